Background: an optimization exercise with open tools, aiming at small area, a short achievable clock period and few clock cycles per item. Do not read the settings as production practice.
The RTL was checked by simulation tests, not by an equivalence proof against the original design.
Runs are listed by start time; runs that overlapped did not see each other's results, and the first one shown may already differ from the original design.
Some runs may be left out. An edit can pass the tests and still lose a function that they never use.
Power is estimated from default activity; no workload was simulated.

### run.sh
#!/bin/bash
# synth_recipe.tcl (not shown) runs the flow's synth.tcl, then flattens the netlist and writes it again
# the make line also repeats each setting of config.mk as NAME=value (left out here)
make -C /OpenROAD-flow-scripts/flow DESIGN_CONFIG=/design/flow/config.mk WORK_HOME=/design/flow/orfs CLKGATE_MAP_FILE= SYNTH_SCRIPT=/design/flow/synth_recipe.tcl finish
### config.mk
export PLATFORM = sky130hd
export DESIGN_NAME = vehicle_arc_pose_integrator
export DESIGN_NICKNAME = vehicle_arc_pose_integrator
export VERILOG_FILES = /design/flow/design.v
export SDC_FILE = /design/flow/constraint.sdc
export NUM_CORES = 4
export LEC_CHECK = 0
export CAP_MARGIN = 20
export CORE_MARGIN = 2
export CORE_UTILIZATION = 40
export SLEW_MARGIN = 20
### constraint.sdc
create_clock -name core_clock -period 13.5 [get_ports {clk}]
set_input_delay 2.7000 -clock core_clock [delete_from_list [all_inputs] [get_ports {clk}]]
set_output_delay 2.7000 -clock core_clock [all_outputs]
set_load 0.01 [all_outputs]
### design.v
package vapi_pkg;
  localparam int CordicSteps = 24;
  localparam int StepW = $clog2(CordicSteps + 1);
  localparam logic signed [31:0] CordicGainQ30 = 32'sd652032874;
  localparam logic [31:0] InvTwoPiQ32 = 32'd683565276;
  localparam logic [15:0] MinTurnRadiusReset = 16'd914;
  typedef enum logic [1:0] {
    CMD_MOVE  = 2'd0,
    CMD_STEER = 2'd1,
    CMD_LOAD  = 2'd2,
    CMD_NONE  = 2'd3
  } cmd_t;
  function automatic logic [31:0] atan_bam(input logic [4:0] i);
    logic [31:0] r;
    unique case (i)
      5'd0: r = 32'h20000000;  5'd1: r = 32'h12E4051E;  5'd2: r = 32'h09FB385B;
      5'd3: r = 32'h051111D4;  5'd4: r = 32'h028B0D43;  5'd5: r = 32'h0145D7E1;
      5'd6: r = 32'h00A2F61E;  5'd7: r = 32'h00517C55;  5'd8: r = 32'h0028BE53;
      5'd9: r = 32'h00145F2F;  5'd10: r = 32'h000A2F98; 5'd11: r = 32'h000517CC;
      5'd12: r = 32'h00028BE6; 5'd13: r = 32'h000145F3; 5'd14: r = 32'h0000A2FA;
      5'd15: r = 32'h0000517D; 5'd16: r = 32'h000028BE; 5'd17: r = 32'h0000145F;
      5'd18: r = 32'h00000A30; 5'd19: r = 32'h00000518; 5'd20: r = 32'h0000028C;
      5'd21: r = 32'h00000146; 5'd22: r = 32'h000000A3; 5'd23: r = 32'h00000051;
      5'd24: r = 32'h00000029; 5'd25: r = 32'h00000014; 5'd26: r = 32'h0000000A;
      5'd27: r = 32'h00000005; 5'd28: r = 32'h00000003; 5'd29: r = 32'h00000001;
      5'd30: r = 32'h00000001; default: r = 32'h00000000;
    endcase
    atan_bam = r;
  endfunction
endpackage
module vehicle_arc_pose_integrator (
  input  logic         clk,
  input  logic         rst,
  input  logic         cfg_we,
  input  logic [15:0]  cfg_wdata,
  input  logic         s_tvalid,
  output logic         s_tready,
  input  logic [151:0] s_tdata,
  output logic         m_tvalid,
  input  logic         m_tready,
  output logic [143:0] m_tdata
);
  typedef enum logic [3:0] {
    S_IDLE, S_DIV, S_DIVEND, S_TURN, S_COR, S_CORDONE, S_MUL0, S_MUL1, S_POS, S_OUT
  } state_t;
  state_t state;
  logic [15:0] min_turn_radius;
  logic signed [31:0] x_position, y_position, r_reg;
  logic [31:0] heading_angle;
  logic signed [15:0] steer_amount;
  logic mode_steer, arc, second;
  logic signed [31:0] travel;
  logic [63:0] quo;
  logic [64:0] rem;
  logic [31:0] dvs;
  logic neg_q;
  logic [6:0] dcnt;
  logic signed [33:0] cx, cy;
  logic signed [33:0] cz;
  logic flip;
  logic [vapi_pkg::StepW-1:0] ci;
  logic signed [33:0] c0, s0, c1, s1;
  logic signed [63:0] prod;
  logic [1:0] mstep;
  logic signed [63:0] acc_a;
  logic [64:0] rem_sh;
  logic [64:0] rem_sub;
  always_comb begin
    rem_sh = {rem[63:0], quo[63]};
    rem_sub = rem_sh - {33'd0, dvs};
  end
  logic signed [33:0] xs, ys, atv;
  always_comb begin
    xs = cx >>> ci;
    ys = cy >>> ci;
    atv = $signed({2'b00, vapi_pkg::atan_bam(5'(ci))});
  end
  logic signed [33:0] mul_a;
  logic signed [31:0] mul_b;
  always_comb begin
    mul_a = '0; mul_b = '0;
    unique case (mstep)
      2'd0: begin mul_a = arc ? (s1 - s0) : c0; mul_b = arc ? r_reg : travel; end
      2'd1: begin mul_a = arc ? (c0 - c1) : s0; mul_b = arc ? r_reg : travel; end
      default: begin mul_a = '0; mul_b = '0; end
    endcase
  end
  function automatic logic signed [31:0] sat32(input logic signed [65:0] v);
    if (v > 66'sd2147483647) sat32 = 32'sh7fffffff;
    else if (v < -66'sd2147483648) sat32 = 32'sh80000000;
    else sat32 = v[31:0];
  endfunction
  logic [63:0] mag;
  assign s_tready = (state == S_IDLE) && !m_tvalid;
  assign m_tdata = {r_reg, steer_amount, heading_angle, y_position, x_position};
  always_ff @(posedge clk) begin
    if (rst) begin
      state <= S_IDLE; m_tvalid <= 1'b0; min_turn_radius <= vapi_pkg::MinTurnRadiusReset;
      x_position <= '0; y_position <= '0; heading_angle <= '0;
      steer_amount <= '0; r_reg <= '0;
    end else begin
      if (cfg_we) min_turn_radius <= cfg_wdata;
      if (m_tvalid && m_tready) m_tvalid <= 1'b0;
      unique case (state)
        S_IDLE: if (s_tvalid && s_tready) begin
          travel <= 32'($signed(s_tdata[33:18]) * $signed({1'b0, s_tdata[49:34]}));
          second <= 1'b0;
          unique case (s_tdata[1:0])
            vapi_pkg::CMD_STEER: begin
              logic signed [15:0] sv;
              sv = $signed(s_tdata[17:2]);
              if (sv > 16'sd16384) sv = 16'sd16384;
              if (sv < -16'sd16384) sv = -16'sd16384;
              steer_amount <= sv;
              mode_steer <= 1'b1;
              if (sv == 0) begin
                r_reg <= '0; m_tvalid <= 1'b1;
              end else begin
                quo <= {26'd0, min_turn_radius, 22'd0};
                dvs <= 32'(sv < 0 ? -sv : sv);
                neg_q <= sv < 0; rem <= '0; dcnt <= '0; state <= S_DIV;
              end
            end
            vapi_pkg::CMD_MOVE: begin
              logic signed [33:0] z;
              mode_steer <= 1'b0;
              arc <= (steer_amount != 0) && (r_reg != 0);
              cx <= 34'(vapi_pkg::CordicGainQ30); cy <= '0; ci <= '0;
              state <= S_COR;
              z = $signed({{2{heading_angle[31]}}, heading_angle});
              if (z > 34'sd1073741824) begin
                cz <= z - 34'sd2147483648; flip <= 1'b1;
              end else if (z < -34'sd1073741824) begin
                cz <= z + 34'sd2147483648; flip <= 1'b1;
              end else begin
                cz <= z; flip <= 1'b0;
              end
            end
            vapi_pkg::CMD_LOAD: begin
              x_position <= $signed(s_tdata[81:50]);
              y_position <= $signed(s_tdata[113:82]);
              heading_angle <= s_tdata[145:114];
              m_tvalid <= 1'b1;
            end
            default: m_tvalid <= 1'b1;
          endcase
        end
        S_DIV: begin
          if (!rem_sub[64]) begin
            rem <= rem_sub; quo <= {quo[62:0], 1'b1};
          end else begin
            rem <= rem_sh; quo <= {quo[62:0], 1'b0};
          end
          dcnt <= dcnt + 7'd1;
          if (dcnt == 7'd63) state <= S_DIVEND;
        end
        S_DIVEND: begin
          if (mode_steer) begin
            r_reg <= sat32(neg_q ? -$signed({2'b00, quo}) : $signed({2'b00, quo}));
            m_tvalid <= 1'b1; state <= S_IDLE;
          end else begin
            mag <= quo; state <= S_TURN;
          end
        end
        S_TURN: begin
          logic [63:0] tlo, thi;
          logic [31:0] turn, h;
          logic signed [33:0] z;
          tlo = 64'(mag[31:0]) * 64'(vapi_pkg::InvTwoPiQ32);
          thi = 64'(mag[63:32]) * 64'(vapi_pkg::InvTwoPiQ32);
          turn = thi[31:0] + tlo[63:32];
          if (neg_q) turn = 32'd0 - turn;
          heading_angle <= heading_angle + turn;
          h = heading_angle + turn;
          z = $signed({{2{h[31]}}, h});
          if (z > 34'sd1073741824) begin
            cz <= z - 34'sd2147483648; flip <= 1'b1;
          end else if (z < -34'sd1073741824) begin
            cz <= z + 34'sd2147483648; flip <= 1'b1;
          end else begin
            cz <= z; flip <= 1'b0;
          end
          cx <= 34'(vapi_pkg::CordicGainQ30); cy <= '0; ci <= '0; second <= 1'b1;
          state <= S_COR;
        end
        S_COR: begin
          if (cz >= 0) begin
            cx <= cx - ys; cy <= cy + xs; cz <= cz - atv;
          end else begin
            cx <= cx + ys; cy <= cy - xs; cz <= cz + atv;
          end
          ci <= ci + 1'b1;
          if (ci == vapi_pkg::StepW'(vapi_pkg::CordicSteps - 1)) state <= S_CORDONE;
        end
        S_CORDONE: begin
          if (!second) begin
            c0 <= flip ? -cx : cx; s0 <= flip ? -cy : cy;
            if (arc) begin
              quo <= 64'(travel < 0 ? -travel : travel) << 24;
              dvs <= 32'(r_reg < 0 ? -r_reg : r_reg);
              neg_q <= (travel < 0) != (r_reg < 0);
              rem <= '0; dcnt <= '0; state <= S_DIV;
            end else begin
              mstep <= 2'd0; state <= S_MUL0;
            end
          end else begin
            c1 <= flip ? -cx : cx; s1 <= flip ? -cy : cy;
            mstep <= 2'd0; state <= S_MUL0;
          end
        end
        S_MUL0: begin
          prod <= 64'(mul_a * mul_b); mstep <= 2'd1; state <= S_MUL1;
        end
        S_MUL1: begin
          acc_a <= prod; prod <= 64'(mul_a * mul_b); state <= S_POS;
        end
        S_POS: begin
          if (arc) begin
            x_position <= sat32(66'(x_position) + 66'(acc_a >>> 30));
            y_position <= sat32(66'(y_position) + 66'(prod >>> 30));
          end else begin
            x_position <= sat32(66'(x_position) + 66'(acc_a >>> 38));
            y_position <= sat32(66'(y_position) + 66'(prod >>> 38));
          end
          state <= S_OUT;
        end
        S_OUT: begin
          m_tvalid <= 1'b1; state <= S_IDLE;
        end
        default: state <= S_IDLE;
      endcase
    end
  end
endmodule
==> results.py, run 1 <==
metrics = {
    "clock_tree": {
        "cts_tree": "done",
        "cts_htree_levels": 3,
        "cts.sinks": 773,
        "cts_buffers": 91,
        "cts_buffer_depth": 3,
        "path_clk_slew_ns": 0.08,
        "root_buffer": "clkbuf_16",
        "insertion_delay_ns": 0.74,
    },
    "routing": {
        "routed_wl_um": 396000,
        "wl_per_cell_um": 21.5,
        "postRouteAntennaNets": 0,
        "drc": 0,
        "drt_iter0_markers": 8443,
        "drtPass1Iterations": 6,
        "viasPerCell": 5.43,
        "via_count": 100000,
    },
    "timing": {
        "rsz0062_at_grt": "no",
        "relSlewSlack_pct": 24.1,
        "finalMaxSlewViolations": 0,
        "period_needed_ns": 12.93,
        "hold_violations": 0,
        "min_period_over_period_pct": 95.8,
        "fin_skew_ns": 0.0389,
        "setup_viol": 0,
        "timing.setup.tns_ns": 0,
        "worstMarginPinSlew_ns": 1.12,
        "fmax_mhz": 77.3,
    },
    "synth": {
        "synth.area.top_cells": "fa_1, edfxtp_1, ha_1",
        "yosysTopAreaCell": "fa_1",
        "synth_cells": 14000,
        "avgSynthCellArea_um2": 9.12,
        "yosysWarningCount": 1,
        "synth_edf_count": 578,
        "ys_async_sr_fraction_pct": 0,
        "syn_nets": 17300,
        "synthesis.area_um2": 128000,
        "synth_ff_type": "edfxtp_1",
        "synth_top_area_share_pct": 29.0,
        "ys_ff_latch": 773,
        "ys_seq_area_share_pct": 16.6,
        "ys_types": 102,
    },
    "setup_path": {
        "path_delay_family": "adder cells",
        "critPathBufInv": 11,
        "worst_ep_required_time_ns": 14.07,
        "slowest_stage": "mux4_2",
        "cp_data_arrival_time_ns": 13.50,
        "critical-path-max-stage-delay_ns": 0.71,
        "cp_max_fo": 6,
        "start_kind": "register",
        "crit_path_end_kind": "register",
        "crit_path_frequent_cell": "fa_1",
        "critical_path_class": "reg -> reg",
    },
    "global_routing": {
        "antenna_found_initial": 35,
        "grt_pass1_wl_um": 611000,
        "grt_pass1_vias": 100000,
        "grt_use_total_pct": 24.5,
        "overflow": 0,
        "grt_max_degree": 120,
    },
    "placed_design": {
        "place.gp.congestion": 0.950,
        "detailed_place_hpwl_um": 322000,
        "portBuffers": 312,
    },
    "die": {
        "start_util_pct": 40.2,
        "fp.dieW_um": 570,
        "die_y_um": 570,
        "std_cell_rows": 207,
        "dieArea_um2": 325000,
        "io_pins": 319,
        "core_area_um2": 318000,
    },
    "final_layout": {
        "final_util_pct": 43.9,
        "area_growth_pct": 9.20,
        "top_regs": "quo: 64 flops, rem: 64 flops, mag: 62 flops",
        "layout_commonest_cell": "inv_1",
        "post_route_cells_drive_above_1_share_pct": 5.10,
        "mostFrequentLayoutCells": "inv_1, fa_1, nand2_1",
        "final_nets": 17400,
    },
    "min_path": {
        "hold_path.class": "reg -> reg",
    },
    "flow_run": {
        "max_cap_violations": 0,
    },
    "run_status": {
        "outcome": "no timing/DRC/antenna violations",
    },
}
[worst paths after layout]
path	slack, ns	start	cells past startpoint	to
worst min register to register	0.49	steer_amount[12]	2	steer_amount[12]
worst min-delay path	0.49	steer_amount[12]	2	steer_amount[12]
worst max-delay path	0.57	c0[0]	45	prod[63]
worst max register to register	0.57	c0[0]	45	prod[63]
[worst reg2reg max path, delay by kind of cell, from the launching register on]
kind / cells / cell delay, ns
buffers and inverters: 11 / 1.13
adders and majority gates: 11 / 5.15
DFF: 1 / 0.37
AOI/OAI and AO/OA: 18 / 4.49
and+or+nand+nor: 2 / 0.51
xor gates and xnor gates: 2 / 0.40
muxes: 1 / 0.71
[kinds of logic after synthesis]
family	share of synthesized area [%]
flops	16.6
compound gates	11.7
buf+inv	9.17
fa+ha+maj	40.8
simple gates	13.3
mux	2.95
xor+xnor	5.45
[routing by layer]
| layer | GRT usage (%) | vias up | wire length, µm |
|---|---|---|---|
| met4 | 6.89 | 10 | 11800 |
| met2 | 39.3 | 3400 | 181000 |
| met1 | 33.5 | 50100 | 170000 |
| li1 | - | 46200 | - |
| met3 | 4.93 | 535 | 33000 |
| met5 | 0 | - | 69 |
[synth_stat cells, types with 43 or more instances]
cell type / number
nand3_1: 159
nor3_1: 133
mux2_2: 60
a31oi_1: 78
and2_1: 222
clkbuf_1: 457
ha_1: 1199
o21a_1: 109
xnor2_1: 500
o21ai_0: 548
mux2i_1: 86
edfxtp_1: 578
fa_1: 1857
a21oi_1: 654
xor2_1: 296
mux4_2: 88
or2_2: 51
nand2b_1: 167
o31ai_1: 108
o21bai_1: 76
or4_1: 43
inv_1: 2553
or3_1: 87
a21o_1: 248
nand2_1: 1707
a211oi_1: 104
nor2b_1: 109
dfxtp_1: 195
nor4_1: 58
and3_1: 110
nor2_1: 759
[through the flow]
stage	instance area (µm²)	hold WS, ns	setup slack [ns]	std cells
after floorplan	128000	0.424	0.847	14000
after global placement	136000	0.468	0.344	18300
after detailed placement	136000	0.476	0.371	18300
after CTS	140000	0.485	0.265	18400
after global routing	140000	0.508	0.00543	18400
final	140000	0.486	0.571	18400
[area by class of cell]
class / instances / area [µm²]
Fill cell: 31000 / 179000
Sequential cell: 773 / 21300
Clock inverter: 53 / 517
Tap cell: 4180 / 5230
Timing Repair Buffer: 568 / 5090
Clock buffer: 117 / 2610
Multi-Input combinational cell: 10200 / 95400
Antenna cell: 14 / 35.0
Inverter: 2558 / 9610
[what timing repair did]
action	CTS	global route
hold buffers	0	0
gates resized for setup	0	25
setup endpoints to repair	0	10
setup buffers	0	5
Testbench counts, summed over its fixed seeds: cycles 775,721, items 9,600.
Power of run 1 is left out: the tool's default activity adds up to more than one toggle a clock period on the data nets, which glitch-free logic cannot reach.
==> run 2: changes to the inputs <==
==> design.v (replaced) <==
package vapi_pkg;
  localparam int CordicSteps = 24;
  localparam int StepW = $clog2(CordicSteps + 1);
  localparam logic signed [31:0] CordicGainQ30 = 32'sd652032874;
  localparam logic [31:0] InvTwoPiQ32 = 32'd683565276;
  localparam logic [15:0] MinTurnRadiusReset = 16'd914;
  typedef enum logic [1:0] {
    CMD_MOVE  = 2'd0,
    CMD_STEER = 2'd1,
    CMD_LOAD  = 2'd2,
    CMD_NONE  = 2'd3
  } cmd_t;
  function automatic logic [31:0] atan_bam(input logic [4:0] i);
    logic [31:0] r;
    unique case (i)
      5'd0: r = 32'h20000000;  5'd1: r = 32'h12E4051E;  5'd2: r = 32'h09FB385B;
      5'd3: r = 32'h051111D4;  5'd4: r = 32'h028B0D43;  5'd5: r = 32'h0145D7E1;
      5'd6: r = 32'h00A2F61E;  5'd7: r = 32'h00517C55;  5'd8: r = 32'h0028BE53;
      5'd9: r = 32'h00145F2F;  5'd10: r = 32'h000A2F98; 5'd11: r = 32'h000517CC;
      5'd12: r = 32'h00028BE6; 5'd13: r = 32'h000145F3; 5'd14: r = 32'h0000A2FA;
      5'd15: r = 32'h0000517D; 5'd16: r = 32'h000028BE; 5'd17: r = 32'h0000145F;
      5'd18: r = 32'h00000A30; 5'd19: r = 32'h00000518; 5'd20: r = 32'h0000028C;
      5'd21: r = 32'h00000146; 5'd22: r = 32'h000000A3; 5'd23: r = 32'h00000051;
      5'd24: r = 32'h00000029; 5'd25: r = 32'h00000014; 5'd26: r = 32'h0000000A;
      5'd27: r = 32'h00000005; 5'd28: r = 32'h00000003; 5'd29: r = 32'h00000001;
      5'd30: r = 32'h00000001; default: r = 32'h00000000;
    endcase
    atan_bam = r;
  endfunction
endpackage
module vehicle_arc_pose_integrator (
  input  logic         clk,
  input  logic         rst,
  input  logic         cfg_we,
  input  logic [15:0]  cfg_wdata,
  input  logic         s_tvalid,
  output logic         s_tready,
  input  logic [151:0] s_tdata,
  output logic         m_tvalid,
  input  logic         m_tready,
  output logic [143:0] m_tdata
);
  typedef enum logic [2:0] {
    S_IDLE, S_DMUL, S_DFIN, S_ST0, S_DIV, S_TURN, S_MUL, S_ADD
  } state_t;
  state_t state;
  logic [15:0] min_turn_radius;
  logic signed [31:0] x_position, y_position, r_reg;
  logic [31:0] heading_angle;
  logic signed [15:0] steer_amount;
  logic arc, steer_mode, qneg, sgn_d;
  logic signed [31:0] c0x, c0y;
  logic c0f;
  logic signed [31:0] cx, cy, cz;
  logic cflip, cbusy, cbg;
  logic [4:0] ci;
  logic [30:0] rem;
  logic [22:0] dvd;
  logic [5:0] dcnt;
  logic skipping;
  logic [63:0] hacc;
  logic signed [31:0] mop;
  logic mprev;
  logic signed [34:0] acc_a, acc_b;
  logic [1:0] lo_a, lo_b;
  logic [3:0] mcnt;
  logic neg_a, neg_b;
  assign s_tready = (state == S_IDLE) && !m_tvalid;
  assign m_tdata = {r_reg, steer_amount, heading_angle, y_position, x_position};
  function automatic logic fold_flip(input logic [31:0] h);
    fold_flip = (h[31:30] == 2'b10) || ((h[31:30] == 2'b01) && (h[29:0] != 30'd0));
  endfunction
  function automatic logic [31:0] fold_z(input logic [31:0] h);
    fold_z = fold_flip(h) ? {~h[31], h[30:0]} : h;
  endfunction
  function automatic logic signed [31:0] sat32(input logic signed [37:0] v);
    if (v > 38'sd2147483647) sat32 = 32'sh7fffffff;
    else if (v < -38'sd2147483648) sat32 = 32'sh80000000;
    else sat32 = v[31:0];
  endfunction
  function automatic logic [36:0] bpp(input logic signed [32:0] a, input logic [2:0] b,
                                      input logic flip);
    logic one, two, neg;
    logic signed [36:0] v;
    one = b[1] ^ b[0];
    two = (b[2] & ~b[1] & ~b[0]) | (~b[2] & b[1] & b[0]);
    neg = b[2] ^ flip;
    v = one ? 37'(a) : two ? 37'(a) <<< 1 : 37'sd0;
    bpp = v ^ {37{neg}};
  endfunction
  function automatic logic bneg(input logic [2:0] b, input logic flip);
    bneg = (b[2] ^ flip);
  endfunction
  logic signed [31:0] xs, ys, atv;
  logic signed [31:0] cx_n, cy_n, cz_n;
  always_comb begin
    xs = cx >>> ci;
    ys = cy >>> ci;
    atv = $signed(vapi_pkg::atan_bam(ci));
    if (!cz[31]) begin
      cx_n = cx - ys; cy_n = cy + xs; cz_n = cz - atv;
    end else begin
      cx_n = cx + ys; cy_n = cy - xs; cz_n = cz + atv;
    end
  end
  logic signed [31:0] dsel;
  logic [31:0] dx;
  logic use8;
  logic [32:0] trial;
  always_comb begin
    dsel = steer_mode ? mop : r_reg;
    use8 = skipping && (dcnt >= 6'd9) && (rem[30:24] == 7'd0);
    dx = use8 ? {rem[23:0], dvd[22:15]} : {rem, dvd[22]};
    trial = {1'b0, dx} + (dsel[31] ? {dsel[31], dsel} : ~{dsel[31], dsel}) + {32'd0, ~dsel[31]};
  end
  logic signed [32:0] ma, mb;
  logic [2:0] bd0, bd1;
  logic e01;
  logic signed [36:0] sum_a, sum_b;
  always_comb begin
    e01 = c0f ^ cflip;
    if (state == S_DMUL) begin
      ma = $signed({1'b0, rem[15:0], 16'd0});
    end else if (arc) begin
      ma = e01 ? 33'(cy) + 33'(c0y) : 33'(cy) - 33'(c0y);
    end else begin
      ma = 33'(c0x);
    end
    if (arc) mb = e01 ? 33'(cx) + 33'(c0x) : 33'(cx) - 33'(c0x);
    else mb = 33'(c0y);
    bd0 = {mop[1:0], mprev};
    bd1 = mop[3:1];
    sum_a = 37'(acc_a) + $signed(bpp(ma, bd0, neg_a)) + ($signed(bpp(ma, bd1, neg_a)) <<< 2)
          + 37'(bneg(bd0, neg_a)) + (37'(bneg(bd1, neg_a)) << 2);
    sum_b = 37'(acc_b) + $signed(bpp(mb, bd0, neg_b)) + ($signed(bpp(mb, bd1, neg_b)) <<< 2)
          + 37'(bneg(bd0, neg_b)) + (37'(bneg(bd1, neg_b)) << 2);
  end
  logic signed [36:0] dpa, dpb;
  logic signed [31:0] x_upd, y_upd;
  always_comb begin
    dpa = arc ? $signed({acc_a, lo_a}) : 37'(acc_a >>> 6);
    dpb = arc ? $signed({acc_b, lo_b}) : 37'(acc_b >>> 6);
    x_upd = sat32(38'(x_position) + 38'(dpa));
    y_upd = sat32(38'(y_position) + 38'(dpb));
  end
  logic [31:0] h_turn;
  assign h_turn = qneg ? heading_angle - hacc[63:32] : heading_angle + hacc[63:32];
  logic signed [15:0] sv_in;
  always_comb begin
    sv_in = $signed(s_tdata[17:2]);
    if (sv_in > 16'sd16384) sv_in = 16'sd16384;
    if (sv_in < -16'sd16384) sv_in = -16'sd16384;
  end
  logic signed [15:0] ovf_lim;
  assign ovf_lim = {9'd0, min_turn_radius[15:9]};
  always_ff @(posedge clk) begin
    if (rst) begin
      state <= S_IDLE; m_tvalid <= 1'b0; min_turn_radius <= vapi_pkg::MinTurnRadiusReset;
      x_position <= '0; y_position <= '0; heading_angle <= '0;
      steer_amount <= '0; r_reg <= '0;
      c0x <= 32'sd1073741826; c0y <= -32'sd76; c0f <= 1'b0;
      cbusy <= 1'b0;
    end else begin
      if (cfg_we) min_turn_radius <= cfg_wdata;
      if (m_tvalid && m_tready) m_tvalid <= 1'b0;
      if (cbusy) begin
        cx <= cx_n; cy <= cy_n; cz <= cz_n;
        ci <= ci + 5'd1;
        if (ci == 5'(vapi_pkg::CordicSteps - 1)) begin
          cbusy <= 1'b0;
          if (cbg) begin
            c0x <= cx_n; c0y <= cy_n; c0f <= cflip;
          end
        end
      end
      unique case (state)
        S_IDLE: if (s_tvalid && s_tready) begin
          unique case (s_tdata[1:0])
            2'd1: begin   
              mop <= 32'(sv_in);
              steer_mode <= 1'b1;
              state <= S_ST0;
            end
            2'd0: begin   
              mop <= 32'($signed(s_tdata[33:18]));
              mprev <= 1'b0;
              rem <= 31'(s_tdata[49:34]);
              sgn_d <= s_tdata[33];
              neg_a <= s_tdata[33];
              acc_a <= '0;
              mcnt <= 4'd3;
              steer_mode <= 1'b0;
              arc <= (steer_amount != 0) && (r_reg != 0);
              state <= S_DMUL;
            end
            2'd2: begin   
              x_position <= $signed(s_tdata[81:50]);
              y_position <= $signed(s_tdata[113:82]);
              heading_angle <= s_tdata[145:114];
              m_tvalid <= 1'b1;
              cx <= vapi_pkg::CordicGainQ30; cy <= '0; ci <= '0;
              cz <= fold_z(s_tdata[145:114]); cflip <= fold_flip(s_tdata[145:114]);
              cbusy <= 1'b1; cbg <= 1'b1;
            end
            default: m_tvalid <= 1'b1;
          endcase
        end
        S_ST0: begin
          if (mop == 0) begin
            steer_amount <= '0; r_reg <= '0; m_tvalid <= 1'b1; state <= S_IDLE;
          end else if (($signed(mop[15:0]) <= ovf_lim) && ($signed(mop[15:0]) >= -ovf_lim)) begin
            steer_amount <= mop[15:0];
            r_reg <= mop[31] ? 32'sh80000000 : 32'sh7fffffff;
            m_tvalid <= 1'b1; state <= S_IDLE;
          end else begin
            rem <= 31'(min_turn_radius[15:9]);
            dvd <= {min_turn_radius[8:0], 14'd0};
            dcnt <= 6'd31; hacc <= '0; skipping <= 1'b1;
            qneg <= mop[31];
            state <= S_DIV;
          end
        end
        S_DMUL: begin
          acc_a <= 35'(sum_a >>> 4);
          mop <= mop >>> 4; mprev <= mop[3];
          mcnt <= mcnt - 4'd1;
          if (mcnt == 4'd0) state <= S_DFIN;
        end
        S_DFIN: begin
          if (arc) begin
            rem <= 31'(acc_a[30:23]);
            dvd <= acc_a[22:0];
            dcnt <= 6'd47; hacc <= '0; skipping <= 1'b1;
            qneg <= sgn_d ^ r_reg[31];
            state <= S_DIV;
          end else if (!cbusy) begin
            mop <= acc_a[31:0]; mprev <= 1'b0;
            neg_a <= sgn_d ^ c0f; neg_b <= sgn_d ^ c0f;
            acc_a <= '0; acc_b <= '0; mcnt <= 4'd7;
            state <= S_MUL;
          end
        end
        S_DIV: begin
          if (use8) begin
            if (trial[32]) begin
              rem <= {rem[22:0], dvd[22:15]};
              dvd <= {dvd[14:0], 8'd0};
              dcnt <= dcnt - 6'd8;
            end else begin
              skipping <= 1'b0;
            end
          end else begin
            dvd <= {dvd[21:0], 1'b0};
            dcnt <= dcnt - 6'd1;
            skipping <= 1'b0;
            if (!trial[32]) begin
              rem <= trial[30:0];
              hacc <= {hacc[62:0], 1'b0} + (steer_mode ? (qneg ? 64'hFFFFFFFF : 64'd1)
                                                        : 64'(vapi_pkg::InvTwoPiQ32));
            end else begin
              rem <= dx[30:0];
              hacc <= {hacc[62:0], 1'b0};
            end
            if (dcnt == 6'd1) state <= S_TURN;
          end
        end
        S_TURN: begin
          if (steer_mode) begin
            steer_amount <= mop[15:0];
            r_reg <= hacc[31:0];
            m_tvalid <= 1'b1; state <= S_IDLE;
          end else if (!cbusy) begin
            heading_angle <= h_turn;
            cx <= vapi_pkg::CordicGainQ30; cy <= '0; ci <= '0;
            cz <= fold_z(h_turn); cflip <= fold_flip(h_turn);
            cbusy <= 1'b1; cbg <= 1'b0;
            mop <= r_reg; mprev <= 1'b0;
            neg_a <= fold_flip(h_turn); neg_b <= !fold_flip(h_turn);
            acc_a <= '0; acc_b <= '0; mcnt <= 4'd7;
            state <= S_MUL;
          end
        end
        S_MUL: begin
          if (!cbusy) begin
            acc_a <= 35'(sum_a >>> 4); lo_a <= sum_a[3:2];
            acc_b <= 35'(sum_b >>> 4); lo_b <= sum_b[3:2];
            mop <= mop >>> 4; mprev <= mop[3];
            mcnt <= mcnt - 4'd1;
            if (mcnt == 4'd0) state <= S_ADD;
          end
        end
        S_ADD: begin
          x_position <= x_upd;
          y_position <= y_upd;
          if (arc) begin
            c0x <= cx; c0y <= cy; c0f <= cflip;
          end
          m_tvalid <= 1'b1; state <= S_IDLE;
        end
        default: state <= S_IDLE;
      endcase
    end
  end
endmodule
==> results.py, run 2 <==
metrics = {
    "run_status": {
        "outcome": "no timing/DRC/antenna violations",
    },
    "final_layout": {
        "layout_commonest_cell": "nand2_1",
        "final_cells": 10000,
        "top_regs": "hacc: 64 flops, acc_a: 33 flops, acc_b: 33 flops",
        "mostFrequentLayoutCells": "nand2_1, a21oi_1, nor2_1",
        "largest_register": "hacc",
        "final_nets": 8638,
        "largest_register_ffs": 64,
        "post_route_cells_drive_above_1_share_pct": 6.27,
        "area_growth_pct": 12.3,
    },
    "timing": {
        "setup_viol": 0,
        "min_period_over_period_pct": 65.7,
        "setup_ws_ns": 4.63,
        "finalMaxSlewViolations": 0,
        "hold_violations": 0,
        "worstMarginPinSlew_ns": 1.22,
        "relSlewSlack_pct": 18.2,
        "fmax_mhz": 113,
        "period_needed_ns": 8.87,
        "rsz0062_at_grt": "no",
        "fin_skew_ns": 0.0628,
        "timing.setup.tns_ns": 0,
    },
    "die": {
        "core_area_um2": 158000,
        "start_util_pct": 40.3,
        "fp.dieW_um": 403,
        "die_y_um": 403,
        "std_cell_rows": 146,
        "dieArea_um2": 163000,
        "io_pins": 319,
    },
    "setup_path": {
        "reg2reg_depth": 30,
        "critical_path_class": "reg -> reg",
        "start_kind": "register",
        "crit_path_end_kind": "register",
        "slowest_stage": "a211oi_1",
        "cp_data_arrival_time_ns": 9.31,
        "cp_max_fo": 6,
        "worst_ep_required_time_ns": 13.94,
        "critical-path-max-stage-delay_ns": 0.59,
    },
    "clock_tree": {
        "path_clk_slew_ns": 0.06,
        "cts_htree_levels": 3,
        "cts_tree": "done",
        "cts_resized": 0,
        "hold_buffers": 0,
        "insertion_delay_ns": 0.73,
        "cts.sinks": 601,
        "post-cts-setup-buffer-count": 0,
        "cts_buffers": 82,
        "cts_buffer_depth": 3,
        "root_buffer": "clkbuf_16",
    },
    "placed_design": {
        "portBuffers": 312,
        "placed_cells": 9862,
        "pre_cts_ws_ns": 4.72,
        "detailed_place_hpwl_um": 179000,
        "place.gp.congestion": 0.971,
    },
    "synth": {
        "synthesis.area_um2": 63800,
        "synth_xor_area_share_pct": 9.64,
        "ys_types": 112,
        "synth_fa_ha_area_share_pct": 12.5,
        "synth.area.top_cells": "edfxtp_1, ha_1, dfxtp_1",
        "synth_edf_count": 341,
        "ys_top_cells_by_count": "nand2_1, a21oi_1, nor2_1",
        "ys_async_sr_fraction_pct": 0,
        "ys_ff_latch": 601,
        "avgSynthCellArea_um2": 8.17,
        "synthSimpleGateAreaFrac_pct": 17.0,
        "syn_nets": 8575,
        "synth.area.mux_share_pct": 7.49,
        "synth_cells": 7811,
        "synth_compound_area_share_pct": 24.6,
        "yosysWarningCount": 1,
        "synth_top_area_share_pct": 16.0,
        "yosysTopAreaCell": "edfxtp_1",
        "synth.most_common_cell": "nand2_1",
        "ys_seq_area_share_pct": 24.2,
        "synth_ff_type": "edfxtp_1",
        "synth_comb_area_leader": "compound AO/OA/AOI/OAI gates",
    },
    "routing": {
        "drt_iter0_markers": 6362,
        "postRouteAntennaNets": 0,
        "top_layer": "met5",
        "via_count": 61500,
        "viasPerCell": 6.14,
        "wl_per_cell_um": 23.8,
        "drc": 0,
        "drtPass1Iterations": 8,
        "wl_met3_um": 17800,
        "routed_wl_um": 238000,
        "routed-wl-met2_um": 107000,
        "wl_met1_um": 103000,
    },
    "global_routing": {
        "grt_pass1_wl_um": 359000,
        "grt_pass1_vias": 58000,
        "antenna_found_initial": 7,
        "grt_max_degree": 82,
        "grt_use_total_pct": 28.2,
        "overflow": 0,
    },
    "min_path": {
        "hold_path.class": "reg -> reg",
        "holdPathStages": 2,
    },
    "flow_run": {
        "max_cap_violations": 0,
    },
}
[run 2: cell types whose count changed after synthesis, moves of 95 or more]
cell,previous run,this run
nand2_1,1707,930
and2_1,222,43
clkbuf_1,457,360
ha_1,1199,509
fa_1,1857,82
o21ai_0,548,448
nor2_1,759,664
edfxtp_1,578,341
inv_1,2553,274
mux2i_1,86,241
nand2b_1,167,71
[run 2: area by class of cell]
class	instances	area [µm²]
flip-flops and latches	601	15400
inverters	284	1070
repair buffers	435	4050
diodes	2	5.00
clock buffers	107	2230
well taps	2072	2590
clock inverters	44	498
fillers	15600	86700
multi-input cells	6470	45800
[run 2: cells by family (layout without fill, tap and decap cells)]
family,after synthesis,count (layout)
other,0,2
AO/OA/AOI/OAI,2410,2410
XOR/XNOR,702,702
adder cells (fa/ha/maj),591,591
multiplexers,374,374
flip-flops,601,601
buffers and inverters,740,870
AND/OR/NAND/NOR,2393,2393
[run 2: per-stage QoR]
stage | instance area [µm²] | hold slack [ns] | utilization (%)
3_3_place_gp | 69000 | 0.483 | 43.5
3_5_place_dp | 69000 | 0.495 | 43.5
2_1_floorplan | 63800 | 0.443 | -
5_1_grt | 71700 | 0.515 | 45.3
6_report | 71700 | 0.502 | 45.3
4_1_cts | 71700 | 0.507 | 45.3
[run 2: worst max-delay path: cells and delay by family (launching register included)]
family / cells / cell delay, ns
AND/OR/NAND/NOR: 5 / 1.35
flip-flops: 1 / 0.37
buffers and inverters: 1 / 0.04
AO/OA/AOI/OAI: 15 / 4.30
adder cells (fa/ha/maj): 4 / 1.51
XOR/XNOR: 4 / 0.66
multiplexers: 1 / 0.36
[run 2: final timing paths]
kind	startpoint	end	slack (ns)
max	c0x[2]	acc_b[29]	4.63
min	y_position[12]	y_position[12]	0.50
max reg2reg	c0x[2]	acc_b[29]	4.63
min reg2reg	y_position[12]	y_position[12]	0.50
[run 2: layer usage]
| metal | track usage [%] | up-vias |
|---|---|---|
| li1 | - | 28900 |
| met1 | 38.5 | 29700 |
| met2 | 44.7 | 2376 |
| met3 | 4.40 | 456 |
| met4 | 11.0 | 2 |
| met5 | 0 | - |
Testbench counts for the RTL of run 2, summed over its fixed seeds: cycles 475,494, items 9,600.
Power of run 2 is left out for the same reason.
==> run 3: changes to the inputs <==
==> design.v (replaced) <==
package vapi_pkg;
  localparam int CordicSteps = 24;
  localparam int StepW = $clog2(CordicSteps + 1);
  localparam logic signed [31:0] CordicGainQ30 = 32'sd652032874;
  localparam logic [31:0] InvTwoPiQ32 = 32'd683565276;
  localparam logic [15:0] MinTurnRadiusReset = 16'd914;
  typedef enum logic [1:0] {
    CMD_MOVE  = 2'd0,
    CMD_STEER = 2'd1,
    CMD_LOAD  = 2'd2,
    CMD_NONE  = 2'd3
  } cmd_t;
  function automatic logic [31:0] atan_bam(input logic [4:0] i);
    logic [31:0] r;
    unique case (i)
      5'd0: r = 32'h20000000;  5'd1: r = 32'h12E4051E;  5'd2: r = 32'h09FB385B;
      5'd3: r = 32'h051111D4;  5'd4: r = 32'h028B0D43;  5'd5: r = 32'h0145D7E1;
      5'd6: r = 32'h00A2F61E;  5'd7: r = 32'h00517C55;  5'd8: r = 32'h0028BE53;
      5'd9: r = 32'h00145F2F;  5'd10: r = 32'h000A2F98; 5'd11: r = 32'h000517CC;
      5'd12: r = 32'h00028BE6; 5'd13: r = 32'h000145F3; 5'd14: r = 32'h0000A2FA;
      5'd15: r = 32'h0000517D; 5'd16: r = 32'h000028BE; 5'd17: r = 32'h0000145F;
      5'd18: r = 32'h00000A30; 5'd19: r = 32'h00000518; 5'd20: r = 32'h0000028C;
      5'd21: r = 32'h00000146; 5'd22: r = 32'h000000A3; 5'd23: r = 32'h00000051;
      5'd24: r = 32'h00000029; 5'd25: r = 32'h00000014; 5'd26: r = 32'h0000000A;
      5'd27: r = 32'h00000005; 5'd28: r = 32'h00000003; 5'd29: r = 32'h00000001;
      5'd30: r = 32'h00000001; default: r = 32'h00000000;
    endcase
    atan_bam = r;
  endfunction
endpackage
module vehicle_arc_pose_integrator (
  input  logic         clk,
  input  logic         rst,
  input  logic         cfg_we,
  input  logic [15:0]  cfg_wdata,
  input  logic         s_tvalid,
  output logic         s_tready,
  input  logic [151:0] s_tdata,
  output logic         m_tvalid,
  input  logic         m_tready,
  output logic [143:0] m_tdata
);
  typedef enum logic [2:0] {
    F_IDLE, F_DMUL, F_ST0, F_DIV, F_FLUSH, F_WAIT
  } fstate_t;
  typedef enum logic [1:0] {
    R_IDLE, R_COR, R_DIFF
  } rstate_t;
  typedef enum logic [1:0] {
    P_IDLE, P_MUL, P_ADD
  } pstate_t;
  fstate_t fstate;
  rstate_t rstate;
  pstate_t pstate;
  logic [15:0] min_turn_radius;
  logic signed [31:0] x_position, y_position, r_reg;
  logic [31:0] heading_angle;    
  logic [31:0] heading_work;     
  logic signed [15:0] steer_amount;
  logic signed [31:0] r_work;
  logic signed [15:0] steer_work;
  typedef enum logic [1:0] {T_NONE, T_AFTER_R, T_AFTER_P, T_READY} tstate_t;
  tstate_t tstate;
  logic tok_steer;
  logic [1:0] fcmd;
  logic f_arc, f_sgn, qneg;
  logic signed [15:0] sv_f;
  logic [30:0] rem;
  logic [23:0] dvd;
  logic [5:0] dcnt;
  logic skipping;
  logic [63:0] hacc;
  logic signed [33:0] d3;
  logic [1:0] qd_r;
  logic div_steer;
  logic dphase;
  logic signed [31:0] c0x, c0y;
  logic c0f;
  logic signed [31:0] cx, cy, cz;
  logic cflip, cbusy, cbg;
  logic [4:0] ci;
  logic p_arc;
  logic signed [32:0] ma_r, mb_r;
  logic signed [31:0] mop;
  logic mprev;
  logic signed [34:0] acc_a, acc_b;
  logic [1:0] lo_a, lo_b;
  logic [3:0] mcnt;
  logic neg_a, neg_b;
  logic out_free;
  assign out_free = !m_tvalid || m_tready;
  assign s_tready = (fstate == F_IDLE);
  assign m_tdata = {r_reg, steer_amount, heading_angle, y_position, x_position};
  function automatic logic fold_flip(input logic [31:0] h);
    fold_flip = (h[31:30] == 2'b10) || ((h[31:30] == 2'b01) && (h[29:0] != 30'd0));
  endfunction
  function automatic logic [31:0] fold_z(input logic [31:0] h);
    fold_z = fold_flip(h) ? {~h[31], h[30:0]} : h;
  endfunction
  function automatic logic signed [31:0] sat32(input logic signed [37:0] v);
    if (v > 38'sd2147483647) sat32 = 32'sh7fffffff;
    else if (v < -38'sd2147483648) sat32 = 32'sh80000000;
    else sat32 = v[31:0];
  endfunction
  function automatic logic [36:0] bpp(input logic signed [32:0] a, input logic [2:0] b,
                                      input logic flip);
    logic one, two, neg;
    logic signed [36:0] v;
    one = b[1] ^ b[0];
    two = (b[2] & ~b[1] & ~b[0]) | (~b[2] & b[1] & b[0]);
    neg = b[2] ^ flip;
    v = one ? 37'(a) : two ? 37'(a) <<< 1 : 37'sd0;
    bpp = v ^ {37{neg}};
  endfunction
  logic f_move_ready, take_arc, take_straight, f_commit, back_idle;
  logic diff_go, f_defer, r_free, ld_r_go, ld_r_done;
  always_comb begin
    back_idle = (rstate == R_IDLE) && (pstate == P_IDLE);
    f_move_ready = (fstate == F_WAIT) && (fcmd == 2'd0);
    diff_go = (rstate == R_DIFF) && (pstate == P_IDLE) && out_free
              && (tstate != T_AFTER_P) && (tstate != T_READY);
    r_free = ((rstate == R_IDLE) && (!cbusy || (ci == 5'(vapi_pkg::CordicSteps)))) || diff_go;
    take_arc = f_move_ready && f_arc && r_free;
    take_straight = f_move_ready && !f_arc && back_idle && !cbusy && (tstate == T_NONE);
    ld_r_go = (fstate == F_WAIT) && (fcmd == 2'd2) && !ld_r_done && (rstate == R_IDLE);
    f_commit = (fstate == F_WAIT) && (fcmd != 2'd0) && out_free && (tstate == T_NONE)
               && ((fcmd == 2'd2) ? ((ld_r_done || (rstate == R_IDLE)) && (pstate == P_IDLE))
                                  : back_idle);
    f_defer = (fstate == F_WAIT) && fcmd[1:0] != 2'd0 && fcmd != 2'd2 && !back_idle
              && (tstate == T_NONE);
  end
  logic signed [31:0] xs, ys, atv, xb, yb;
  logic signed [31:0] cx_n, cy_n, cz_n;
  logic [32:0] cx_w, cy_w, cz_w;
  logic xsub, ysub, diff_step, e01;
  always_comb begin
    diff_step = (rstate == R_DIFF);
    e01 = c0f ^ cflip;
    xs = cx >>> ci;
    ys = cy >>> ci;
    atv = $signed(vapi_pkg::atan_bam(ci));
    xb = diff_step ? c0x : ys;
    yb = diff_step ? c0y : xs;
    xsub = diff_step ? !e01 : !cz[31];
    ysub = diff_step ? !e01 : cz[31];
    cx_w = {cx, 1'b1} + {xb ^ {32{xsub}}, xsub};
    cy_w = {cy, 1'b1} + {yb ^ {32{ysub}}, ysub};
    cz_w = {cz, 1'b1} + {atv ^ {32{!cz[31]}}, !cz[31]};
    cx_n = cx_w[32:1];
    cy_n = cy_w[32:1];
    cz_n = cz_w[32:1];
  end
  logic dneg;
  logic signed [31:0] dsel;
  logic [31:0] dm, sm;
  logic skip16, skip8;
  logic signed [34:0] dd1, dd2, dd3;
  logic [32:0] x2;
  logic signed [34:0] t1, t2, t3;
  logic [35:0] t1w, t2w, t3w;
  logic [1:0] qd;
  logic [30:0] rem_n;
  logic [63:0] hadd;
  always_comb begin
    dsel = div_steer ? 32'(sv_f) : r_work;
    dneg = dsel[31];
    dm = dneg ? ~dsel : dsel;
    sm = dm;
    sm = sm | (sm >> 1);
    sm = sm | (sm >> 2);
    sm = sm | (sm >> 4);
    sm = sm | (sm >> 8);
    sm = sm | (sm >> 16);
    skip16 = skipping && (dcnt >= 6'd18) && sm[16] && ((rem & ~sm[47-16:17]) == 31'd0);
    skip8 = skipping && (dcnt >= 6'd10) && sm[8] && ((rem & ~sm[39-8:9]) == 31'd0);
    dd1 = 35'(dsel) ^ {35{!dneg}};
    dd2 = (35'(dsel) <<< 1) ^ {35{!dneg}};
    dd3 = 35'(d3) ^ {35{!dneg}};
    x2 = {rem, dvd[23:22]};
    t1w = {35'(x2), 1'b1} + {dd1, !dneg};
    t2w = {35'(x2), 1'b1} + {dd2, !dneg};
    t3w = {35'(x2), 1'b1} + {dd3, !dneg};
    t1 = t1w[35:1];
    t2 = t2w[35:1];
    t3 = t3w[35:1];
    if (!t3[34]) begin qd = 2'd3; rem_n = t3[30:0]; end
    else if (!t2[34]) begin qd = 2'd2; rem_n = t2[30:0]; end
    else if (!t1[34]) begin qd = 2'd1; rem_n = t1[30:0]; end
    else begin qd = 2'd0; rem_n = x2[30:0]; end
    if (div_steer) begin
      unique case (qd_r)
        2'd0: hadd = 64'd0;
        2'd1: hadd = qneg ? 64'hFFFFFFFF : 64'd1;
        2'd2: hadd = qneg ? 64'hFFFFFFFE : 64'd2;
        default: hadd = qneg ? 64'hFFFFFFFD : 64'd3;
      endcase
    end else begin
      hadd = 64'(qd_r) * 64'(vapi_pkg::InvTwoPiQ32);
    end
  end
  logic signed [32:0] ma, mb;
  logic [2:0] bd0, bd1;
  logic signed [36:0] sum_a, sum_b;
  always_comb begin
    ma = ma_r;
    mb = mb_r;
    bd0 = {mop[1:0], mprev};
    bd1 = mop[3:1];
    sum_a = 37'(acc_a) + $signed(bpp(ma, bd0, neg_a)) + ($signed(bpp(ma, bd1, neg_a)) <<< 2)
          + 37'(bd0[2] ^ neg_a) + (37'(bd1[2] ^ neg_a) << 2);
    sum_b = 37'(acc_b) + $signed(bpp(mb, bd0, neg_b)) + ($signed(bpp(mb, bd1, neg_b)) <<< 2)
          + 37'(bd0[2] ^ neg_b) + (37'(bd1[2] ^ neg_b) << 2);
  end
  logic [24:0] dpart;
  always_comb begin
    logic [7:0] nv;
    logic [8:0] sp;
    sp = dphase ? sv_f[15:7] : {sv_f[7:0], 1'b0};
    nv = '0;
    dpart = dphase ? hacc[24:0] : 25'd0;
    for (int k = 0; k < 4; k++) begin
      logic [2:0] b;
      logic one, two, ng;
      logic [18:0] v;
      b = sp[2*k +: 3];
      one = b[1] ^ b[0];
      two = (b[2] & ~b[1] & ~b[0]) | (~b[2] & b[1] & b[0]);
      ng = (b[2] ^ f_sgn) & (one | two);
      v = one ? {3'b000, rem[15:0]} : two ? {2'b00, rem[15:0], 1'b0} : 19'd0;
      v = v ^ {19{ng}};
      dpart = dpart + (25'($signed(v)) << (2 * k));
      nv[2*k] = ng;
    end
    dpart = dpart + 25'(nv);
  end
  logic signed [36:0] dpa, dpb;
  logic signed [31:0] x_upd, y_upd;
  always_comb begin
    dpa = p_arc ? $signed({acc_a, lo_a}) : 37'(acc_a >>> 6);
    dpb = p_arc ? $signed({acc_b, lo_b}) : 37'(acc_b >>> 6);
    x_upd = sat32(38'(x_position) + 38'(dpa));
    y_upd = sat32(38'(y_position) + 38'(dpb));
  end
  logic [31:0] h_turn;
  logic [32:0] h_turn_w;
  assign h_turn_w = {heading_work, 1'b1} + {hacc[63:32] ^ {32{qneg}}, qneg};
  assign h_turn = h_turn_w[32:1];
  logic signed [15:0] sv_in;
  always_comb begin
    sv_in = $signed(s_tdata[17:2]);
    if (sv_in > 16'sd16384) sv_in = 16'sd16384;
    if (sv_in < -16'sd16384) sv_in = -16'sd16384;
  end
  logic signed [15:0] ovf_lim;
  assign ovf_lim = {9'd0, min_turn_radius[15:9]};
  logic [31:0] load_h;
  assign load_h = {rem[7:0], dvd};
  logic signed [31:0] d3_src;
  logic signed [33:0] d3_n;
  assign d3_src = (fstate == F_ST0) ? 32'(sv_f) : r_work;
  assign d3_n = 34'(d3_src) + (34'(d3_src) <<< 1);
  always_ff @(posedge clk) begin
    if (rst) begin
      fstate <= F_IDLE; rstate <= R_IDLE; pstate <= P_IDLE;
      m_tvalid <= 1'b0; min_turn_radius <= vapi_pkg::MinTurnRadiusReset;
      x_position <= '0; y_position <= '0; heading_angle <= '0; heading_work <= '0;
      steer_amount <= '0; r_reg <= '0; steer_work <= '0; r_work <= '0;
      tstate <= T_NONE;
      c0x <= 32'sd1073741826; c0y <= -32'sd76; c0f <= 1'b0;
      cbusy <= 1'b0;
    end else begin
      if (cfg_we) min_turn_radius <= cfg_wdata;
      if (m_tvalid && m_tready) m_tvalid <= 1'b0;
      if (cbusy) begin
        if (ci != 5'(vapi_pkg::CordicSteps)) begin
          cx <= cx_n; cy <= cy_n; cz <= cz_n;
          ci <= ci + 5'd1;
        end else begin
          cbusy <= 1'b0;
          if (cbg) begin
            c0x <= cx; c0y <= cy; c0f <= cflip;
          end
        end
      end
      unique case (fstate)
        F_IDLE: if (s_tvalid) begin
          fcmd <= s_tdata[1:0];
          unique case (s_tdata[1:0])
            2'd0: begin   
              sv_f <= $signed(s_tdata[33:18]);
              rem <= 31'(s_tdata[49:34]);
              f_sgn <= s_tdata[33];
              f_arc <= (steer_work != 0) && (r_work != 0);
              dphase <= 1'b0;
              fstate <= F_DMUL;
            end
            2'd1: begin   
              sv_f <= sv_in;
              fstate <= F_ST0;
            end
            2'd2: begin   
              ld_r_done <= 1'b0;
              hacc <= s_tdata[113:50];
              {rem[7:0], dvd} <= s_tdata[145:114];
              fstate <= F_WAIT;
            end
            default: fstate <= F_WAIT;
          endcase
        end
        F_DMUL: if (!dphase) begin
          dvd[7:0] <= dpart[7:0];
          hacc[24:0] <= 25'($signed(dpart[24:8]));
          dphase <= 1'b1;
        end else begin
          rem <= 31'(dpart[22:16]);
          dvd[23:8] <= dpart[15:0];
          if (f_arc) begin
            dcnt <= 6'd48; hacc <= '0; skipping <= 1'b1; qd_r <= 2'd0;
            div_steer <= 1'b0;
            qneg <= f_sgn ^ r_work[31];
            d3 <= d3_n;
            fstate <= F_DIV;
          end else begin
            fstate <= F_WAIT;
          end
        end
        F_ST0: begin
          if (sv_f == 0) begin
            hacc <= '0; fstate <= F_WAIT;
          end else if ((sv_f <= ovf_lim) && (sv_f >= -ovf_lim)) begin
            hacc <= {32'd0, sv_f[15] ? 32'h80000000 : 32'h7fffffff};
            fstate <= F_WAIT;
          end else begin
            rem <= 31'(min_turn_radius[15:10]);
            dvd <= {min_turn_radius[9:0], 14'd0};
            dcnt <= 6'd32; hacc <= '0; skipping <= 1'b1; qd_r <= 2'd0;
            qneg <= sv_f[15];
            div_steer <= 1'b1;
            d3 <= d3_n;
            fstate <= F_DIV;
          end
        end
        F_DIV: begin
          if (skip16) begin
            rem <= {rem[14:0], dvd[23:8]};
            dvd <= {dvd[7:0], 16'd0};
            dcnt <= dcnt - 6'd16;
          end else if (skip8) begin
            rem <= {rem[22:0], dvd[23:16]};
            dvd <= {dvd[15:0], 8'd0};
            dcnt <= dcnt - 6'd8;
          end else begin
            skipping <= 1'b0;
            rem <= rem_n;
            dvd <= {dvd[21:0], 2'd0};
            dcnt <= dcnt - 6'd2;
            qd_r <= qd;
            hacc <= {hacc[61:0], 2'd0} + hadd;
            if (dcnt == 6'd2) fstate <= F_FLUSH;
          end
        end
        F_FLUSH: begin
          hacc <= {hacc[61:0], 2'd0} + hadd;
          fstate <= F_WAIT;
        end
        F_WAIT: begin
          if (take_arc || take_straight) fstate <= F_IDLE;
          if (ld_r_go) begin
            heading_work <= load_h;
            cx <= vapi_pkg::CordicGainQ30; cy <= '0; ci <= '0;
            cz <= fold_z(load_h); cflip <= fold_flip(load_h);
            cbusy <= 1'b1; cbg <= 1'b1;
            ld_r_done <= 1'b1;
          end
          if (f_defer) begin
            if (fcmd == 2'd1) begin
              steer_work <= sv_f;
              r_work <= hacc[31:0];
            end
            tok_steer <= (fcmd == 2'd1);
            if ((rstate != R_IDLE) && !diff_go) tstate <= T_AFTER_R;
            else if (((pstate != P_IDLE) && !((pstate == P_ADD) && out_free)) || diff_go)
              tstate <= T_AFTER_P;
            else tstate <= T_READY;
            fstate <= F_IDLE;
          end
          if (f_commit) begin
            unique case (fcmd)
              2'd1: begin
                steer_amount <= sv_f;
                r_reg <= hacc[31:0];
                steer_work <= sv_f;
                r_work <= hacc[31:0];
              end
              2'd2: begin
                x_position <= hacc[31:0];
                y_position <= hacc[63:32];
                heading_angle <= load_h;
              end
              default: ;
            endcase
            m_tvalid <= 1'b1;
            fstate <= F_IDLE;
          end
        end
        default: fstate <= F_IDLE;
      endcase
      if (diff_go) begin
        ma_r <= 33'(cy_n); mb_r <= 33'(cx_n);
        neg_a <= cflip; neg_b <= !cflip;
        p_arc <= 1'b1;
        mop <= r_reg; mprev <= 1'b0;
        acc_a <= '0; acc_b <= '0; mcnt <= 4'd7;
        c0x <= cx; c0y <= cy; c0f <= cflip;
        heading_angle <= heading_work;
        if (tstate == T_AFTER_R) tstate <= T_AFTER_P;
        pstate <= P_MUL;
        rstate <= R_IDLE;
      end
      if ((rstate == R_COR) && (ci == 5'(vapi_pkg::CordicSteps - 1))) rstate <= R_DIFF;
      if (take_arc) begin
        heading_work <= h_turn;
        cx <= vapi_pkg::CordicGainQ30; cy <= '0; ci <= '0;
        cz <= fold_z(h_turn); cflip <= fold_flip(h_turn);
        cbusy <= 1'b1; cbg <= 1'b0;
        rstate <= R_COR;
      end
      unique case (pstate)
        P_IDLE: if (take_straight) begin
          ma_r <= 33'(c0x); mb_r <= 33'(c0y);
          mop <= {1'b0, rem[6:0], dvd}; mprev <= 1'b0;
          neg_a <= f_sgn ^ c0f; neg_b <= f_sgn ^ c0f;
          acc_a <= '0; acc_b <= '0; mcnt <= 4'd7;
          p_arc <= 1'b0;
          pstate <= P_MUL;
        end
        P_MUL: begin
          acc_a <= 35'(sum_a >>> 4); lo_a <= sum_a[3:2];
          acc_b <= 35'(sum_b >>> 4); lo_b <= sum_b[3:2];
          mop <= mop >>> 4; mprev <= mop[3];
          mcnt <= mcnt - 4'd1;
          if (mcnt == 4'd0) pstate <= P_ADD;
        end
        P_ADD: if (out_free) begin
          x_position <= x_upd;
          y_position <= y_upd;
          m_tvalid <= 1'b1;
          if (tstate == T_AFTER_P) tstate <= T_READY;
          pstate <= P_IDLE;
        end
        default: pstate <= P_IDLE;
      endcase
      if ((tstate == T_READY) && out_free) begin
        if (tok_steer) begin
          steer_amount <= steer_work;
          r_reg <= r_work;
        end
        m_tvalid <= 1'b1;
        tstate <= T_NONE;
      end
    end
  end
endmodule
--- a/config.mk
+++ b/config.mk
@@ -7,5 +7,5 @@
 export LEC_CHECK = 0
 export CAP_MARGIN = 20
 export CORE_MARGIN = 2
-export CORE_UTILIZATION = 40
+export CORE_UTILIZATION = 35
 export SLEW_MARGIN = 20
==> results.py, run 3 <==
metrics = {
    "global_routing": {
        "grt_max_degree": 127,
        "grt_pass1_vias": 68800,
        "grt_pass1_wl_um": 457000,
        "overflow": 0,
        "antenna_found_initial": 16,
        "grt_use_total_pct": 27.0,
    },
    "die": {
        "die_y_um": 472,
        "std_cell_rows": 171,
        "start_util_pct": 35.3,
        "fp.dieW_um": 472,
        "io_pins": 319,
        "core_area_um2": 218000,
        "dieArea_um2": 223000,
    },
    "synth": {
        "synth_edf_count": 469,
        "avgSynthCellArea_um2": 8.22,
        "ys_types": 105,
        "synthesis.area_um2": 76700,
        "ys_ff_latch": 815,
        "synth_cells": 9334,
        "synth_ff_type": "edfxtp_1",
        "ys_async_sr_fraction_pct": 0,
        "synth_top_area_share_pct": 18.3,
        "synth.area.top_cells": "edfxtp_1, ha_1, dfxtp_1",
        "ys_seq_area_share_pct": 27.4,
        "syn_nets": 10200,
        "synth.most_common_cell": "nand2_1",
        "yosysWarningCount": 1,
        "ys_top_cells_by_count": "nand2_1, a21oi_1, nor2_1",
        "yosysTopAreaCell": "edfxtp_1",
    },
    "setup_path": {
        "cp_max_fo": 52,
        "path_delay_family": "compound AO/OA/AOI/OAI gates",
        "path_cells": "buf_4 -> mux2i_1 -> xnor2_1 -> nand2b_1 -> clkinv_1 -> xnor2_1 -> fa_1 -> fa_1 -> fa_1 -> ha_1 -> nor2b_1 -> o21ai_0 -> a21boi_0 -> o21ai_0 -> a21boi_0 -> o21bai_1 -> a21boi_0 -> o21ai_0 -> a21boi_0 -> o21ai_0 -> xnor2_1 -> a221oi_1 -> nor2_1",
        "critical-path-max-stage-delay_ns": 0.74,
        "cp_data_arrival_time_ns": 9.18,
        "crit_path_end_kind": "register",
        "critPathBufInv": 2,
        "r2r_slack_ns": 4.95,
        "worst_ep_required_time_ns": 14.12,
        "start_kind": "register",
        "critical_path_class": "reg -> reg",
        "slowest_stage": "clkinv_1",
    },
    "timing": {
        "hold_violations": 0,
        "min_period_over_period_pct": 63.3,
        "worstMarginPinSlew_ns": 1.38,
        "period_needed_ns": 8.55,
        "timing.setup.tns_ns": 0,
        "finalMaxSlewViolations": 0,
        "setup_viol": 0,
        "fin_skew_ns": 0.0548,
        "relSlewSlack_pct": 7.37,
        "fmax_mhz": 117,
        "rsz0062_at_grt": "no",
    },
    "final_layout": {
        "largest_register_ffs": 64,
        "layout_commonest_cell": "nand2_1",
        "final_nets": 10200,
        "largest_register": "hacc",
        "top_regs": "hacc: 64 flops, acc_a: 35 flops, acc_b: 35 flops",
        "mostFrequentLayoutCells": "nand2_1, a21oi_1, nor2_1",
        "area_growth_pct": 12.6,
        "final_util_pct": 39.7,
        "post_route_cells_drive_above_1_share_pct": 6.18,
    },
    "clock_tree": {
        "cts_buffer_depth": 3,
        "cts_resized": 0,
        "path_clk_slew_ns": 0.07,
        "cts_buffers": 100,
        "root_buffer": "clkbuf_16",
        "hold_buffers": 0,
        "post-cts-setup-buffer-count": 0,
        "insertion_delay_ns": 0.78,
        "cts_htree_levels": 3,
        "cts_tree": "done",
        "cts.sinks": 815,
    },
    "placed_design": {
        "place.gp.congestion": 0.979,
        "portBuffers": 312,
        "detailed_place_hpwl_um": 238000,
    },
    "routing": {
        "wl_met1_um": 128000,
        "wl_met3_um": 22800,
        "drc": 0,
        "routed_wl_um": 314000,
        "top_layer": "met5",
        "via_count": 72500,
        "viasPerCell": 5.90,
        "wl_per_cell_um": 25.5,
        "drt_iter0_markers": 8061,
        "drtPass1Iterations": 6,
        "routed-wl-met2_um": 141000,
        "postRouteAntennaNets": 0,
    },
    "min_path": {
        "hold_path.class": "reg -> reg",
    },
    "pwr": {
        "ir_worst_vdd_uv": 553,
        "power_leakage_nw": 35.5,
        "p_per_area_nw_per_um2": 260,
        "power_w": 0.0225,
    },
    "flow_run": {
        "max_cap_violations": 0,
    },
    "run_status": {
        "outcome": "no timing/DRC/antenna violations",
    },
}
==> run 3: changes by cell type after synthesis, sizes merged, moves of 33 or more <==
cell,delta
nand2,+550
a21oi,+256
edfxtp,+128
clkbuf,+118
xnor2,+102
dfxtp,+86
inv,+80
ha,+77
o21ai,+74
fa,+53
nor3,-45
a211oi,+37
a311oi,-37
o211ai,+33
==> run 3: worst reg2reg max path, cell delays in order, from the launching register on <==
cell and delay, ns:
edfxtp_1 0.32, buf_4 0.50, mux2i_1 0.73, xnor2_1 0.19, nand2b_1 0.51, clkinv_1 0.74, xnor2_1 0.41, fa_1 0.48
fa_1 0.52, fa_1 0.43, ha_1 0.32, nor2b_1 0.17, o21ai_0 0.11, a21boi_0 0.23, o21ai_0 0.12, a21boi_0 0.44
o21bai_1 0.16, a21boi_0 0.26, o21ai_0 0.19, a21boi_0 0.38, o21ai_0 0.18, xnor2_1 0.72, a221oi_1 0.17, nor2_1 0.15
==> run 3: path summary, 6_finish.rpt <==
kind	from	end	depth (start not counted)
worst min register to register	c0x[17]	c0x[17]	2
worst max register to register	dphase	hacc[13]	23
worst min-delay path	c0x[17]	c0x[17]	2
worst max-delay path	dphase	hacc[13]	23
==> run 3: stage by stage <==
step	setup WS (ns)	area (µm²)	hold WS [ns]	cells
detailed placement	5.32	82900	0.458	12100
floorplan	2.32	76700	0.441	9334
finish	4.95	86400	0.467	12300
CTS	5.26	86300	0.465	12300
global placement	5.40	82900	0.448	12100
global route	4.51	86400	0.489	12300
==> run 3: layout make-up <==
cell class	count	area, µm²
Multi-Input combinational cell	7567	52500
Fill cell	22000	131000
Inverter	362	1370
Sequential cell	815	21000
Clock inverter	46	460
Tap cell	2854	3570
Timing Repair Buffer	493	4560
Clock buffer	144	2930
Antenna cell	10	25.0
==> run 3: cells by family (layout without fill, tap and decap cells) <==
group,Yosys count,in the layout,synth area share (%)
XOR/XNOR,836,836,9.54
buffers and inverters,952,1045,4.83
other,0,10,0
AO/OA/AOI/OAI,2795,2795,23.5
flip-flops,815,815,27.4
multiplexers,351,351,5.52
AND/OR/NAND/NOR,2863,2863,16.1
adder cells (fa/ha/maj),722,722,13.1
==> run 3: metal layers <==
layer	vias up	GRT usage [%]
met3	633	3.93
met4	6	16.1
li1	33600	-
met2	3117	43.0
met5	-	0
met1	35100	34.7
==> run 3: power by group <==
| group | total, W | internal, W | switching, W | leakage (nW) |
|---|---|---|---|---|
| clock network | 0.00285 | 0.00162 | 0.00123 | 1.65 |
| logic | 0.0158 | 0.00582 | 0.0100 | 26.5 |
| registers | 0.00380 | 0.00316 | 0.000636 | 7.30 |
| total | 0.0225 | 0.0106 | 0.0119 | 35.5 |
Testbench counts for the RTL of run 3, summed over its fixed seeds: cycles 199,480, items 9,600.
==> run 4: changes to the inputs <==
--- a/design.v
+++ b/design.v
@@ -73,12 +73,12 @@
   logic signed [33:0] d3;
   logic [1:0] qd_r;
   logic div_steer;
-  logic dphase;
+  logic dphase, dprev;
   logic signed [31:0] c0x, c0y;
   logic c0f;
   logic signed [31:0] cx, cy, cz;
   logic cflip, cbusy, cbg;
-  logic [4:0] ci;
+  logic [4:0] ci, ciy_n;
   logic p_arc;
   logic signed [32:0] ma_r, mb_r;
   logic signed [31:0] mop;
@@ -137,8 +137,8 @@
     diff_step = (rstate == R_DIFF);
     e01 = c0f ^ cflip;
     xs = cx >>> ci;
-    ys = cy >>> ci;
-    atv = $signed(vapi_pkg::atan_bam(ci));
+    ys = cy >>> (~ciy_n);
+    atv = $signed(vapi_pkg::atan_bam(cbusy ? ci : 5'd31));
     xb = diff_step ? c0x : ys;
     yb = diff_step ? c0y : xs;
     xsub = diff_step ? !e01 : !cz[31];
@@ -215,7 +215,7 @@
   always_comb begin
     logic [7:0] nv;
     logic [8:0] sp;
-    sp = dphase ? sv_f[15:7] : {sv_f[7:0], 1'b0};
+    sp = {sv_f[7:0], dprev};
     nv = '0;
     dpart = dphase ? hacc[24:0] : 25'd0;
     for (int k = 0; k < 4; k++) begin
@@ -260,6 +260,17 @@
   assign d3_src = (fstate == F_ST0) ? 32'(sv_f) : r_work;
   assign d3_n = 34'(d3_src) + (34'(d3_src) <<< 1);
   always_ff @(posedge clk) begin
+    if (take_arc || ld_r_go) begin
+      cx <= vapi_pkg::CordicGainQ30; cy <= '0; ci <= '0; ciy_n <= '1;
+      cz <= fold_z(take_arc ? h_turn : load_h);
+      cflip <= fold_flip(take_arc ? h_turn : load_h);
+      cbg <= !take_arc;
+    end else if (cbusy && (ci != 5'(vapi_pkg::CordicSteps))) begin
+      cx <= cx_n; cy <= cy_n; cz <= cz_n;
+      ci <= ci + 5'd1; ciy_n <= ciy_n - 5'd1;
+    end
+  end
+  always_ff @(posedge clk) begin
     if (rst) begin
       fstate <= F_IDLE; rstate <= R_IDLE; pstate <= P_IDLE;
       m_tvalid <= 1'b0; min_turn_radius <= vapi_pkg::MinTurnRadiusReset;
@@ -271,15 +282,10 @@
     end else begin
       if (cfg_we) min_turn_radius <= cfg_wdata;
       if (m_tvalid && m_tready) m_tvalid <= 1'b0;
-      if (cbusy) begin
-        if (ci != 5'(vapi_pkg::CordicSteps)) begin
-          cx <= cx_n; cy <= cy_n; cz <= cz_n;
-          ci <= ci + 5'd1;
-        end else begin
-          cbusy <= 1'b0;
-          if (cbg) begin
-            c0x <= cx; c0y <= cy; c0f <= cflip;
-          end
+      if (cbusy && (ci == 5'(vapi_pkg::CordicSteps))) begin
+        cbusy <= 1'b0;
+        if (cbg) begin
+          c0x <= cx; c0y <= cy; c0f <= cflip;
         end
       end
       unique case (fstate)
@@ -292,6 +298,7 @@
               f_sgn <= s_tdata[33];
               f_arc <= (steer_work != 0) && (r_work != 0);
               dphase <= 1'b0;
+              dprev <= 1'b0;
               fstate <= F_DMUL;
             end
             2'd1: begin   
@@ -310,6 +317,8 @@
         F_DMUL: if (!dphase) begin
           dvd[7:0] <= dpart[7:0];
           hacc[24:0] <= 25'($signed(dpart[24:8]));
+          sv_f <= {{8{sv_f[15]}}, sv_f[15:8]};
+          dprev <= sv_f[7];
           dphase <= 1'b1;
         end else begin
           rem <= 31'(dpart[22:16]);
@@ -367,9 +376,7 @@
           if (take_arc || take_straight) fstate <= F_IDLE;
           if (ld_r_go) begin
             heading_work <= load_h;
-            cx <= vapi_pkg::CordicGainQ30; cy <= '0; ci <= '0;
-            cz <= fold_z(load_h); cflip <= fold_flip(load_h);
-            cbusy <= 1'b1; cbg <= 1'b1;
+            cbusy <= 1'b1;
             ld_r_done <= 1'b1;
           end
           if (f_defer) begin
@@ -420,9 +427,7 @@
       if ((rstate == R_COR) && (ci == 5'(vapi_pkg::CordicSteps - 1))) rstate <= R_DIFF;
       if (take_arc) begin
         heading_work <= h_turn;
-        cx <= vapi_pkg::CordicGainQ30; cy <= '0; ci <= '0;
-        cz <= fold_z(h_turn); cflip <= fold_flip(h_turn);
-        cbusy <= 1'b1; cbg <= 1'b0;
+        cbusy <= 1'b1;
         rstate <= R_COR;
       end
       unique case (pstate)
==> results.py, run 4 <==
metrics = {
    "timing": {
        "period_needed_ns": 7.95,
        "worstMarginPinSlew_ns": 1.31,
        "relSlewSlack_pct": 12.2,
        "timing.setup.tns_ns": 0,
        "min_period_over_period_pct": 58.9,
        "hold_violations": 0,
        "rsz0062_at_grt": "no",
        "fmax_mhz": 126,
        "finalMaxSlewViolations": 0,
        "setup_viol": 0,
        "fin_skew_ns": 0.0362,
    },
    "final_layout": {
        "layout_commonest_cell": "nand2_1",
        "post_route_cells_drive_above_1_share_pct": 5.46,
        "largest_register": "hacc",
        "largest_register_ffs": 64,
        "mostFrequentLayoutCells": "nand2_1, a21oi_1, nor2_1",
        "fillCellCount": 22100,
        "final_nets": 10600,
        "top_regs": "hacc: 64 flops, acc_a: 35 flops, acc_b: 35 flops",
        "area_growth_pct": 12.7,
    },
    "synth": {
        "avgSynthCellArea_um2": 7.87,
        "yosysTopAreaCell": "edfxtp_1",
        "ys_seq_area_share_pct": 25.8,
        "ys_async_sr_fraction_pct": 0,
        "ys_types": 96,
        "synth.most_common_cell": "nand2_1",
        "synthesis.area_um2": 76800,
        "synth.area.top_cells": "edfxtp_1, dfxtp_1, ha_1",
        "synth_top_area_share_pct": 15.7,
        "synth.area.mux_share_pct": 4.55,
        "ys_ff_latch": 791,
        "yosysWarningCount": 1,
        "synthSimpleGateAreaFrac_pct": 18.0,
        "synth_edf_count": 401,
        "synth_xor_area_share_pct": 9.50,
        "synth_fa_ha_area_share_pct": 13.1,
        "synth_cells": 9757,
        "ys_top_cells_by_count": "nand2_1, a21oi_1, nor2_1",
        "synth_comb_area_leader": "compound AO/OA/AOI/OAI gates",
        "synth_compound_area_share_pct": 23.6,
        "syn_nets": 10600,
        "synth_ff_type": "edfxtp_1",
    },
    "setup_path": {
        "r2r_slack_ns": 5.55,
        "cp-startpoint": "sv_f[1]",
        "critical_path_class": "reg -> reg",
        "worst_ep_required_time_ns": 14.01,
        "cp_data_arrival_time_ns": 8.46,
        "cp_max_fo": 22,
        "reg2reg_depth": 21,
        "crit_path_end_kind": "register",
        "start_kind": "register",
        "reg2reg_to": "hacc[14]",
        "rr_startpoint": "sv_f[1]",
    },
    "run_status": {
        "outcome": "no timing/DRC/antenna violations",
    },
    "die": {
        "die_y_um": 473,
        "fp.dieW_um": 473,
        "dieArea_um2": 223000,
        "core_area_um2": 218000,
        "std_cell_rows": 171,
        "start_util_pct": 35.3,
        "io_pins": 319,
    },
    "routing": {
        "drtPass1Iterations": 8,
        "postRouteAntennaNets": 0,
        "routed_wl_um": 329000,
        "drt_iter0_markers": 8316,
        "drc": 0,
        "viasPerCell": 5.97,
        "wl_per_cell_um": 25.9,
        "via_count": 75700,
    },
    "global_routing": {
        "overflow": 0,
        "grt_pass1_wl_um": 476000,
        "grt_max_degree": 132,
        "grt_use_total_pct": 28.3,
        "grt_pass1_vias": 70500,
        "antenna_found_initial": 30,
    },
    "clock_tree": {
        "cts_resized": 0,
        "path_clk_slew_ns": 0.06,
        "post-cts-setup-buffer-count": 0,
        "cts_htree_levels": 3,
        "root_buffer": "clkbuf_16",
        "cts.sinks": 791,
        "cts_buffers": 100,
        "insertion_delay_ns": 0.79,
        "hold_buffers": 0,
        "cts_tree": "done",
        "cts_buffer_depth": 3,
    },
    "placed_design": {
        "detailed_place_hpwl_um": 253000,
        "portBuffers": 312,
        "place.gp.congestion": 1.00,
    },
    "flow_run": {
        "max_cap_violations": 0,
    },
    "min_path": {
        "holdPathStages": 2,
        "hold_path.class": "reg -> reg",
    },
}
==> run 4: changes by cell type after synthesis, moves of 30 or more <==
cell / before / now
a311oi_1: 41 / 80
nand2_1: 1482 / 1513
nor3_1: 101 / 139
nand3_1: 155 / 209
nor2_1: 637 / 729
o221ai_1: 13 / 55
a22o_1: 42 / 7
o21bai_1: 80 / 50
inv_1: 355 / 454
edfxtp_1: 469 / 401
dfxtp_1: 346 / 390
o21ai_0: 519 / 555
==> run 4: layout make-up <==
| type | instances | area (µm²) | area share [%] |
|---|---|---|---|
| multi-input cells | 7882 | 53300 | 61.6 |
| flip-flops and latches | 791 | 19900 | 22.9 |
| diodes | 10 | 25.0 | 0.0289 |
| inverters | 462 | 1740 | 2.01 |
| clock buffers | 134 | 2880 | 3.33 |
| well taps | 2854 | 3570 | 4.12 |
| repair buffers | 489 | 4480 | 5.18 |
| clock inverters | 55 | 701 | 0.809 |
==> run 4: cell families (layout without fill, tap and decap cells) <==
logic type,after synthesis,after routing
AOI/OAI and AO/OA,2855,2855
xor gates and xnor gates,833,833
adders and majority gates,722,722
buffers and inverters,1084,1140
DFF,791,791
muxes,311,311
other,0,10
and+or+nand+nor,3161,3161
==> run 4: routing by layer <==
| layer | vias up | track usage [%] | routed length, µm |
|---|---|---|---|
| met5 | - | 0 | 98 |
| met4 | 14 | 15.6 | 21100 |
| met3 | 743 | 4.92 | 27900 |
| met2 | 3568 | 44.1 | 144000 |
| met1 | 36500 | 37.0 | 135000 |
| li1 | 34900 | - | - |
==> run 4: how the worst max path moves through the flow <==
| stage | end | slack (ns) | cells after the start |
|---|---|---|---|
| floorplan | acc_a[0] | 4.79 | 4 |
| CTS | hacc[14] | 5.74 | 21 |
| global placement | cflip | 5.55 | 17 |
| global route | hacc[14] | 5.30 | 22 |
| finish | hacc[14] | 5.55 | 21 |
| detailed placement | cflip | 5.48 | 17 |
==> run 4: worst max-delay path, stage by stage (launching register included) <==
cell and delay [ns]:
edfxtp_1 1.01, xor2_1 0.21, buf_4 0.28, xor2_1 0.10
a221o_1 0.34, fa_1 0.47, fa_1 0.49, inv_1 0.05
fa_1 0.48, inv_1 0.05, ha_1 0.34, a21o_1 0.21
a2111oi_0 0.74, o21ai_0 0.32, a31oi_1 0.32, o21bai_1 0.14
a41oi_1 0.30, nor4b_1 0.43, nor3_1 0.15, xnor2_1 0.73
nor2_1 0.13, o32a_1 0.37
==> run 4: per-stage QoR <==
stage / setup slack, ns / hold WS (ns) / cells / util, % / area [µm²]
floorplan: 4.79 / 0.436 / 9757 / - / 76800
global placement: 5.55 / 0.459 / 12500 / 38.1 / 82900
detailed placement: 5.48 / 0.461 / 12500 / 38.1 / 82900
CTS: 5.74 / 0.474 / 12700 / 39.8 / 86500
global route: 5.30 / 0.490 / 12700 / 39.8 / 86600
finish: 5.55 / 0.474 / 12700 / 39.8 / 86600
Testbench counts for the RTL of run 4, summed over its fixed seeds: cycles 199,480, items 9,600.
Power of run 4 is not shown: the default activity estimate is doubtful for this run.
==> run 5: changes to the inputs <==
--- a/design.v
+++ b/design.v
@@ -73,7 +73,8 @@
   logic signed [33:0] d3;
   logic [1:0] qd_r;
   logic div_steer;
-  logic dphase, dprev;
+  logic [1:0] dph;
+  logic [8:0] dctl;
   logic signed [31:0] c0x, c0y;
   logic c0f;
   logic signed [31:0] cx, cy, cz;
@@ -83,6 +84,7 @@
   logic signed [32:0] ma_r, mb_r;
   logic signed [31:0] mop;
   logic mprev;
+  logic bo0, bt0, bo1, bt1, na0, na1, nb0, nb1;
   logic signed [34:0] acc_a, acc_b;
   logic [1:0] lo_a, lo_b;
   logic [3:0] mcnt;
@@ -119,7 +121,8 @@
     f_move_ready = (fstate == F_WAIT) && (fcmd == 2'd0);
     diff_go = (rstate == R_DIFF) && (pstate == P_IDLE) && out_free
               && (tstate != T_AFTER_P) && (tstate != T_READY);
-    r_free = ((rstate == R_IDLE) && (!cbusy || (ci == 5'(vapi_pkg::CordicSteps)))) || diff_go;
+    r_free = ((rstate == R_IDLE) && (!cbusy || (ci == 5'(vapi_pkg::CordicSteps))))
+             || (diff_go && !m_tvalid);
     take_arc = f_move_ready && f_arc && r_free;
     take_straight = f_move_ready && !f_arc && back_idle && !cbusy && (tstate == T_NONE);
     ld_r_go = (fstate == F_WAIT) && (fcmd == 2'd2) && !ld_r_done && (rstate == R_IDLE);
@@ -199,39 +202,47 @@
     end
   end
   logic signed [32:0] ma, mb;
-  logic [2:0] bd0, bd1;
+  function automatic logic [2:0] benc(input logic [2:0] b);
+    benc = {b[1] ^ b[0], (b[2] & ~b[1] & ~b[0]) | (~b[2] & b[1] & b[0]), b[2]};
+  endfunction
+  function automatic logic [36:0] bsel(input logic signed [32:0] a, input logic one,
+                                       input logic two, input logic neg);
+    logic signed [36:0] v;
+    v = one ? 37'(a) : two ? 37'(a) <<< 1 : 37'sd0;
+    bsel = v ^ {37{neg}};
+  endfunction
   logic signed [36:0] sum_a, sum_b;
   always_comb begin
     ma = ma_r;
     mb = mb_r;
-    bd0 = {mop[1:0], mprev};
-    bd1 = mop[3:1];
-    sum_a = 37'(acc_a) + $signed(bpp(ma, bd0, neg_a)) + ($signed(bpp(ma, bd1, neg_a)) <<< 2)
-          + 37'(bd0[2] ^ neg_a) + (37'(bd1[2] ^ neg_a) << 2);
-    sum_b = 37'(acc_b) + $signed(bpp(mb, bd0, neg_b)) + ($signed(bpp(mb, bd1, neg_b)) <<< 2)
-          + 37'(bd0[2] ^ neg_b) + (37'(bd1[2] ^ neg_b) << 2);
+    sum_a = 37'(acc_a) + $signed(bsel(ma, bo0, bt0, na0)) + ($signed(bsel(ma, bo1, bt1, na1)) <<< 2)
+          + 37'(na0) + (37'(na1) << 2);
+    sum_b = 37'(acc_b) + $signed(bsel(mb, bo0, bt0, nb0)) + ($signed(bsel(mb, bo1, bt1, nb1)) <<< 2)
+          + 37'(nb0) + (37'(nb1) << 2);
   end
-  logic [24:0] dpart;
-  always_comb begin
-    logic [7:0] nv;
-    logic [8:0] sp;
-    sp = {sv_f[7:0], dprev};
-    nv = '0;
-    dpart = dphase ? hacc[24:0] : 25'd0;
-    for (int k = 0; k < 4; k++) begin
+  function automatic logic [8:0] denc(input logic [6:0] sp, input logic sgn);
+    for (int k = 0; k < 3; k++) begin
       logic [2:0] b;
-      logic one, two, ng;
-      logic [18:0] v;
+      logic one, two;
       b = sp[2*k +: 3];
       one = b[1] ^ b[0];
       two = (b[2] & ~b[1] & ~b[0]) | (~b[2] & b[1] & b[0]);
-      ng = (b[2] ^ f_sgn) & (one | two);
-      v = one ? {3'b000, rem[15:0]} : two ? {2'b00, rem[15:0], 1'b0} : 19'd0;
-      v = v ^ {19{ng}};
-      dpart = dpart + (25'($signed(v)) << (2 * k));
-      nv[2*k] = ng;
+      denc[3*k +: 3] = {(b[2] ^ sgn) & (one | two), two, one};
+    end
+  endfunction
+  logic [25:0] dpart;
+  always_comb begin
+    logic [5:0] nv;
+    nv = '0;
+    dpart = (dph != 2'd0) ? hacc[25:0] : 26'd0;
+    for (int k = 0; k < 3; k++) begin
+      logic [18:0] v;
+      v = dctl[3*k] ? {3'b000, rem[15:0]} : dctl[3*k+1] ? {2'b00, rem[15:0], 1'b0} : 19'd0;
+      v = v ^ {19{dctl[3*k+2]}};
+      dpart = dpart + (26'($signed(v)) << (2 * k));
+      nv[2*k] = dctl[3*k+2];
     end
-    dpart = dpart + 25'(nv);
+    dpart = dpart + 26'(nv);
   end
   logic signed [36:0] dpa, dpb;
   logic signed [31:0] x_upd, y_upd;
@@ -297,8 +308,8 @@
               rem <= 31'(s_tdata[49:34]);
               f_sgn <= s_tdata[33];
               f_arc <= (steer_work != 0) && (r_work != 0);
-              dphase <= 1'b0;
-              dprev <= 1'b0;
+              dph <= 2'd0;
+              dctl <= denc({s_tdata[23:18], 1'b0}, s_tdata[33]);
               fstate <= F_DMUL;
             end
             2'd1: begin   
@@ -314,15 +325,16 @@
             default: fstate <= F_WAIT;
           endcase
         end
-        F_DMUL: if (!dphase) begin
-          dvd[7:0] <= dpart[7:0];
-          hacc[24:0] <= 25'($signed(dpart[24:8]));
-          sv_f <= {{8{sv_f[15]}}, sv_f[15:8]};
-          dprev <= sv_f[7];
-          dphase <= 1'b1;
+        F_DMUL: if (dph != 2'd2) begin
+          if (dph == 2'd0) dvd[5:0] <= dpart[5:0];
+          else dvd[11:6] <= dpart[5:0];
+          hacc[25:0] <= 26'($signed(dpart[25:6]));
+          sv_f <= {{6{sv_f[15]}}, sv_f[15:6]};
+          dctl <= denc(sv_f[11:5], f_sgn);
+          dph <= dph + 2'd1;
         end else begin
-          rem <= 31'(dpart[22:16]);
-          dvd[23:8] <= dpart[15:0];
+          rem <= 31'(dpart[18:12]);
+          dvd[23:12] <= dpart[11:0];
           if (f_arc) begin
             dcnt <= 6'd48; hacc <= '0; skipping <= 1'b1; qd_r <= 2'd0;
             div_steer <= 1'b0;
@@ -417,6 +429,9 @@
         neg_a <= cflip; neg_b <= !cflip;
         p_arc <= 1'b1;
         mop <= r_reg; mprev <= 1'b0;
+        {bo0, bt0, na0} <= benc({r_reg[1:0], 1'b0}) ^ {2'b00, cflip};
+        {bo1, bt1, na1} <= benc(r_reg[3:1]) ^ {2'b00, cflip};
+        nb0 <= r_reg[1] ^ !cflip; nb1 <= r_reg[3] ^ !cflip;
         acc_a <= '0; acc_b <= '0; mcnt <= 4'd7;
         c0x <= cx; c0y <= cy; c0f <= cflip;
         heading_angle <= heading_work;
@@ -434,6 +449,9 @@
         P_IDLE: if (take_straight) begin
           ma_r <= 33'(c0x); mb_r <= 33'(c0y);
           mop <= {1'b0, rem[6:0], dvd}; mprev <= 1'b0;
+          {bo0, bt0, na0} <= benc({dvd[1:0], 1'b0}) ^ {2'b00, f_sgn ^ c0f};
+          {bo1, bt1, na1} <= benc(dvd[3:1]) ^ {2'b00, f_sgn ^ c0f};
+          nb0 <= dvd[1] ^ f_sgn ^ c0f; nb1 <= dvd[3] ^ f_sgn ^ c0f;
           neg_a <= f_sgn ^ c0f; neg_b <= f_sgn ^ c0f;
           acc_a <= '0; acc_b <= '0; mcnt <= 4'd7;
           p_arc <= 1'b0;
@@ -443,6 +461,9 @@
           acc_a <= 35'(sum_a >>> 4); lo_a <= sum_a[3:2];
           acc_b <= 35'(sum_b >>> 4); lo_b <= sum_b[3:2];
           mop <= mop >>> 4; mprev <= mop[3];
+          {bo0, bt0, na0} <= benc(mop[5:3]) ^ {2'b00, neg_a};
+          {bo1, bt1, na1} <= benc(mop[7:5]) ^ {2'b00, neg_a};
+          nb0 <= mop[5] ^ neg_b; nb1 <= mop[7] ^ neg_b;
           mcnt <= mcnt - 4'd1;
           if (mcnt == 4'd0) pstate <= P_ADD;
         end
--- a/config.mk
+++ b/config.mk
@@ -7,5 +7,5 @@
 export LEC_CHECK = 0
 export CAP_MARGIN = 20
 export CORE_MARGIN = 2
-export CORE_UTILIZATION = 35
+export CORE_UTILIZATION = 40
 export SLEW_MARGIN = 20
==> results.py, run 5 <==
metrics = {
    "setup_path": {
        "worst_ep_required_time_ns": 14.00,
        "cp_max_fo": 47,
        "r2r_slack_ns": 6.44,
        "critical_path_class": "reg -> reg",
        "start_kind": "register",
        "reg2reg_depth": 18,
        "reg2reg_to": "rem[19]",
        "cp_data_arrival_time_ns": 7.56,
        "crit_path_end_kind": "register",
    },
    "routing": {
        "drc": 0,
        "drt_iter0_markers": 7835,
        "wl_per_cell_um": 26.6,
        "postRouteAntennaNets": 0,
        "viasPerCell": 6.17,
        "routed_wl_um": 313000,
        "via_count": 72700,
        "drtPass1Iterations": 7,
    },
    "synth": {
        "synth_top_area_share_pct": 16.5,
        "yosysWarningCount": 1,
        "yosysTopAreaCell": "edfxtp_1",
        "synth.area.top_cells": "edfxtp_1, dfxtp_1, ha_1",
        "ys_seq_area_share_pct": 26.9,
        "ys_types": 95,
        "ys_async_sr_fraction_pct": 0,
        "synth_ff_type": "edfxtp_1",
        "ys_ff_latch": 804,
        "synth_cells": 9194,
        "syn_nets": 10100,
        "synthesis.area_um2": 75100,
        "synth.most_common_cell": "nand2_1",
        "avgSynthCellArea_um2": 8.17,
        "ys_top_cells_by_count": "nand2_1, a21oi_1, nor2_1",
        "synth_edf_count": 414,
    },
    "run_status": {
        "outcome": "no timing/DRC/antenna violations",
    },
    "global_routing": {
        "grt_pass1_vias": 67700,
        "grt_max_degree": 162,
        "antenna_found_initial": 18,
        "grt_pass1_wl_um": 454000,
        "grt_use_total_pct": 31.5,
        "overflow": 0,
    },
    "timing": {
        "relSlewSlack_pct": 25.1,
        "fin_skew_ns": 0.0536,
        "fmax_mhz": 142,
        "setup_ws_ns": 6.44,
        "rsz0062_at_grt": "no",
        "hold_violations": 0,
        "setup_viol": 0,
        "finalMaxSlewViolations": 0,
        "min_period_over_period_pct": 52.3,
        "worstMarginPinSlew_ns": 1.12,
        "timing.setup.tns_ns": 0,
        "period_needed_ns": 7.06,
    },
    "final_layout": {
        "final_cells": 11800,
        "post_route_cells_drive_above_1_share_pct": 5.62,
        "layout_commonest_cell": "nand2_1",
        "top_regs": "hacc: 64 flops, acc_a: 35 flops, acc_b: 35 flops",
        "final_nets": 10100,
        "largest_register_ffs": 64,
        "area_growth_pct": 12.2,
        "mostFrequentLayoutCells": "nand2_1, a21oi_1, nor2_1",
        "largest_register": "hacc",
    },
    "flow_run": {
        "max_cap_violations": 0,
    },
    "die": {
        "fp.dieW_um": 437,
        "std_cell_rows": 159,
        "die_y_um": 437,
        "io_pins": 319,
        "core_area_um2": 187000,
        "start_util_pct": 40.1,
        "dieArea_um2": 191000,
    },
    "placed_design": {
        "detailed_place_hpwl_um": 238000,
        "pre_cts_ws_ns": 5.94,
        "placed_cells": 11600,
        "place.gp.congestion": 1.01,
        "portBuffers": 312,
    },
    "clock_tree": {
        "path_clk_slew_ns": 0.06,
        "cts_buffer_depth": 3,
        "cts_tree": "done",
        "cts.sinks": 804,
        "post-cts-setup-buffer-count": 0,
        "root_buffer": "clkbuf_16",
        "insertion_delay_ns": 0.78,
        "cts_resized": 0,
        "hold_buffers": 0,
        "cts_buffers": 102,
        "cts_htree_levels": 3,
    },
    "min_path": {
        "hold_path.class": "reg -> reg",
        "hold_path_startpoint": "c0x[16]",
        "hold_end": "c0x[16]",
        "holdPathStages": 2,
    },
}
-- run 5: logic make-up (layout without fill, tap and decap cells) --
logic type / count (synthesis) / count (layout) / share of synthesized area [%]
simple gates: 2829 / 2829 / 16.7
compound gates: 2815 / 2815 / 24.0
buf+inv: 862 / 955 / 4.35
xor+xnor: 838 / 838 / 9.77
flops: 804 / 804 / 26.9
fa+ha+maj: 707 / 707 / 13.0
mux: 339 / 339 / 5.23
other cells: 0 / 4 / 0
-- run 5: worst max-delay path, cell delays in order (launching register included) --
cell and delay (ns):
dfxtp_2 0.31, buf_4 0.52, mux2_2 0.28, buf_4 0.56, inv_2 0.43, xnor2_1 0.35
ha_1 0.33, a21oi_1 0.16, o22ai_1 0.13, o41a_1 0.41, o21a_1 0.24, a31oi_1 0.74
nor2_1 0.22, o21ai_2 0.90, buf_4 0.45, o21ai_0 0.14, a21oi_1 0.16, nor3_1 0.06
a221o_1 0.27
-- run 5: metrics by stage --
| step | hold slack (ns) | util (%) | cell area (µm²) |
|---|---|---|---|
| finish | 0.471 | 45.0 | 84300 |
| global route | 0.487 | 45.0 | 84300 |
| CTS | 0.469 | 45.0 | 84300 |
| detailed placement | 0.460 | 43.1 | 80700 |
| global placement | 0.452 | 43.1 | 80700 |
| floorplan | 0.432 | - | 75100 |
-- run 5: worst max path at each step --
| stage | start | endpoint | cells past startpoint |
|---|---|---|---|
| floorplan | rst | acc_a[0] | 2 |
| global route | ci[3] | cz[28] | 20 |
| CTS | register | rem[19] | 18 |
| finish | register | rem[19] | 18 |
| global placement | m_tready | cz[31] | 14 |
| detailed placement | m_tready | cz[31] | 14 |
-- run 5: cell type report --
| cell class | instances | area, µm² |
|---|---|---|
| fill | 18500 | 103000 |
| tap | 2495 | 3120 |
| clock buffer | 141 | 2960 |
| antenna | 4 | 10.0 |
| sequential | 804 | 20200 |
| clock inverter | 51 | 608 |
| timing repair buffer | 476 | 4400 |
| multi-input combinational | 7528 | 51900 |
| inverter | 287 | 1090 |
-- run 5: layer usage --
| metal | global-route usage (%) | wire length (µm) | share of wire, % | vias to the layer above |
|---|---|---|---|---|
| met2 | 48.0 | 135000 | 43 | 3467 |
| li1 | - | - | - | 33400 |
| met5 | 0 | 78 | 0.025 | - |
| met3 | 5.82 | 27700 | 8.8 | 721 |
| met4 | 19.8 | 23300 | 7.4 | 12 |
| met1 | 41.0 | 127000 | 40 | 35200 |
Testbench counts for the RTL of run 5, summed over its fixed seeds: cycles 202,530, items 9,600.
Power of run 5 is not shown: the default activity estimate is doubtful for this run.
==> run 6: changes to the inputs <==
--- a/design.v
+++ b/design.v
@@ -272,8 +272,12 @@
   assign d3_n = 34'(d3_src) + (34'(d3_src) <<< 1);
   always_ff @(posedge clk) begin
     if (take_arc || ld_r_go) begin
-      cx <= vapi_pkg::CordicGainQ30; cy <= '0; ci <= '0; ciy_n <= '1;
-      cz <= fold_z(take_arc ? h_turn : load_h);
+      logic [31:0] z0;
+      z0 = fold_z(take_arc ? h_turn : load_h);
+      cx <= vapi_pkg::CordicGainQ30;
+      cy <= z0[31] ? -vapi_pkg::CordicGainQ30 : vapi_pkg::CordicGainQ30;
+      cz <= {z0[31:29] + (z0[31] ? 3'b001 : 3'b111), z0[28:0]};
+      ci <= 5'd1; ciy_n <= 5'b11110;
       cflip <= fold_flip(take_arc ? h_turn : load_h);
       cbg <= !take_arc;
     end else if (cbusy && (ci != 5'(vapi_pkg::CordicSteps))) begin
==> results.py, run 6 <==
metrics = {
    "run_status": {
        "outcome": "no timing/DRC/antenna violations",
    },
    "global_routing": {
        "grt_use_total_pct": 31.8,
        "antenna_found_initial": 4,
        "grt_pass1_wl_um": 460000,
        "grt_max_degree": 97,
        "grt_pass1_vias": 68400,
        "overflow": 0,
    },
    "setup_path": {
        "cp_data_arrival_time_ns": 7.02,
        "critPathBufInv": 3,
        "rr_startpoint": "fstate[0]",
        "cp_max_fo": 38,
        "cp-startpoint": "fstate[0]",
        "crit_path_end_kind": "register",
        "critical-path-max-stage-delay_ns": 0.84,
        "worst_ep_required_time_ns": 14.01,
        "path_cells": "inv_1 -> nand2b_1 -> buf_4 -> inv_1 -> nand2_1 -> nand2_1 -> ha_1 -> a21o_1 -> a21oi_1 -> o21ai_0 -> a2111oi_0 -> o21ai_0 -> a21oi_1 -> o31ai_1 -> or4_1 -> and3_1 -> nor3_1 -> or3_1 -> o21ai_0",
        "slowest_stage": "a2111oi_0",
        "start_kind": "register",
        "critical_path_class": "reg -> reg",
        "path_delay_family": "compound AO/OA/AOI/OAI gates",
        "crit_path_frequent_cell": "o21ai_0",
    },
    "clock_tree": {
        "hold_buffers": 0,
        "cts_buffers": 103,
        "cts_buffer_depth": 3,
        "post-cts-setup-buffer-count": 0,
        "cts_tree": "done",
        "insertion_delay_ns": 0.77,
        "cts_resized": 0,
        "cts_htree_levels": 3,
        "cts.sinks": 804,
        "root_buffer": "clkbuf_16",
        "path_clk_slew_ns": 0.06,
    },
    "placed_design": {
        "detailed_place_hpwl_um": 244000,
        "place.gp.congestion": 1.02,
        "portBuffers": 312,
        "placedInstanceArea_um2": 80700,
    },
    "final_layout": {
        "area_growth_pct": 11.6,
        "final_cell_area_um2": 84300,
        "largest_register_ffs": 64,
        "final_nets": 10100,
        "layout_commonest_cell": "nand2_1",
        "largest_register": "hacc",
        "post_route_cells_drive_above_1_share_pct": 5.38,
        "mostFrequentLayoutCells": "nand2_1, a21oi_1, o21ai_0",
        "top_regs": "hacc: 64 flops, acc_a: 35 flops, acc_b: 35 flops",
    },
    "synth": {
        "synth_ff_type": "edfxtp_1",
        "ys_async_sr_fraction_pct": 0,
        "synth_top_area_share_pct": 17.7,
        "ys_types": 106,
        "synth.area.top_cells": "edfxtp_1, ha_1, dfxtp_1",
        "ys_ff_latch": 804,
        "yosysWarningCount": 1,
        "synth_cells": 9261,
        "synth_edf_count": 446,
        "yosysTopAreaCell": "edfxtp_1",
        "synthesis.area_um2": 75500,
        "ys_top_cells_by_count": "nand2_1, a21oi_1, o21ai_0",
        "avgSynthCellArea_um2": 8.15,
        "synth.most_common_cell": "nand2_1",
        "ys_seq_area_share_pct": 27.2,
        "syn_nets": 10100,
    },
    "die": {
        "dieArea_um2": 192000,
        "die_y_um": 438,
        "fp.dieW_um": 438,
        "io_pins": 319,
        "std_cell_rows": 159,
        "core_area_um2": 188000,
        "start_util_pct": 40.2,
    },
    "min_path": {
        "hold_path.class": "reg -> reg",
    },
    "routing": {
        "viasPerCell": 6.13,
        "wl_per_cell_um": 26.8,
        "drtPass1Iterations": 6,
        "drt_iter0_markers": 7773,
        "drc": 0,
        "postRouteAntennaNets": 0,
        "via_count": 72400,
        "routed_wl_um": 317000,
    },
    "timing": {
        "rsz0062_at_grt": "no",
        "period_needed_ns": 6.51,
        "fmax_mhz": 154,
        "fin_skew_ns": 0.0302,
        "finalMaxSlewViolations": 0,
        "setup_viol": 0,
        "hold_violations": 0,
        "worstMarginPinSlew_ns": 1.33,
        "relSlewSlack_pct": 11.1,
        "timing.setup.tns_ns": 0,
        "min_period_over_period_pct": 48.2,
    },
    "flow_run": {
        "max_cap_violations": 0,
    },
}
==> run 6: through the flow <==
| step | worst slack (ns) | std cells | hold WS (ns) | utilization [%] |
|---|---|---|---|---|
| floorplan | 4.94 | 9261 | 0.442 | - |
| global placement | 7.10 | 11600 | 0.455 | 43.0 |
| detailed placement | 7.12 | 11600 | 0.466 | 43.0 |
| CTS | 7.08 | 11800 | 0.476 | 44.9 |
| global route | 6.62 | 11800 | 0.496 | 44.9 |
| finish | 6.99 | 11800 | 0.474 | 44.9 |
==> run 6: path summary, 6_finish.rpt <==
path,endpoint,slack (ns),depth (start not counted)
worst max-delay path,d3[32],6.99,19
worst min register to register,register,0.47,2
worst max register to register,d3[32],6.99,19
worst min-delay path,register,0.47,2
==> run 6: cell type report <==
| cell class | instances | area, µm² |
|---|---|---|
| timing repair buffer | 444 | 4180 |
| clock inverter | 43 | 383 |
| inverter | 326 | 1230 |
| tap | 2495 | 3120 |
| fill | 18600 | 103000 |
| antenna | 3 | 7.51 |
| clock buffer | 150 | 3080 |
| multi-input combinational | 7544 | 51700 |
| sequential | 804 | 20600 |
==> run 6: metal layers <==
metal | up-vias | global-route usage [%] | share of wire [%]
met5 | - | 0 | 0.0063
met4 | 2 | 21.2 | 7.8
met3 | 743 | 4.50 | 7.0
met2 | 3111 | 51.4 | 46
met1 | 35000 | 39.3 | 39
li1 | 33500 | - | -
==> run 6: worst register-to-register path, cell delays in order, from the launching register on <==
cell and delay [ns]:
dfxtp_1 0.76, inv_1 0.47, nand2b_1 0.19, buf_4 0.45
inv_1 0.39, nand2_1 0.15, nand2_1 0.13, ha_1 0.32
a21o_1 0.16, a21oi_1 0.20, o21ai_0 0.17, a2111oi_0 0.84
o21ai_0 0.39, a21oi_1 0.38, o31ai_1 0.17, or4_1 0.46
and3_1 0.21, nor3_1 0.17, or3_1 0.17, o21ai_0 0.09
==> run 6: cell families after synthesis <==
logic type	count (synthesis)	share of synthesized area, %
xor+xnor	835	9.69
compound gates	2840	24.2
flops	804	27.2
fa+ha+maj	709	12.9
simple gates	2865	16.8
buf+inv	913	4.70
mux	295	4.40
Testbench counts for the RTL of run 6, summed over its fixed seeds: cycles 199,098, items 9,600.
Power of run 6 is not shown: the default activity estimate is doubtful for this run.
==> run 7: changes to the inputs <==
--- a/config.mk
+++ b/config.mk
@@ -7,5 +7,5 @@
 export LEC_CHECK = 0
 export CAP_MARGIN = 20
 export CORE_MARGIN = 2
-export CORE_UTILIZATION = 40
+export CORE_UTILIZATION = 50
 export SLEW_MARGIN = 20
==> results.py, run 7 <==
metrics = {
    "global_routing": {
        "overflow": 0,
        "grt_max_degree": 143,
        "grt_use_total_pct": 40.0,
        "grt_pass1_wl_um": 457000,
        "antenna_found_initial": 15,
        "grt_pass1_vias": 68000,
    },
    "synth": {
        "ys_seq_area_share_pct": 27.2,
        "syn_nets": 10100,
        "avgSynthCellArea_um2": 8.15,
        "synth_top_area_share_pct": 17.7,
        "ys_top_cells_by_count": "nand2_1, a21oi_1, o21ai_0",
        "ys_ff_latch": 804,
        "synthesis.area_um2": 75500,
        "yosysTopAreaCell": "edfxtp_1",
        "yosysWarningCount": 1,
        "synth_ff_type": "edfxtp_1",
        "ys_types": 106,
        "synth.area.top_cells": "edfxtp_1, ha_1, dfxtp_1",
        "synth_cells": 9261,
        "ys_async_sr_fraction_pct": 0,
        "synth.most_common_cell": "nand2_1",
        "synth_edf_count": 446,
    },
    "setup_path": {
        "cp_data_arrival_time_ns": 7.08,
        "critical-path-max-stage-delay_ns": 0.61,
        "reg2reg_to": "acc_b[32]",
        "r2r_slack_ns": 6.90,
        "crit_path_end_kind": "register",
        "rr_startpoint": "bt0",
        "critical_path_class": "reg -> reg",
        "slowest_stage": "edfxtp_1",
        "worst_ep_required_time_ns": 13.98,
        "path_cells": "nor2b_4 -> buf_4 -> a22oi_1 -> xnor2_1 -> fa_1 -> inv_1 -> fa_1 -> inv_1 -> ha_1 -> inv_1 -> fa_1 -> nor2b_1 -> o21ai_0 -> a21boi_0 -> o21ai_0 -> a211oi_1 -> o211a_1 -> o221ai_1 -> o21ai_0 -> a221o_1 -> o31ai_1 -> mux2i_1 -> nand2_1",
        "cp_max_fo": 64,
        "reg2reg_depth": 23,
        "start_kind": "register",
    },
    "routing": {
        "viasPerCell": 6.41,
        "drtPass1Iterations": 7,
        "drc": 0,
        "postRouteAntennaNets": 0,
        "via_count": 72600,
        "wl_per_cell_um": 28.0,
        "drt_iter0_markers": 7849,
        "routed_wl_um": 317000,
    },
    "clock_tree": {
        "cts.sinks": 804,
        "hold_buffers": 0,
        "cts_buffers": 98,
        "path_clk_slew_ns": 0.06,
        "cts_tree": "done",
        "cts_htree_levels": 3,
        "cts_resized": 0,
        "post-cts-setup-buffer-count": 0,
        "cts_buffer_depth": 3,
        "root_buffer": "clkbuf_16",
        "insertion_delay_ns": 0.75,
    },
    "timing": {
        "period_needed_ns": 6.60,
        "relSlewSlack_pct": 15.1,
        "worst_hold_slack_ns": 0.473,
        "finalMaxSlewViolations": 0,
        "min_period_over_period_pct": 48.9,
        "rsz0062_at_grt": "no",
        "worstMarginPinSlew_ns": 1.26,
        "setup_viol": 0,
        "hold_violations": 0,
        "timing.setup.tns_ns": 0,
        "fin_skew_ns": 0.0512,
        "fmax_mhz": 152,
    },
    "run_status": {
        "outcome": "no timing/DRC/antenna violations",
    },
    "die": {
        "dieArea_um2": 154000,
        "std_cell_rows": 142,
        "io_pins": 319,
        "start_util_pct": 50.3,
        "core_area_um2": 150000,
        "die_y_um": 393,
        "fp.dieW_um": 393,
    },
    "flow_run": {
        "max_cap_violations": 0,
    },
    "final_layout": {
        "layout_commonest_cell": "nand2_1",
        "fillCellCount": 14200,
        "largest_register": "hacc",
        "seq_area_um2": 20600,
        "top_regs": "hacc: 64 flops, acc_a: 35 flops, acc_b: 35 flops",
        "final_util_pct": 55.7,
        "multi_input_area_um2": 51700,
        "largest_register_ffs": 64,
        "mostFrequentLayoutCells": "nand2_1, a21oi_1, o21ai_0",
        "final_nets": 10100,
        "area_growth_pct": 10.7,
        "post_route_cells_drive_above_1_share_pct": 5.45,
    },
    "min_path": {
        "holdPathStages": 2,
        "hold_path.class": "reg -> reg",
    },
    "placed_design": {
        "detailed_place_hpwl_um": 241000,
        "portBuffers": 312,
        "place.gp.congestion": 1.07,
    },
}
run 7: changes by cell type in the layout (fill, tap and decap cells not counted), moves of 3 or more:
cell,before,now
clkinv_1,13,16
clkinv_16,0,3
clkbuf_16,110,103
clkbuf_8,18,10
clkinv_2,15,19
clkbuf_1,22,7
clkinv_4,3,11
run 7: area by class of cell:
class | instances | area share (%)
clock buffer | 120 | 3.28
sequential | 804 | 24.6
tap | 2016 | 3.02
timing repair buffer | 443 | 4.94
inverter | 326 | 1.47
clock inverter | 66 | 0.819
multi-input combinational | 7544 | 61.8
antenna | 5 | 0.0150
run 7: kinds of logic (layout without fill, tap and decap cells):
group	after synthesis	after routing	synth area share (%)
fa+ha+maj	709	709	12.9
compound gates	2840	2840	24.2
simple gates	2865	2865	16.8
other cells	0	5	0
xor+xnor	835	835	9.69
mux	295	295	4.40
flops	804	804	27.2
buf+inv	913	955	4.70
run 7: metrics by stage:
step / setup slack [ns] / instances / area [µm²]
after floorplan: 4.94 / 9261 / 75500
after global placement: 7.01 / 11100 / 80100
after detailed placement: 6.95 / 11100 / 80100
after CTS: 6.95 / 11300 / 83500
after global routing: 6.46 / 11300 / 83600
final: 6.90 / 11300 / 83600
run 7: worst max path at each step:
stage               from        end  slack (ns)  cells past startpoint
2_1_floorplan        rst   acc_a[0]        4.94                      3
3_3_place_gp         bt0  acc_b[32]        7.01                     23
3_5_place_dp         bt0  acc_b[32]        6.95                     23
4_1_cts        fstate[0]     d3[32]        6.95                     20
5_1_grt            ci[1]     cz[28]        6.46                     22
6_report             bt0  acc_b[32]        6.90                     23
run 7: worst max-delay path: cells and delay by family (launching register included):
kind                       cells  cell delay [ns]
adders and majority gates      4             1.45
muxes                          1             0.33
and+or+nand+nor                3             0.36
DFF                            1             0.61
xor gates and xnor gates       1             0.18
buffers and inverters          4             0.75
AOI/OAI and AO/OA             10             2.63
run 7: routing by layer:
metal | share of wire (%) | track usage (%) | vias to the layer above
met5 | 0.048 | 0 | -
met4 | 8.8 | 30.1 | 20
met3 | 8.6 | 7.08 | 770
met2 | 44 | 61.5 | 3410
met1 | 39 | 50.1 | 34900
li1 | - | - | 33500
Power of run 7 is not shown: the default activity estimate is doubtful for this run.

[afterwards: timing with drivers on the ports]
How much do the figures lean on ideal ports? The routed layouts below were timed once more, with nothing changed but the port constraints. Step 1 (the two cells are an assumption about what drives the block):
set clk [get_ports {clk}]
set_driving_cell -lib_cell sky130_fd_sc_hd__clkbuf_16 $clk
set_driving_cell -lib_cell sky130_fd_sc_hd__buf_2 [delete_from_list [all_inputs] $clk]
Step 2 also shifts input and output timing later by t, the mid clock arrival at the registers, as if the neighbouring blocks saw the same clock. Three values: ideal, step 1, step 2; two values: the first two.
run	shift t [ns]	setup WS [ns]	worst setup path after step 2	slew at the worst register clock pin (ns)
run 1	0.806	0.571 / 0.571 / 0.571	register to register	0.08 / 0.08
run 2	0.781	4.626 / 4.626 / 4.626	register to register	0.07 / 0.07
run 3	0.841	4.948 / 4.948 / 4.948	register to register	0.07 / 0.07
run 4	0.856	5.550 / 5.550 / 5.416	input to register	0.07 / 0.07
run 5	0.843	6.439 / 6.439 / 5.781	input to register	0.07 / 0.07
run 6	0.845	6.989 / 6.989 / 6.989	register to register	0.07 / 0.07
run 7	0.827	6.901 / 6.901 / 6.901	register to register	0.07 / 0.07
After both steps every run listed still meets setup and hold. The setup slack of run 5, which loses most, moves by 0.000 ns with the drivers and by -0.658 ns with both steps.
